This design comes from an exercise in tuning for small area, a short achievable clock period and few clock cycles on the open sky130 flow, not from production work. Only simulation tests tie the RTL to the original design; equivalence was not proved. Order is by start time. A run may have started before the one above it ended, and the first run may already hold edits. Not every run is shown, and edits may drop behaviour that the tests do not exercise. No activity file was given, so power comes from the tool's default toggle rates.

**run.sh**
```bash
#!/bin/bash
# synth_recipe.tcl (not shown) runs the flow's synth.tcl, then flattens the netlist and writes it again
# the make line also repeats each setting of config.mk as NAME=value (left out here)
make -C /OpenROAD-flow-scripts/flow DESIGN_CONFIG=/design/flow/config.mk WORK_HOME=/design/flow/orfs CLKGATE_MAP_FILE= SYNTH_SCRIPT=/design/flow/synth_recipe.tcl finish
```
**design.v**
```verilog
package rv_core_pkg;
  typedef enum logic [6:0] {
    OP     = 7'b0110011,
    OP_IMM = 7'b0010011,
    LUI    = 7'b0110111,
    LOAD   = 7'b0000011,
    STORE  = 7'b0100011,
    SYSTEM = 7'b1110011
  } opcode_e;
  typedef enum logic [3:0] {
    ALU_ADD,
    ALU_SUB,
    ALU_AND,
    ALU_OR,
    ALU_XOR,
    ALU_SLT,
    ALU_SLTU,
    ALU_SLL,
    ALU_SRL,
    ALU_SRA
  } alu_op_e;
  typedef logic [4:0]          reg_addr_t;
  typedef logic [32-1:0] word_t;
  typedef struct packed {
    word_t     pc;
    word_t     inst;
    word_t     op_a;        
    word_t     op_b;        
    word_t     store_data;  
    reg_addr_t rs1_addr;
    reg_addr_t rs2_addr;
    word_t     rs1_rdata;   
    word_t     rs2_rdata;
    reg_addr_t rd;          
    alu_op_e   alu_op;
    logic      reg_wen;
    logic      mem_ren;
    logic      mem_wen;
  } id_ex_t;
  typedef struct packed {
    word_t     pc;
    word_t     inst;
    word_t     alu_result;  
    word_t     store_data;
    reg_addr_t rs1_addr;
    reg_addr_t rs2_addr;
    word_t     rs1_rdata;
    word_t     rs2_rdata;
    reg_addr_t rd;
    logic      reg_wen;
    logic      mem_ren;
    logic      mem_wen;
  } ex_mem_t;
  typedef struct packed {
    word_t     pc;
    word_t     inst;
    word_t     alu_result;
    reg_addr_t rs1_addr;
    reg_addr_t rs2_addr;
    word_t     rs1_rdata;
    word_t     rs2_rdata;
    reg_addr_t rd;
    logic      reg_wen;
    logic      mem_ren;
  } mem_wb_t;
  typedef struct packed {
    word_t addr;   
    logic  ren;
    logic  wen;    
    word_t wdata;
  } dmem_req_t;
  typedef struct packed {
    logic      valid;
    word_t     inst;
    word_t     pc;
    logic      halt;
    reg_addr_t rs1_addr;
    reg_addr_t rs2_addr;
    word_t     rs1_rdata;
    word_t     rs2_rdata;
    reg_addr_t rd_addr;
    word_t     rd_wdata;
  } retire_t;
endpackage
`timescale 1ns/1ps
module pipe_stage_reg #(
  parameter int W = 1
) (
  input  logic         i_clk,
  input  logic         i_rst,
  input  logic         i_valid,
  input  logic [W-1:0] i_data,
  output logic         o_valid,
  output logic [W-1:0] o_data
);
  always_ff @(posedge i_clk) begin
    if (i_rst) begin
      o_valid <= 1'b0;
    end else begin
      o_valid <= i_valid;  
    end
  end
  always_ff @(posedge i_clk) begin
    if (i_valid) begin
      o_data <= i_data;
    end
  end
endmodule
`timescale 1ns/1ps
module fetch_unit (
  input  logic               i_clk,
  input  logic               i_rst,
  input  logic               i_stall,
  input  rv_core_pkg::word_t i_imem_rdata,
  output rv_core_pkg::word_t o_imem_raddr,
  output rv_core_pkg::word_t o_pc,
  output rv_core_pkg::word_t o_inst,
  output logic               o_valid
);
  rv_core_pkg::word_t pc_q;     
  rv_core_pkg::word_t id_pc_q;  
  logic               valid_q;
  assign o_imem_raddr = i_stall ? id_pc_q : pc_q;
  always_ff @(posedge i_clk) begin
    if (i_rst) begin
      pc_q    <= 32'h0000_0000;
      id_pc_q <= 32'h0000_0000;
      valid_q <= 1'b0;  
    end else if (!i_stall) begin
      pc_q    <= pc_q + 32'd4;
      id_pc_q <= pc_q;
      valid_q <= 1'b1;  
    end
  end
  assign o_inst  = i_imem_rdata;
  assign o_pc    = id_pc_q;
  assign o_valid = valid_q;
endmodule
`timescale 1ns/1ps
module inst_decoder (
  input  rv_core_pkg::word_t     i_inst,
  input  rv_core_pkg::word_t     i_pc,
  input  rv_core_pkg::word_t     i_rs1_rdata,
  input  rv_core_pkg::word_t     i_rs2_rdata,
  output rv_core_pkg::reg_addr_t o_rs1_raddr,
  output rv_core_pkg::reg_addr_t o_rs2_raddr,
  output logic                   o_uses_rs1,
  output logic                   o_uses_rs2,
  output rv_core_pkg::id_ex_t    o_id_ex
);
  logic [2:0]           funct3;
  logic [6:0]           funct7;
  rv_core_pkg::word_t   imm_i;
  rv_core_pkg::word_t   imm_s;
  rv_core_pkg::word_t   imm_u;
  rv_core_pkg::word_t   imm;
  logic                 use_imm;
  logic                 is_lui;
  logic                 reg_wen;
  logic                 mem_ren;
  logic                 mem_wen;
  rv_core_pkg::alu_op_e alu_op;
  function automatic rv_core_pkg::alu_op_e alu_from_funct(input logic [2:0] f3, input logic alt);
    case (f3)
      3'b000:  alu_from_funct = alt ? rv_core_pkg::ALU_SUB : rv_core_pkg::ALU_ADD;
      3'b001:  alu_from_funct = rv_core_pkg::ALU_SLL;
      3'b010:  alu_from_funct = rv_core_pkg::ALU_SLT;
      3'b011:  alu_from_funct = rv_core_pkg::ALU_SLTU;
      3'b100:  alu_from_funct = rv_core_pkg::ALU_XOR;
      3'b101:  alu_from_funct = alt ? rv_core_pkg::ALU_SRA : rv_core_pkg::ALU_SRL;
      3'b110:  alu_from_funct = rv_core_pkg::ALU_OR;
      default: alu_from_funct = rv_core_pkg::ALU_AND;
    endcase
  endfunction
  assign funct3 = i_inst[14:12];
  assign funct7 = i_inst[31:25];
  assign imm_i = {{(32-12){i_inst[31]}}, i_inst[31:20]};
  assign imm_s = {{(32-12){i_inst[31]}}, i_inst[31:25], i_inst[11:7]};
  assign imm_u = {i_inst[31:12], 12'b0};
  always_comb begin
    o_uses_rs1 = 1'b0;  
    o_uses_rs2 = 1'b0;
    use_imm    = 1'b0;
    is_lui     = 1'b0;
    reg_wen    = 1'b0;
    mem_ren    = 1'b0;
    mem_wen    = 1'b0;
    imm        = imm_i;
    alu_op     = rv_core_pkg::ALU_ADD;  
    case (i_inst[6:0])
      rv_core_pkg::OP: begin
        if (funct7 == 7'b0 || (funct7 == 7'b0100000 && (funct3 == 3'b000 || funct3 == 3'b101))) begin
          o_uses_rs1 = 1'b1;
          o_uses_rs2 = 1'b1;
          reg_wen    = 1'b1;
          alu_op     = alu_from_funct(funct3, funct7[5]);
        end
      end
      rv_core_pkg::OP_IMM: begin
        if ((funct3 != 3'b001 || funct7 == 7'b0) &&
            (funct3 != 3'b101 || funct7 == 7'b0 || funct7 == 7'b0100000)) begin
          o_uses_rs1 = 1'b1;
          use_imm    = 1'b1;
          reg_wen    = 1'b1;
          alu_op     = alu_from_funct(funct3, funct3 == 3'b101 && funct7[5]);
        end
      end
      rv_core_pkg::LUI: begin
        is_lui  = 1'b1;
        use_imm = 1'b1;
        imm     = imm_u;
        reg_wen = 1'b1;
      end
      rv_core_pkg::LOAD: begin
        if (funct3 == 3'b010) begin  
          o_uses_rs1 = 1'b1;
          use_imm    = 1'b1;
          reg_wen    = 1'b1;
          mem_ren    = 1'b1;
        end
      end
      rv_core_pkg::STORE: begin
        if (funct3 == 3'b010) begin  
          o_uses_rs1 = 1'b1;
          o_uses_rs2 = 1'b1;
          use_imm    = 1'b1;
          imm        = imm_s;
          mem_wen    = 1'b1;
        end
      end
      rv_core_pkg::SYSTEM: ;  
      default: ;
    endcase
  end
  assign o_rs1_raddr = o_uses_rs1 ? i_inst[19:15] : '0;
  assign o_rs2_raddr = o_uses_rs2 ? i_inst[24:20] : '0;
  always_comb begin
    o_id_ex            = '0;
    o_id_ex.pc         = i_pc;
    o_id_ex.inst       = i_inst;
    o_id_ex.op_a       = is_lui ? '0 : i_rs1_rdata;
    o_id_ex.op_b       = use_imm ? imm : i_rs2_rdata;
    o_id_ex.store_data = i_rs2_rdata;
    o_id_ex.rs1_addr   = o_rs1_raddr;
    o_id_ex.rs2_addr   = o_rs2_raddr;
    o_id_ex.rs1_rdata  = i_rs1_rdata;
    o_id_ex.rs2_rdata  = i_rs2_rdata;
    o_id_ex.rd         = reg_wen ? i_inst[11:7] : '0;  
    o_id_ex.alu_op     = alu_op;
    o_id_ex.reg_wen    = reg_wen;
    o_id_ex.mem_ren    = mem_ren;
    o_id_ex.mem_wen    = mem_wen;
  end
endmodule
`timescale 1ns/1ps
module reg_file (
  input  logic                   i_clk,
  input  logic                   i_rst,
  input  rv_core_pkg::reg_addr_t i_rs1_raddr,
  input  rv_core_pkg::reg_addr_t i_rs2_raddr,
  input  rv_core_pkg::reg_addr_t i_rd_waddr,
  input  logic                   i_rd_wen,
  input  rv_core_pkg::word_t     i_rd_wdata,
  output rv_core_pkg::word_t     o_rs1_rdata,
  output rv_core_pkg::word_t     o_rs2_rdata
);
  rv_core_pkg::word_t regs [1:32-1];  
  logic               wr_en;
  assign wr_en = i_rd_wen && (i_rd_waddr != '0);  
  always_ff @(posedge i_clk) begin
    if (i_rst) begin
      for (int i = 1; i < 32; i++) begin
        regs[i] <= '0;
      end
    end else if (wr_en) begin
      regs[i_rd_waddr] <= i_rd_wdata;
    end
  end
  assign o_rs1_rdata = (i_rs1_raddr == '0) ? '0 :
                       (wr_en && i_rd_waddr == i_rs1_raddr) ? i_rd_wdata :
                       regs[i_rs1_raddr];
  assign o_rs2_rdata = (i_rs2_raddr == '0) ? '0 :
                       (wr_en && i_rd_waddr == i_rs2_raddr) ? i_rd_wdata :
                       regs[i_rs2_raddr];
endmodule
`timescale 1ns/1ps
module hazard_unit (
  input  logic                   i_if_valid,
  input  rv_core_pkg::reg_addr_t i_rs1_raddr,
  input  rv_core_pkg::reg_addr_t i_rs2_raddr,
  input  logic                   i_uses_rs1,
  input  logic                   i_uses_rs2,
  input  logic                   i_ex_valid,
  input  rv_core_pkg::reg_addr_t i_ex_rd,
  input  logic                   i_ex_wen,
  input  logic                   i_mem_valid,
  input  rv_core_pkg::reg_addr_t i_mem_rd,
  input  logic                   i_mem_wen,
  output logic                   o_stall
);
  logic ex_hit;
  logic mem_hit;
  assign ex_hit  = i_ex_valid && i_ex_wen && (i_ex_rd != '0) &&
                   ((i_uses_rs1 && i_rs1_raddr == i_ex_rd) ||
                    (i_uses_rs2 && i_rs2_raddr == i_ex_rd));
  assign mem_hit = i_mem_valid && i_mem_wen && (i_mem_rd != '0) &&
                   ((i_uses_rs1 && i_rs1_raddr == i_mem_rd) ||
                    (i_uses_rs2 && i_rs2_raddr == i_mem_rd));
  assign o_stall = i_if_valid && (ex_hit || mem_hit);
endmodule
`timescale 1ns/1ps
module alu (
  input  rv_core_pkg::alu_op_e i_op,
  input  rv_core_pkg::word_t   i_a,
  input  rv_core_pkg::word_t   i_b,
  output rv_core_pkg::word_t   o_result
);
  logic [4:0] shamt;
  assign shamt = i_b[4:0];  
  always_comb begin
    case (i_op)
      rv_core_pkg::ALU_ADD:  o_result = i_a + i_b;  
      rv_core_pkg::ALU_SUB:  o_result = i_a - i_b;
      rv_core_pkg::ALU_AND:  o_result = i_a & i_b;
      rv_core_pkg::ALU_OR:   o_result = i_a | i_b;
      rv_core_pkg::ALU_XOR:  o_result = i_a ^ i_b;
      rv_core_pkg::ALU_SLT:  o_result = rv_core_pkg::word_t'($signed(i_a) < $signed(i_b));
      rv_core_pkg::ALU_SLTU: o_result = rv_core_pkg::word_t'(i_a < i_b);
      rv_core_pkg::ALU_SLL:  o_result = i_a << shamt;
      rv_core_pkg::ALU_SRL:  o_result = i_a >> shamt;
      rv_core_pkg::ALU_SRA:  o_result = $signed(i_a) >>> shamt;
      default:               o_result = '0;
    endcase
  end
endmodule
`timescale 1ns/1ps
module rv_core (
  input  logic                   i_clk,
  input  logic                   i_rst,
  output rv_core_pkg::word_t     o_imem_raddr,
  input  rv_core_pkg::word_t     i_imem_rdata,
  output rv_core_pkg::dmem_req_t o_dmem_req,
  input  rv_core_pkg::word_t     i_dmem_rdata,
  output rv_core_pkg::retire_t   o_retire
);
  rv_core_pkg::word_t     if_pc;
  rv_core_pkg::word_t     if_inst;
  logic                   if_valid;
  logic                   stall;
  rv_core_pkg::reg_addr_t rs1_raddr;
  rv_core_pkg::reg_addr_t rs2_raddr;
  rv_core_pkg::word_t     rs1_rdata;
  rv_core_pkg::word_t     rs2_rdata;
  logic                   uses_rs1;
  logic                   uses_rs2;
  rv_core_pkg::id_ex_t    id_ex_d;
  rv_core_pkg::id_ex_t    id_ex_q;
  logic                   ex_valid;
  rv_core_pkg::word_t     alu_result;
  rv_core_pkg::ex_mem_t   ex_mem_d;
  rv_core_pkg::ex_mem_t   ex_mem_q;
  logic                   mem_valid;
  rv_core_pkg::mem_wb_t   mem_wb_d;
  rv_core_pkg::mem_wb_t   mem_wb_q;
  logic                   wb_valid;
  rv_core_pkg::word_t     wb_data;
  logic                   rf_wen;
  fetch_unit u_fetch (
    .i_clk        (i_clk),
    .i_rst        (i_rst),
    .i_stall      (stall),
    .i_imem_rdata (i_imem_rdata),
    .o_imem_raddr (o_imem_raddr),
    .o_pc         (if_pc),
    .o_inst       (if_inst),
    .o_valid      (if_valid)
  );
  inst_decoder u_decoder (
    .i_inst      (if_inst),
    .i_pc        (if_pc),
    .i_rs1_rdata (rs1_rdata),
    .i_rs2_rdata (rs2_rdata),
    .o_rs1_raddr (rs1_raddr),
    .o_rs2_raddr (rs2_raddr),
    .o_uses_rs1  (uses_rs1),
    .o_uses_rs2  (uses_rs2),
    .o_id_ex     (id_ex_d)
  );
  reg_file u_reg_file (
    .i_clk       (i_clk),
    .i_rst       (i_rst),
    .i_rs1_raddr (rs1_raddr),
    .i_rs2_raddr (rs2_raddr),
    .i_rd_waddr  (mem_wb_q.rd),
    .i_rd_wen    (rf_wen),
    .i_rd_wdata  (wb_data),
    .o_rs1_rdata (rs1_rdata),
    .o_rs2_rdata (rs2_rdata)
  );
  hazard_unit u_hazard (
    .i_if_valid  (if_valid),
    .i_rs1_raddr (rs1_raddr),
    .i_rs2_raddr (rs2_raddr),
    .i_uses_rs1  (uses_rs1),
    .i_uses_rs2  (uses_rs2),
    .i_ex_valid  (ex_valid),
    .i_ex_rd     (id_ex_q.rd),
    .i_ex_wen    (id_ex_q.reg_wen),
    .i_mem_valid (mem_valid),
    .i_mem_rd    (ex_mem_q.rd),
    .i_mem_wen   (ex_mem_q.reg_wen),
    .o_stall     (stall)
  );
  pipe_stage_reg #(.W($bits(id_ex_d))) u_id_ex (
    .i_clk   (i_clk),
    .i_rst   (i_rst),
    .i_valid (if_valid && !stall),
    .i_data  (id_ex_d),
    .o_valid (ex_valid),
    .o_data  (id_ex_q)
  );
  alu u_alu (
    .i_op     (id_ex_q.alu_op),
    .i_a      (id_ex_q.op_a),
    .i_b      (id_ex_q.op_b),
    .o_result (alu_result)
  );
  always_comb begin
    ex_mem_d            = '0;
    ex_mem_d.pc         = id_ex_q.pc;
    ex_mem_d.inst       = id_ex_q.inst;
    ex_mem_d.alu_result = alu_result;
    ex_mem_d.store_data = id_ex_q.store_data;
    ex_mem_d.rs1_addr   = id_ex_q.rs1_addr;
    ex_mem_d.rs2_addr   = id_ex_q.rs2_addr;
    ex_mem_d.rs1_rdata  = id_ex_q.rs1_rdata;
    ex_mem_d.rs2_rdata  = id_ex_q.rs2_rdata;
    ex_mem_d.rd         = id_ex_q.rd;
    ex_mem_d.reg_wen    = id_ex_q.reg_wen;
    ex_mem_d.mem_ren    = id_ex_q.mem_ren;
    ex_mem_d.mem_wen    = id_ex_q.mem_wen;
  end
  pipe_stage_reg #(.W($bits(ex_mem_d))) u_ex_mem (
    .i_clk   (i_clk),
    .i_rst   (i_rst),
    .i_valid (ex_valid),
    .i_data  (ex_mem_d),
    .o_valid (mem_valid),
    .o_data  (ex_mem_q)
  );
  always_comb begin
    o_dmem_req.addr  = {ex_mem_q.alu_result[32-1:2], 2'b00};
    o_dmem_req.ren   = mem_valid && ex_mem_q.mem_ren;
    o_dmem_req.wen   = mem_valid && ex_mem_q.mem_wen;  
    o_dmem_req.wdata = ex_mem_q.store_data;
  end
  always_comb begin
    mem_wb_d            = '0;
    mem_wb_d.pc         = ex_mem_q.pc;
    mem_wb_d.inst       = ex_mem_q.inst;
    mem_wb_d.alu_result = ex_mem_q.alu_result;
    mem_wb_d.rs1_addr   = ex_mem_q.rs1_addr;
    mem_wb_d.rs2_addr   = ex_mem_q.rs2_addr;
    mem_wb_d.rs1_rdata  = ex_mem_q.rs1_rdata;
    mem_wb_d.rs2_rdata  = ex_mem_q.rs2_rdata;
    mem_wb_d.rd         = ex_mem_q.rd;
    mem_wb_d.reg_wen    = ex_mem_q.reg_wen;
    mem_wb_d.mem_ren    = ex_mem_q.mem_ren;
  end
  pipe_stage_reg #(.W($bits(mem_wb_d))) u_mem_wb (
    .i_clk   (i_clk),
    .i_rst   (i_rst),
    .i_valid (mem_valid),
    .i_data  (mem_wb_d),
    .o_valid (wb_valid),
    .o_data  (mem_wb_q)
  );
  assign wb_data = mem_wb_q.mem_ren ? i_dmem_rdata : mem_wb_q.alu_result;
  assign rf_wen  = wb_valid && mem_wb_q.reg_wen;
  always_comb begin
    o_retire.valid     = wb_valid;
    o_retire.inst      = mem_wb_q.inst;
    o_retire.pc        = mem_wb_q.pc;
    o_retire.halt      = wb_valid && (mem_wb_q.inst == 32'h0010_0073);
    o_retire.rs1_addr  = mem_wb_q.rs1_addr;
    o_retire.rs2_addr  = mem_wb_q.rs2_addr;
    o_retire.rs1_rdata = mem_wb_q.rs1_rdata;
    o_retire.rs2_rdata = mem_wb_q.rs2_rdata;
    o_retire.rd_addr   = mem_wb_q.rd;
    o_retire.rd_wdata  = wb_data;
  end
endmodule
`timescale 1ns/1ps
module rv_core_top (
  input  logic        i_clk,
  input  logic        i_rst,
  output logic [31:0] o_imem_raddr,
  input  logic [31:0] i_imem_rdata,
  output logic [31:0] o_dmem_addr,
  output logic        o_dmem_ren,
  output logic        o_dmem_wen,
  output logic [31:0] o_dmem_wdata,
  input  logic [31:0] i_dmem_rdata,
  output logic        o_retire_valid,
  output logic [31:0] o_retire_inst,
  output logic [31:0] o_retire_pc,
  output logic        o_retire_halt,
  output logic [4:0]  o_retire_rs1_addr,
  output logic [4:0]  o_retire_rs2_addr,
  output logic [31:0] o_retire_rs1_rdata,
  output logic [31:0] o_retire_rs2_rdata,
  output logic [4:0]  o_retire_rd_addr,
  output logic [31:0] o_retire_rd_wdata
);
  rv_core_pkg::dmem_req_t dmem_req;
  rv_core_pkg::retire_t   retire;
  rv_core u_core (
    .i_clk        (i_clk),
    .i_rst        (i_rst),
    .o_imem_raddr (o_imem_raddr),
    .i_imem_rdata (i_imem_rdata),
    .o_dmem_req   (dmem_req),
    .i_dmem_rdata (i_dmem_rdata),
    .o_retire     (retire)
  );
  assign o_dmem_addr        = dmem_req.addr;
  assign o_dmem_ren         = dmem_req.ren;
  assign o_dmem_wen         = dmem_req.wen;
  assign o_dmem_wdata       = dmem_req.wdata;
  assign o_retire_valid     = retire.valid;
  assign o_retire_inst      = retire.inst;
  assign o_retire_pc        = retire.pc;
  assign o_retire_halt      = retire.halt;
  assign o_retire_rs1_addr  = retire.rs1_addr;
  assign o_retire_rs2_addr  = retire.rs2_addr;
  assign o_retire_rs1_rdata = retire.rs1_rdata;
  assign o_retire_rs2_rdata = retire.rs2_rdata;
  assign o_retire_rd_addr   = retire.rd_addr;
  assign o_retire_rd_wdata  = retire.rd_wdata;
endmodule
```
**constraint.sdc**
```tcl
create_clock -name core_clock -period 8.0 [get_ports {i_clk}]
set_input_delay 1.6000 -clock core_clock [delete_from_list [all_inputs] [get_ports {i_clk}]]
set_output_delay 1.6000 -clock core_clock [all_outputs]
set_load 0.01 [all_outputs]
```
**config.mk**
```make
export PLATFORM = sky130hd
export DESIGN_NAME = rv_core_top
export DESIGN_NICKNAME = rv_core_top
export VERILOG_FILES = /design/flow/design.v
export SDC_FILE = /design/flow/constraint.sdc
export NUM_CORES = 4
export LEC_CHECK = 0
export CAP_MARGIN = 20
export CORE_MARGIN = 2
export CORE_UTILIZATION = 40
export SLEW_MARGIN = 20
```
==> flow_summary.toml, run 1 <==
[floorplan]
start_util = 0.402
core_area_um2 = 217000
die_area_um2 = 222000
std_cell_rows = 171
die_h_um = 471
die_x_um = 471
io_pins = 341

[sta]
worst_slew_pin_slew_ps = 1200
final.setup.worst_slack_ps = 839
fmax_mhz = 140
hold_viol = 0
holdWs_ps = 397
fin_crit_sh = 0.895
fin_tns_setup_ps = 0
relSlewSlack = 0.199
slew_violations = 0
layout_min_cycle_time_ps = 7160
finClkSkew_ps = 64.6
setup_viol = 0
rsz0062_at_grt = "no"

[clocking]
htreeDepth = 4
cts_tree = "built"
clock_latency_ps = 880
cts_setup_buffers = 0
clock-sinks = 1659
ctsResizeCount = 0
clk_pin_slew_ps = 60
cts_root_buf = "clkbuf_16"
cts_max_path_buffers = 3
hold_buffers = 0
cts_buffers = 175

[run_status]
status = "timing/DRC/antenna clean"

[critical_path]
worstReg2RegStart = "u_core.u_id_ex.o_data[118]$_DFFE_PP_"
cp_cell_sequence = "clkdlybuf4s50_1 -> nand4bb_1 -> nor4_4 -> and2_1 -> nor2_4 -> o21bai_1 -> buf_4 -> and3_1 -> clkdlybuf4s50_1"
critPathArrivalTime_ps = 5560
crit_fanout = 12
worstPathRequired_ps = 6400
crit_top_cell = "clkdlybuf4s50_1"
cp_slowest_stage_delay_ps = 760
endpoint_kind = "output port"
critPathLaunch = "i_imem_rdata[6]"
crit_slowest_cell = "nor4_4"
r2r_cells = 11
cp-start-kind = "input pin"
worstSetupPathType = "input pin to output port"

[power]
power_mw = 20.1
vdd_drop_max_mv = 0.270
p_leak_nw = 35.2
powerDensity_nw_per_um2 = 204

[flow_run]
maxCapViolCount = 0

[min_path]
hold_class = "flip-flop to flip-flop"
holdCritStartpoint = "u_core.u_ex_mem.o_data[115]$_DFFE_PP_"
holdPathStages = 0

[yosys]
synth.area.top_cells = "edfxtp_1 (55%), mux2i_1 (6.4%), nor2_1 (6.2%)"
ys.flop_type = "edfxtp_1"
synthesis.area_um2 = 87200
netlist_instances = 7859
netlist_top_cells_count = "edfxtp_1 (1593), nor2_1 (1434), mux2i_1 (556), clkbuf_1 (536), nand2_1 (514)"
syn_avg_cell_area_um2 = 11.1
async_flop_share = 0
ys_types = 97
ys_seq_area_frac = 0.563
yosysMostFrequentCell = "edfxtp_1"
synth_warnings = 8
synth_edf_count = 1593
synth_top_cell_by_area = "edfxtp_1"
synth.top_cell.area_share = 0.548
ys_ff_latch = 1659

[grt]
grt_first_pass_wirelength_um = 506000
overflow = 0
grt_max_degree = 145
grt_usage = 0.318
grt_pass1_vias = 65901
antenna_found_initial = 28

[final_layout]
fillers = 19756
drive_gt1_frac = 0.101
syn_to_final_growth_pct = 13.0
nNetsFinal = 7916

[placement]
io_buffer_count = 338
hpwlAfterDp_um = 241000
place_ws_ps = 906
gp_congestion = 1.01

[detailed_routing]
wl_um = 363000
wl_per_cell_um = 33.7
firstDrtPassIters = 6
dr_total_vias = 69831
drt-initial-drc-count = 11846
vias_per_cell = 6.48
drcViolationCount = 0
ant_nets = 0
## flip-flops by register name, summed over array words and instances, names as in the netlist
signal,cells
u_core.u_fetch.pc_q,30
u_core.u_ex_mem.o_data,178
u_core.u_id_ex.o_data,214
u_core.u_mem_wb.o_data,177
u_core.u_mem_wb.o_valid,1
u_core.u_id_ex.o_valid,1
u_core.u_reg_file.regs,1024
u_core.u_ex_mem.o_valid,1
u_core.u_fetch.id_pc_q,32
u_core.u_fetch.valid_q,1
## worst max-delay path: cells and delay by family
family,cells,cell delay (ps)
simple gates,5,2460
buf+inv,3,1240
compound gates,1,220
## power by group
part	switching [mW]	total [mW]	internal, mW
Clock	3.67	8.33	4.66
Combinational	1.19	1.73	0.541
Sequential	0.234	10.1	9.84
## kinds of logic (layout without fill, tap and decap cells)
group,count (synthesis),after routing,synth area share
buf+inv,1075,1081,0.0581
compound gates,1708,1708,0.138
fa+ha+maj,100,100,0.0145
other cells,1,52,0.0000430
mux,707,707,0.0946
flops,1659,1659,0.563
xor+xnor,68,68,0.00683
simple gates,2541,2541,0.124
## through the flow
stage	util	area, um^2	cells
after detailed placement	0.427	92700	10426
final	0.454	98600	10770
after floorplan	-	87400	7892
after global placement	0.427	92700	10425
after global routing	0.454	98600	10761
after CTS	0.454	98500	10751
## layout by cell type, fill, tap and decap left out, drive strengths merged, types with 159 or more instances in the layout
cell type / Yosys / routed
edfxtp: 1593 / 1593
o21ai: 307 / 307
a21oi: 282 / 282
buf: 384 / 269
nor2: 1434 / 1434
nand2: 517 / 517
inv: 148 / 162
clkbuf: 536 / 215
mux2i: 556 / 556
o221ai: 159 / 159
clkdlybuf4s50: 0 / 331
## cell type report
cell class	count	area, um^2	share of cell area
antenna	18	45.0	0.000457
tap	2854	3570	0.0362
timing repair buffer	601	5670	0.0575
inverter	155	599	0.00608
clock inverter	111	1200	0.0122
clock buffer	214	4600	0.0466
sequential	1659	49200	0.499
multi-input combinational	5158	33700	0.342
## worst paths after layout
| check | endpoint | slack (ps) |
|---|---|---|
| max | o_imem_raddr[1] | 840 |
| min reg2reg | u_core.u_mem_wb.o_data[82]$_DFFE_PP_ | 400 |
| max reg2reg | u_core.u_ex_mem.o_data[144]$_DFFE_PP_ | 3240 |
| min | u_core.u_mem_wb.o_data[82]$_DFFE_PP_ | 400 |
## per-layer routing
| layer | share of wire | GRT usage | vias up |
|---|---|---|---|
| li1 | - | - | 28798 |
| met1 | 0.38 | 0.417 | 34878 |
| met2 | 0.44 | 0.478 | 5138 |
| met3 | 0.12 | 0.0878 | 1003 |
| met4 | 0.061 | 0.170 | 14 |
| met5 | 0.00025 | 0 | - |
Testbench counts, summed over its fixed seeds: cycles 18,357.
==> run 2: changes to the inputs <==
==> design.v (replaced) <==
package rv_core_pkg;
  typedef enum logic [6:0] {
    OP     = 7'b0110011,
    OP_IMM = 7'b0010011,
    LUI    = 7'b0110111,
    LOAD   = 7'b0000011,
    STORE  = 7'b0100011,
    SYSTEM = 7'b1110011
  } opcode_e;
  typedef enum logic [3:0] {
    ALU_ADD,
    ALU_SUB,
    ALU_AND,
    ALU_OR,
    ALU_XOR,
    ALU_SLT,
    ALU_SLTU,
    ALU_SLL,
    ALU_SRL,
    ALU_SRA
  } alu_op_e;
  typedef logic [4:0]          reg_addr_t;
  typedef logic [32-1:0] word_t;
  typedef struct packed {
    word_t     pc;
    word_t     inst;
    word_t     op_a;        
    word_t     op_b;        
    word_t     store_data;  
    reg_addr_t rs1_addr;
    reg_addr_t rs2_addr;
    word_t     rs1_rdata;   
    word_t     rs2_rdata;
    reg_addr_t rd;          
    alu_op_e   alu_op;
    logic      reg_wen;
    logic      mem_ren;
    logic      mem_wen;
  } id_ex_t;
  typedef struct packed {
    word_t     pc;
    word_t     inst;
    word_t     alu_result;  
    word_t     store_data;
    reg_addr_t rs1_addr;
    reg_addr_t rs2_addr;
    word_t     rs1_rdata;
    word_t     rs2_rdata;
    reg_addr_t rd;
    logic      reg_wen;
    logic      mem_ren;
    logic      mem_wen;
  } ex_mem_t;
  typedef struct packed {
    word_t     pc;
    word_t     inst;
    word_t     alu_result;
    reg_addr_t rs1_addr;
    reg_addr_t rs2_addr;
    word_t     rs1_rdata;
    word_t     rs2_rdata;
    reg_addr_t rd;
    logic      reg_wen;
    logic      mem_ren;
  } mem_wb_t;
  typedef struct packed {
    word_t addr;   
    logic  ren;
    logic  wen;    
    word_t wdata;
  } dmem_req_t;
  typedef struct packed {
    logic      valid;
    word_t     inst;
    word_t     pc;
    logic      halt;
    reg_addr_t rs1_addr;
    reg_addr_t rs2_addr;
    word_t     rs1_rdata;
    word_t     rs2_rdata;
    reg_addr_t rd_addr;
    word_t     rd_wdata;
  } retire_t;
endpackage
`timescale 1ns/1ps
module inst_decoder (
  input  logic [31:0] i_inst,
  output logic        o_is_r,
  output logic        o_is_i,
  output logic        o_is_lui,
  output logic        o_is_lw,
  output logic        o_is_sw,
  output logic        o_uses_rs1,
  output logic        o_uses_rs2,
  output logic        o_wen
);
  logic [6:0] op;
  logic [2:0] f3;
  logic [6:0] f7;
  assign op = i_inst[6:0];
  assign f3 = i_inst[14:12];
  assign f7 = i_inst[31:25];
  assign o_is_r   = (op == 7'b0110011) &&
                    (f7 == 7'b0 || (f7 == 7'b0100000 && (f3 == 3'b000 || f3 == 3'b101)));
  assign o_is_i   = (op == 7'b0010011) &&
                    (f3 != 3'b001 || f7 == 7'b0) &&
                    (f3 != 3'b101 || f7 == 7'b0 || f7 == 7'b0100000);
  assign o_is_lui = (op == 7'b0110111);
  assign o_is_lw  = (op == 7'b0000011) && (f3 == 3'b010);
  assign o_is_sw  = (op == 7'b0100011) && (f3 == 3'b010);
  assign o_uses_rs1 = o_is_r | o_is_i | o_is_lw | o_is_sw;
  assign o_uses_rs2 = o_is_r | o_is_sw;
  assign o_wen      = o_is_r | o_is_i | o_is_lui | o_is_lw;
endmodule
`timescale 1ns/1ps
module reg_file (
  input  logic        i_clk,
  input  logic        i_rst,
  input  logic [4:0]  i_rs1_raddr,
  input  logic [4:0]  i_rs2_raddr,
  input  logic [4:0]  i_rd_waddr,
  input  logic        i_rd_wen,
  input  logic [31:0] i_rd_wdata,
  output logic [31:0] o_rs1_rdata,
  output logic [31:0] o_rs2_rdata
);
  logic [31:0] regs [1:31];
  logic [31:0] wdata;
  assign wdata = i_rst ? 32'd0 : i_rd_wdata;
  always_ff @(posedge i_clk) begin
    for (int i = 1; i < 32; i++) begin
      if (i_rst || (i_rd_wen && i_rd_waddr == 5'(i))) regs[i] <= wdata;
    end
  end
  always_comb begin
    o_rs1_rdata = '0;
    o_rs2_rdata = '0;
    for (int i = 1; i < 32; i++) begin
      o_rs1_rdata = o_rs1_rdata | ({32{i_rs1_raddr == 5'(i)}} & regs[i]);
      o_rs2_rdata = o_rs2_rdata | ({32{i_rs2_raddr == 5'(i)}} & regs[i]);
    end
  end
endmodule
`timescale 1ns/1ps
module alu (
  input  logic [31:0] i_a,
  input  logic [31:0] i_b,
  input  logic        i_cin,
  input  logic        i_sel_add,
  input  logic        i_sel_slt,
  input  logic        i_sel_sltu,
  input  logic        i_sel_xor,
  input  logic        i_sel_or,
  input  logic        i_sel_and,
  input  logic        i_sel_sll,
  input  logic        i_sel_sr,
  input  logic        i_arith,
  output logic [31:0] o_sum,
  output logic [31:0] o_result
);
  logic [32:0] sum;
  logic        lt_s;
  logic        lt_u;
  logic [31:0] sh_in;
  logic [31:0] sh_out;
  logic [31:0] shl;
  logic        fill;
  assign sum   = {1'b0, i_a} + {1'b0, i_b} + {32'd0, i_cin};
  assign o_sum = sum[31:0];
  assign lt_s  = (i_a[31] == i_b[31]) ? i_a[31] : sum[31];
  assign lt_u  = ~sum[32];
  always_comb begin
    for (int i = 0; i < 32; i++) sh_in[i] = i_sel_sll ? i_a[31-i] : i_a[i];
  end
  assign fill   = i_arith & i_a[31];
  assign sh_out = 32'($signed({fill, sh_in}) >>> i_b[4:0]);
  always_comb begin
    for (int i = 0; i < 32; i++) shl[i] = sh_out[31-i];
  end
  assign o_result = ({32{i_sel_add}}  & sum[31:0])
                  | ({32{i_sel_slt}}  & {31'd0, lt_s})
                  | ({32{i_sel_sltu}} & {31'd0, lt_u})
                  | ({32{i_sel_xor}}  & (i_a ^ i_b))
                  | ({32{i_sel_or}}   & (i_a | i_b))
                  | ({32{i_sel_and}}  & (i_a & i_b))
                  | ({32{i_sel_sll}}  & shl)
                  | ({32{i_sel_sr}}   & sh_out);
endmodule
`timescale 1ns/1ps
module rv_core_top (
  input  logic        i_clk,
  input  logic        i_rst,
  output logic [31:0] o_imem_raddr,
  input  logic [31:0] i_imem_rdata,
  output logic [31:0] o_dmem_addr,
  output logic        o_dmem_ren,
  output logic        o_dmem_wen,
  output logic [31:0] o_dmem_wdata,
  input  logic [31:0] i_dmem_rdata,
  output logic        o_retire_valid,
  output logic [31:0] o_retire_inst,
  output logic [31:0] o_retire_pc,
  output logic        o_retire_halt,
  output logic [4:0]  o_retire_rs1_addr,
  output logic [4:0]  o_retire_rs2_addr,
  output logic [31:0] o_retire_rs1_rdata,
  output logic [31:0] o_retire_rs2_rdata,
  output logic [4:0]  o_retire_rd_addr,
  output logic [31:0] o_retire_rd_wdata
);
  logic [29:0] fpc;       
  logic        f_vld;     
  logic        stall_q;   
  logic        stall_d;
  logic [31:0] d_inst;
  logic        d_vld;
  logic        d_is_r, d_is_i, d_is_lui, d_is_lw, d_is_sw, d_u1, d_u2, d_wen;
  logic        d_wr;      
  logic [4:0]  d_rs1, d_rs2;
  logic [31:0] rf_rd1, rf_rd2;
  logic [31:0] v1, v2;
  logic        eh1, eh2, wh1, wh2;
  logic [2:0]  d_f3;
  logic        d_alt;
  logic        d_inv;
  logic [31:0] d_imm;
  logic [31:0] d_b;
  logic        e_vld;
  logic [31:0] e_inst;
  logic [31:0] e_a, e_b, e_rs2d;
  logic        e_cin, e_sel_add, e_sel_slt, e_sel_sltu, e_sel_xor, e_sel_or;
  logic        e_sel_and, e_sel_sll, e_sel_sr, e_arith;
  logic        e_lw, e_sw, e_wr, e_u1, e_u2, e_wen;
  logic [31:0] e_sum, e_res;
  logic        w_vld;
  logic [31:0] w_inst;
  logic [31:0] w_rs1d, w_rs2d, w_res;
  logic        w_lw, w_wr, w_u1, w_u2, w_wen;
  logic [31:0] w_data;
  logic [29:0] rpc;
  logic n_u1, n_u2;
  inst_decoder u_dec_next (
    .i_inst (i_imem_rdata), .o_is_r (), .o_is_i (), .o_is_lui (), .o_is_lw (),
    .o_is_sw (), .o_uses_rs1 (n_u1), .o_uses_rs2 (n_u2), .o_wen ()
  );
  assign stall_d = !stall_q && f_vld && d_vld && d_is_lw && d_wr &&
                   ((n_u1 && i_imem_rdata[19:15] == d_inst[11:7]) ||
                    (n_u2 && i_imem_rdata[24:20] == d_inst[11:7]));
  always_ff @(posedge i_clk) begin
    if (i_rst) begin
      fpc     <= 30'd0;
      f_vld   <= 1'b0;
      stall_q <= 1'b0;
    end else begin
      if (!stall_d) fpc <= fpc + 30'd1;  
      f_vld   <= 1'b1;
      stall_q <= stall_d;
    end
  end
  assign o_imem_raddr = {fpc, 2'b00};
  always_ff @(posedge i_clk) begin
    if (i_rst) begin
      d_vld <= 1'b0;
    end else if (!stall_q) begin
      d_vld <= f_vld;
    end
  end
  always_ff @(posedge i_clk) begin
    if (!stall_q) d_inst <= i_imem_rdata;
  end
  inst_decoder u_dec (
    .i_inst (d_inst), .o_is_r (d_is_r), .o_is_i (d_is_i), .o_is_lui (d_is_lui),
    .o_is_lw (d_is_lw), .o_is_sw (d_is_sw), .o_uses_rs1 (d_u1), .o_uses_rs2 (d_u2),
    .o_wen (d_wen)
  );
  assign d_wr  = d_wen && (d_inst[11:7] != 5'd0);
  assign d_rs1 = d_inst[19:15];
  assign d_rs2 = d_inst[24:20];
  assign d_f3  = d_inst[14:12];
  assign d_alt = d_inst[30] && (d_is_r ? (d_f3 == 3'b000 || d_f3 == 3'b101) : (d_f3 == 3'b101));
  reg_file u_rf (
    .i_clk       (i_clk),
    .i_rst       (i_rst),
    .i_rs1_raddr (d_rs1),
    .i_rs2_raddr (d_rs2),
    .i_rd_waddr  (w_inst[11:7]),
    .i_rd_wen    (w_vld && w_wr),
    .i_rd_wdata  (w_data),
    .o_rs1_rdata (rf_rd1),
    .o_rs2_rdata (rf_rd2)
  );
  assign eh1 = e_vld && e_wr && (e_inst[11:7] == d_rs1);
  assign eh2 = e_vld && e_wr && (e_inst[11:7] == d_rs2);
  assign wh1 = w_vld && w_wr && (w_inst[11:7] == d_rs1);
  assign wh2 = w_vld && w_wr && (w_inst[11:7] == d_rs2);
  assign v1 = !d_u1 ? 32'd0 : eh1 ? e_res : wh1 ? w_data : rf_rd1;
  assign v2 = !d_u2 ? 32'd0 : eh2 ? e_res : wh2 ? w_data : rf_rd2;
  always_comb begin
    if (d_is_lui)     d_imm = {d_inst[31:12], 12'd0};
    else if (d_is_sw) d_imm = {{20{d_inst[31]}}, d_inst[31:25], d_inst[11:7]};
    else              d_imm = {{20{d_inst[31]}}, d_inst[31:20]};
  end
  assign d_inv = (d_is_r && d_f3 == 3'b000 && d_alt) ||
                 ((d_is_r || d_is_i) && (d_f3 == 3'b010 || d_f3 == 3'b011));
  assign d_b   = (d_is_r ? v2 : d_imm) ^ {32{d_inv}};
  always_ff @(posedge i_clk) begin
    if (i_rst) begin
      e_vld <= 1'b0;
    end else begin
      e_vld <= d_vld && !stall_q;
    end
  end
  always_ff @(posedge i_clk) begin
    e_inst     <= d_inst;
    e_a        <= v1;
    e_b        <= d_b;
    e_rs2d     <= v2;
    e_cin      <= d_inv;
    e_sel_add  <= !(d_is_r || d_is_i) || d_f3 == 3'b000;
    e_sel_slt  <= (d_is_r || d_is_i) && d_f3 == 3'b010;
    e_sel_sltu <= (d_is_r || d_is_i) && d_f3 == 3'b011;
    e_sel_xor  <= (d_is_r || d_is_i) && d_f3 == 3'b100;
    e_sel_or   <= (d_is_r || d_is_i) && d_f3 == 3'b110;
    e_sel_and  <= (d_is_r || d_is_i) && d_f3 == 3'b111;
    e_sel_sll  <= (d_is_r || d_is_i) && d_f3 == 3'b001;
    e_sel_sr   <= (d_is_r || d_is_i) && d_f3 == 3'b101;
    e_arith    <= d_alt;
    e_lw       <= d_is_lw;
    e_sw       <= d_is_sw;
    e_wr       <= d_wr;
    e_u1       <= d_u1;
    e_u2       <= d_u2;
    e_wen      <= d_wen;
  end
  alu u_alu (
    .i_a        (e_a),
    .i_b        (e_b),
    .i_cin      (e_cin),
    .i_sel_add  (e_sel_add),
    .i_sel_slt  (e_sel_slt),
    .i_sel_sltu (e_sel_sltu),
    .i_sel_xor  (e_sel_xor),
    .i_sel_or   (e_sel_or),
    .i_sel_and  (e_sel_and),
    .i_sel_sll  (e_sel_sll),
    .i_sel_sr   (e_sel_sr),
    .i_arith    (e_arith),
    .o_sum      (e_sum),
    .o_result   (e_res)
  );
  assign o_dmem_addr  = {e_sum[31:2], 2'b00};
  assign o_dmem_ren   = e_vld && e_lw;
  assign o_dmem_wen   = e_vld && e_sw;
  assign o_dmem_wdata = e_rs2d;
  always_ff @(posedge i_clk) begin
    if (i_rst) begin
      w_vld <= 1'b0;
      rpc   <= 30'd0;
    end else begin
      w_vld <= e_vld;
      if (w_vld) rpc <= rpc + 30'd1;
    end
  end
  always_ff @(posedge i_clk) begin
    w_inst <= e_inst;
    w_rs1d <= e_a;
    w_rs2d <= e_rs2d;
    w_res  <= e_res;
    w_lw   <= e_lw;
    w_wr   <= e_wr;
    w_u1   <= e_u1;
    w_u2   <= e_u2;
    w_wen  <= e_wen;
  end
  assign w_data = w_lw ? i_dmem_rdata : w_res;
  assign o_retire_valid     = w_vld;
  assign o_retire_inst      = w_inst;
  assign o_retire_pc        = {rpc, 2'b00};
  assign o_retire_halt      = w_vld && (w_inst == 32'h0010_0073);
  assign o_retire_rs1_addr  = w_u1 ? w_inst[19:15] : 5'd0;
  assign o_retire_rs2_addr  = w_u2 ? w_inst[24:20] : 5'd0;
  assign o_retire_rs1_rdata = w_rs1d;
  assign o_retire_rs2_rdata = w_rs2d;
  assign o_retire_rd_addr   = w_wen ? w_inst[11:7] : 5'd0;
  assign o_retire_rd_wdata  = w_data;
endmodule
==> run 2 against run 1 <==
Sequential power decreased by 17%. Worst setup slack improved by 220 ps. Still clean. Clock skew is 38 ps lower. Critical path type is now flip-flop to output port. Sequential share of layout area increased by 2.6 points. Largest power group unchanged.
==> flow_summary.toml, run 2 <==
[critical_path]
cp_num_buf_inv = 3
cp-start-kind = "flip-flop"
critPathArrivalTime_ps = 5340
cp_cell_sequence = "buf_4 -> inv_2 -> ha_1 -> nor2b_1 -> o2111ai_1 -> a21oi_1 -> o31ai_1 -> nor4b_1 -> o31a_1 -> xnor2_1 -> clkdlybuf4s50_1"
worstSetupPathType = "flip-flop to output port"
crit_fanout = 28
endpoint_kind = "output port"
crit_slowest_cell = "nor4b_1"
cp_slowest_stage_delay_ps = 750
crit_family = "compound AO/OA/AOI/OAI gates"
worstPathRequired_ps = 6400

[clocking]
ctsResizeCount = 0
clk_pin_slew_ps = 60
cts_setup_buffers = 0
cts_root_buf = "clkbuf_16"
cts_max_path_buffers = 3
clock-sinks = 1366
cts_buffers = 144
htreeDepth = 4
hold_buffers = 0
cts_tree = "built"
clock_latency_ps = 820

[power]
vdd_drop_max_mv = 0.238
power_mw = 16.7
p_leak_nw = 25.5
powerDensity_nw_per_um2 = 233

[floorplan]
die_h_um = 392
std_cell_rows = 142
start_util = 0.403
core_area_um2 = 150000
die_area_um2 = 154000
die_x_um = 392
io_pins = 341

[final_layout]
largest_reg_flops = 992
multi_input_area_um2 = 21500
drive_gt1_frac = 0.119
area.sequential_um2 = 37600
fillers = 13317
final_common_cell = "edfxtp_1"
syn_to_final_growth_pct = 18.9
regMostFlops = "u_rf.regs"
nNetsFinal = 5287
final_cell_mix = "edfxtp_1 (1024), a22oi_1 (649), dfxtp_1 (339)"

[yosys]
synth.area.top_cells = "edfxtp_1 (51%), dfxtp_1 (11%), a22oi_1 (8.1%)"
ys_types = 83
synthesis.area_um2 = 60200
ys_ff_latch = 1366
synth_edf_count = 1024
ys.flop_type = "edfxtp_1"
ys_seq_area_frac = 0.624
netlist_instances = 4829
syn_avg_cell_area_um2 = 12.5
synth_top_cell_by_area = "edfxtp_1"
yosysMostFrequentCell = "edfxtp_1"
async_flop_share = 0
netlist_top_cells_count = "edfxtp_1 (1024), a22oi_1 (649), dfxtp_1 (342), nand2_1 (330), clkbuf_1 (285)"
synth.top_cell.area_share = 0.511
synth_warnings = 4

[sta]
fmax_mhz = 144
finClkSkew_ps = 27.0
fin_tns_setup_ps = 0
slew_violations = 0
rsz0062_at_grt = "no"
fin_crit_sh = 0.867
worst_slew_pin_slew_ps = 1260
hold_viol = 0
layout_min_cycle_time_ps = 6940
setup_viol = 0
relSlewSlack = 0.155

[grt]
grt_first_pass_wirelength_um = 409000
grt_usage = 0.390
gr-usage-met1 = 0.465
overflow = 0
grt_max_degree = 69
gr-max-usage-layer = "met2"
grt_pass1_vias = 48825
use_met2 = 0.549
antenna_found_initial = 24
use_met3 = 0.186

[detailed_routing]
dr_total_vias = 52808
drcViolationCount = 0
ant_nets = 0
wl_um = 310000
drt-initial-drc-count = 12233
vias_per_cell = 7.23
wl_per_cell_um = 42.4
firstDrtPassIters = 13

[placement]
hpwlAfterDp_um = 188000
gp_congestion = 1.02
io_buffer_count = 334

[flow_run]
maxCapViolCount = 0

[run_status]
status = "timing/DRC/antenna clean"

[min_path]
hold_class = "flip-flop to flip-flop"
[run 2: cell count changes in the layout (fill, tap and decap cells not counted), moves of 193 or more]
cell and delta:
dfxtp_1 +275, a22oi_1 +618, edfxtp_1 -569, mux2i_1 -473, nand2_1 -193, nor2_1 -1203
[run 2: path summary, 6_finish.rpt]
path	from	slack, ps	cells past startpoint	to
setup / recovery	e_b[2]$_DFF_P_	1060	11	o_dmem_addr[28]
hold reg to reg	e_inst[20]$_DFF_P_	320	0	w_inst[20]$_DFF_P_
hold / removal	e_inst[20]$_DFF_P_	320	0	w_inst[20]$_DFF_P_
setup reg to reg	e_sel_sll$_DFF_P_	2960	9	e_b[28]$_DFF_P_
[run 2: power by group]
group / switching, mW / leakage [nW] / internal, mW
sequential: 0.265 / 13.2 / 8.09
clock: 3.02 / 2.31 / 3.82
combinational: 1.11 / 9.90 / 0.372
total: 4.39 / 25.5 / 12.3
[run 2: through the flow]
step	setup WS, ps	instances	area [um^2]	hold WS [ps]	utilization
3_5_place_dp	2020	7022	66800	312	0.447
3_3_place_gp	2070	7022	66800	312	0.447
6_report	1060	7301	71600	324	0.479
5_1_grt	847	7289	71600	330	0.479
2_1_floorplan	2880	4834	60200	310	-
4_1_cts	1140	7286	71600	326	0.478
[run 2: cell families (layout without fill, tap and decap cells)]
logic type      after synthesis  after routing  share of synthesized area
xor+xnor                    129            129                     0.0188
other cells                   1             20                  0.0000623
flops                      1366           1366                      0.624
fa+ha+maj                    68             68                     0.0144
buf+inv                     460            897                     0.0297
mux                         142            142                     0.0335
compound gates             1452           1452                      0.182
simple gates               1211           1211                     0.0977
[run 2: layer usage]
metal | part of all wire | wire [um]
met1 | 0.33 | 103000
met2 | 0.40 | 125000
met3 | 0.17 | 52600
met4 | 0.091 | 28300
met5 | 0.00073 | 227
[run 2: layout make-up]
class / instances / area share
Antenna cell: 14 / 0.000489
Clock buffer: 174 / 0.0544
Clock inverter: 90 / 0.0118
Inverter: 116 / 0.00611
Multi-Input combinational cell: 3008 / 0.301
Sequential cell: 1366 / 0.525
Tap cell: 2016 / 0.0352
Timing Repair Buffer: 517 / 0.0665
[run 2: worst reg2reg max path, stage by stage (launching register included)]
cell      delay (ps)
dfxtp_2          870
buf_4            460
mux4_2           560
mux4_2           470
mux4_2           500
a221oi_1         800
o211ai_1         540
a22oi_2          410
o21ai_1          120
xnor2_1          170
Testbench counts for the RTL of run 2, summed over its fixed seeds: cycles 14,905.
==> run 3: changes to the inputs <==
--- a/design.v
+++ b/design.v
@@ -145,6 +145,7 @@
 module alu (
   input  logic [31:0] i_a,
   input  logic [31:0] i_b,
+  input  logic [4:0]  i_shamt,
   input  logic        i_cin,
   input  logic        i_sel_add,
   input  logic        i_sel_slt,
@@ -165,7 +166,29 @@
   logic [31:0] sh_out;
   logic [31:0] shl;
   logic        fill;
-  assign sum   = {1'b0, i_a} + {1'b0, i_b} + {32'd0, i_cin};
+  logic [32:0] g [0:6];
+  logic [32:0] p [0:6];
+  always_comb begin
+    g[0][0] = i_cin;
+    p[0][0] = 1'b0;
+    for (int i = 0; i < 32; i++) begin
+      g[0][i+1] = i_a[i] & i_b[i];
+      p[0][i+1] = i_a[i] ^ i_b[i];
+    end
+    for (int l = 0; l < 6; l++) begin
+      for (int i = 0; i < 33; i++) begin
+        if (i >= (1 << l)) begin
+          g[l+1][i] = g[l][i] | (p[l][i] & g[l][i - (1 << l)]);
+          p[l+1][i] = p[l][i] & p[l][i - (1 << l)];
+        end else begin
+          g[l+1][i] = g[l][i];
+          p[l+1][i] = p[l][i];
+        end
+      end
+    end
+    for (int i = 0; i < 32; i++) sum[i] = p[0][i+1] ^ g[6][i];
+    sum[32] = g[6][32];
+  end
   assign o_sum = sum[31:0];
   assign lt_s  = (i_a[31] == i_b[31]) ? i_a[31] : sum[31];
   assign lt_u  = ~sum[32];
@@ -173,7 +196,7 @@
     for (int i = 0; i < 32; i++) sh_in[i] = i_sel_sll ? i_a[31-i] : i_a[i];
   end
   assign fill   = i_arith & i_a[31];
-  assign sh_out = 32'($signed({fill, sh_in}) >>> i_b[4:0]);
+  assign sh_out = 32'($signed({fill, sh_in}) >>> i_shamt);
   always_comb begin
     for (int i = 0; i < 32; i++) shl[i] = sh_out[31-i];
   end
@@ -219,7 +242,7 @@
   logic [4:0]  d_rs1, d_rs2;
   logic [31:0] rf_rd1, rf_rd2;
   logic [31:0] v1, v2;
-  logic        eh1, eh2, wh1, wh2;
+  logic        eh1, eh2, mh1, mh2, wh1, wh2;
   logic [2:0]  d_f3;
   logic        d_alt;
   logic        d_inv;
@@ -228,24 +251,40 @@
   logic        e_vld;
   logic [31:0] e_inst;
   logic [31:0] e_a, e_b, e_rs2d;
+  logic [4:0]  e_sh;      
   logic        e_cin, e_sel_add, e_sel_slt, e_sel_sltu, e_sel_xor, e_sel_or;
   logic        e_sel_and, e_sel_sll, e_sel_sr, e_arith;
   logic        e_lw, e_sw, e_wr, e_u1, e_u2, e_wen;
   logic [31:0] e_sum, e_res;
+  logic        m_vld;
+  logic [31:0] m_inst, m_rs1d, m_rs2d, m_res;
+  logic        m_lw, m_sw, m_wr, m_u1, m_u2, m_wen;
   logic        w_vld;
-  logic [31:0] w_inst;
-  logic [31:0] w_rs1d, w_rs2d, w_res;
+  logic [31:0] w_inst, w_rs1d, w_rs2d, w_res;
   logic        w_lw, w_wr, w_u1, w_u2, w_wen;
   logic [31:0] w_data;
+  logic        rst_q;     
+  logic        r_vld;
+  logic [31:0] r_inst, r_rs1d, r_rs2d, r_data;
+  logic [4:0]  r_rs1a, r_rs2a, r_rda;
+  logic        r_halt;
   logic [29:0] rpc;
-  logic n_u1, n_u2;
+  logic       n_u1, n_u2;
+  logic [4:0] n_rs1, n_rs2;
+  logic       hz_d, hz_e, hz_de;
   inst_decoder u_dec_next (
     .i_inst (i_imem_rdata), .o_is_r (), .o_is_i (), .o_is_lui (), .o_is_lw (),
     .o_is_sw (), .o_uses_rs1 (n_u1), .o_uses_rs2 (n_u2), .o_wen ()
   );
-  assign stall_d = !stall_q && f_vld && d_vld && d_is_lw && d_wr &&
-                   ((n_u1 && i_imem_rdata[19:15] == d_inst[11:7]) ||
-                    (n_u2 && i_imem_rdata[24:20] == d_inst[11:7]));
+  assign n_rs1 = i_imem_rdata[19:15];
+  assign n_rs2 = i_imem_rdata[24:20];
+  assign hz_d  = d_vld && d_is_lw && d_wr &&
+                 ((n_u1 && n_rs1 == d_inst[11:7]) || (n_u2 && n_rs2 == d_inst[11:7]));
+  assign hz_e  = e_vld && e_lw && e_wr &&
+                 ((n_u1 && n_rs1 == e_inst[11:7]) || (n_u2 && n_rs2 == e_inst[11:7]));
+  assign hz_de = e_vld && e_lw && e_wr &&
+                 ((d_u1 && d_rs1 == e_inst[11:7]) || (d_u2 && d_rs2 == e_inst[11:7]));
+  assign stall_d = stall_q ? (d_vld && hz_de) : (f_vld && (hz_d || hz_e));
   always_ff @(posedge i_clk) begin
     if (i_rst) begin
       fpc     <= 30'd0;
@@ -280,7 +319,7 @@
   assign d_alt = d_inst[30] && (d_is_r ? (d_f3 == 3'b000 || d_f3 == 3'b101) : (d_f3 == 3'b101));
   reg_file u_rf (
     .i_clk       (i_clk),
-    .i_rst       (i_rst),
+    .i_rst       (rst_q),
     .i_rs1_raddr (d_rs1),
     .i_rs2_raddr (d_rs2),
     .i_rd_waddr  (w_inst[11:7]),
@@ -291,10 +330,12 @@
   );
   assign eh1 = e_vld && e_wr && (e_inst[11:7] == d_rs1);
   assign eh2 = e_vld && e_wr && (e_inst[11:7] == d_rs2);
+  assign mh1 = m_vld && m_wr && (m_inst[11:7] == d_rs1);
+  assign mh2 = m_vld && m_wr && (m_inst[11:7] == d_rs2);
   assign wh1 = w_vld && w_wr && (w_inst[11:7] == d_rs1);
   assign wh2 = w_vld && w_wr && (w_inst[11:7] == d_rs2);
-  assign v1 = !d_u1 ? 32'd0 : eh1 ? e_res : wh1 ? w_data : rf_rd1;
-  assign v2 = !d_u2 ? 32'd0 : eh2 ? e_res : wh2 ? w_data : rf_rd2;
+  assign v1 = !d_u1 ? 32'd0 : eh1 ? e_res : mh1 ? m_res : wh1 ? w_data : rf_rd1;
+  assign v2 = !d_u2 ? 32'd0 : eh2 ? e_res : mh2 ? m_res : wh2 ? w_data : rf_rd2;
   always_comb begin
     if (d_is_lui)     d_imm = {d_inst[31:12], 12'd0};
     else if (d_is_sw) d_imm = {{20{d_inst[31]}}, d_inst[31:25], d_inst[11:7]};
@@ -314,6 +355,7 @@
     e_inst     <= d_inst;
     e_a        <= v1;
     e_b        <= d_b;
+    e_sh       <= d_is_r ? v2[4:0] : d_imm[4:0];
     e_rs2d     <= v2;
     e_cin      <= d_inv;
     e_sel_add  <= !(d_is_r || d_is_i) || d_f3 == 3'b000;
@@ -335,6 +377,7 @@
   alu u_alu (
     .i_a        (e_a),
     .i_b        (e_b),
+    .i_shamt    (e_sh),
     .i_cin      (e_cin),
     .i_sel_add  (e_sel_add),
     .i_sel_slt  (e_sel_slt),
@@ -348,39 +391,78 @@
     .o_sum      (e_sum),
     .o_result   (e_res)
   );
-  assign o_dmem_addr  = {e_sum[31:2], 2'b00};
-  assign o_dmem_ren   = e_vld && e_lw;
-  assign o_dmem_wen   = e_vld && e_sw;
-  assign o_dmem_wdata = e_rs2d;
+  always_ff @(posedge i_clk) begin
+    if (i_rst) begin
+      m_vld <= 1'b0;
+    end else begin
+      m_vld <= e_vld;
+    end
+  end
+  always_ff @(posedge i_clk) begin
+    m_inst <= e_inst;
+    m_rs1d <= e_a;
+    m_rs2d <= e_rs2d;
+    m_res  <= e_res;
+    m_lw   <= e_lw;
+    m_sw   <= e_sw;
+    m_wr   <= e_wr;
+    m_u1   <= e_u1;
+    m_u2   <= e_u2;
+    m_wen  <= e_wen;
+  end
+  assign o_dmem_addr  = {m_res[31:2], 2'b00};
+  assign o_dmem_ren   = m_vld && m_lw;
+  assign o_dmem_wen   = m_vld && m_sw;
+  assign o_dmem_wdata = m_rs2d;
   always_ff @(posedge i_clk) begin
     if (i_rst) begin
       w_vld <= 1'b0;
-      rpc   <= 30'd0;
     end else begin
-      w_vld <= e_vld;
-      if (w_vld) rpc <= rpc + 30'd1;
+      w_vld <= m_vld;
     end
   end
   always_ff @(posedge i_clk) begin
-    w_inst <= e_inst;
-    w_rs1d <= e_a;
-    w_rs2d <= e_rs2d;
-    w_res  <= e_res;
-    w_lw   <= e_lw;
-    w_wr   <= e_wr;
-    w_u1   <= e_u1;
-    w_u2   <= e_u2;
-    w_wen  <= e_wen;
+    w_inst <= m_inst;
+    w_rs1d <= m_rs1d;
+    w_rs2d <= m_rs2d;
+    w_res  <= m_res;
+    w_lw   <= m_lw;
+    w_wr   <= m_wr;
+    w_u1   <= m_u1;
+    w_u2   <= m_u2;
+    w_wen  <= m_wen;
   end
   assign w_data = w_lw ? i_dmem_rdata : w_res;
-  assign o_retire_valid     = w_vld;
-  assign o_retire_inst      = w_inst;
+  always_ff @(posedge i_clk) begin
+    rst_q <= i_rst;
+  end
+  always_ff @(posedge i_clk) begin
+    if (i_rst) begin
+      r_vld <= 1'b0;
+      rpc   <= 30'd0;
+    end else begin
+      r_vld <= w_vld;
+      if (r_vld) rpc <= rpc + 30'd1;
+    end
+  end
+  always_ff @(posedge i_clk) begin
+    r_inst <= w_inst;
+    r_rs1d <= w_rs1d;
+    r_rs2d <= w_rs2d;
+    r_data <= w_data;
+    r_rs1a <= w_u1 ? w_inst[19:15] : 5'd0;
+    r_rs2a <= w_u2 ? w_inst[24:20] : 5'd0;
+    r_rda  <= w_wen ? w_inst[11:7] : 5'd0;
+    r_halt <= w_vld && (w_inst == 32'h0010_0073);
+  end
+  assign o_retire_valid     = r_vld;
+  assign o_retire_inst      = r_inst;
   assign o_retire_pc        = {rpc, 2'b00};
-  assign o_retire_halt      = w_vld && (w_inst == 32'h0010_0073);
-  assign o_retire_rs1_addr  = w_u1 ? w_inst[19:15] : 5'd0;
-  assign o_retire_rs2_addr  = w_u2 ? w_inst[24:20] : 5'd0;
-  assign o_retire_rs1_rdata = w_rs1d;
-  assign o_retire_rs2_rdata = w_rs2d;
-  assign o_retire_rd_addr   = w_wen ? w_inst[11:7] : 5'd0;
-  assign o_retire_rd_wdata  = w_data;
+  assign o_retire_halt      = r_halt;
+  assign o_retire_rs1_addr  = r_rs1a;
+  assign o_retire_rs2_addr  = r_rs2a;
+  assign o_retire_rs1_rdata = r_rs1d;
+  assign o_retire_rs2_rdata = r_rs2d;
+  assign o_retire_rd_addr   = r_rda;
+  assign o_retire_rd_wdata  = r_data;
 endmodule
--- a/config.mk
+++ b/config.mk
@@ -8,4 +8,5 @@
 export CAP_MARGIN = 20
 export CORE_MARGIN = 2
 export CORE_UTILIZATION = 40
+export SETUP_SLACK_MARGIN = 4.6
 export SLEW_MARGIN = 20
==> run 3 against run 2 <==
Still clean. Largest power group unchanged. Wire length is 7.4% higher. Largest cell class unchanged. Total power increased by 19%. Via count grew 10%.
==> flow_summary.toml, run 3 <==
[final_layout]
drive_gt1_frac = 0.207
final_core_util = 0.502
regMostFlops = "u_rf.regs"
final_common_cell = "edfxtp_1"
final_cell_mix = "edfxtp_1 (1024), a22oi_1 (758), dfxtp_1 (542)"
nNetsFinal = 6067
syn_to_final_growth_pct = 24.7
largest_reg_flops = 992

[critical_path]
endpoint_kind = "flip-flop"
crit_fanout = 10
worstSetupPathType = "flip-flop to flip-flop"
critPathArrivalTime_ps = 4350
r2r_cells = 14
rrSetupSlack_ps = 4380
worstReg2RegStart = "d_inst[22]$_DFFE_PN_"
cp-start-kind = "flip-flop"
r2r_end = "e_b[19]$_DFF_P_"
worstPathRequired_ps = 8740

[detailed_routing]
wl_per_cell_um = 40.0
ant_nets = 0
wl_um = 332000
drcViolationCount = 0
vias_per_cell = 7.01
dr_total_vias = 58317
drt-initial-drc-count = 12819
firstDrtPassIters = 12

[sta]
worst_slew_pin_slew_ps = 1220
hold_viol = 0
finClkSkew_ps = 57.8
slew_violations = 0
final.setup.worst_slack_ps = 4380
fin_crit_sh = 0.452
fmax_mhz = 277
layout_min_cycle_time_ps = 3620
rsz0062_at_grt = "yes"
fin_tns_setup_ps = 0
setup_viol = 0
relSlewSlack = 0.187

[power]
combinationalPowerShare = 0.085
p_clk_frac = 0.418
power.internal_mw = 14.8
vdd_drop_max_mv = 0.201
powerDensity_nw_per_um2 = 234
seq_power_share = 0.497
power_mw = 19.8
p_leak_nw = 31.7
switching_power_mw = 5.06
swShare = 0.255

[clocking]
cts_root_buf = "clkbuf_16"
cts_tree = "built"
clock_latency_ps = 860
clock-sinks = 1652
htreeDepth = 4
cts_max_path_buffers = 3
clk_pin_slew_ps = 70
cts_buffers = 170

[yosys]
ys_ff_latch = 1652
ys_seq_area_frac = 0.636
synth_warnings = 6
ys.flop_type = "edfxtp_1"
netlist_instances = 5434
synth.area.top_cells = "edfxtp_1 (45%), dfxtp_1 (18%), a22oi_1 (8.5%)"
async_flop_share = 0
yosysMostFrequentCell = "edfxtp_1"
synth_top_cell_by_area = "edfxtp_1"
synthesis.area_um2 = 68200
syn_avg_cell_area_um2 = 12.5
ys_types = 83
synth_edf_count = 1024
synth.top_cell.area_share = 0.451
netlist_top_cells_count = "edfxtp_1 (1024), a22oi_1 (768), dfxtp_1 (628), nand2_1 (358), clkbuf_1 (281)"

[flow_run]
maxCapViolCount = 0

[placement]
hpwlAfterDp_um = 195000
place_ws_ps = 3000
gp_congestion = 0.993
io_buffer_count = 334

[min_path]
holdPathStages = 0
min_to = "m_inst[24]$_DFF_P_"
hold_class = "flip-flop to flip-flop"
holdCritStartpoint = "e_inst[24]$_DFF_P_"

[floorplan]
start_util = 0.403
core_area_um2 = 169000
die_x_um = 417
die_area_um2 = 174000
io_pins = 341
die_h_um = 417
std_cell_rows = 151

[grt]
antenna_found_initial = 23
overflow = 0
grt_usage = 0.366
grt_max_degree = 68
grt_pass1_vias = 53764
grt_first_pass_wirelength_um = 443000

[run_status]
status = "timing/DRC/antenna clean"
[run 3: layer usage]
metal | wire length, um | GRT usage | vias to the layer above | part of all wire
li1 | - | - | 22155 | -
met1 | 108000 | 0.436 | 28073 | 0.33
met2 | 138000 | 0.536 | 6129 | 0.41
met3 | 52800 | 0.151 | 1932 | 0.16
met4 | 32800 | 0.260 | 28 | 0.099
met5 | 582 | 0.00167 | - | 0.0018
[run 3: cell type report]
cell class | instances | area (um^2)
diodes | 18 | 45.0
clock buffers | 209 | 4590
clock inverters | 107 | 1170
fillers | 14555 | 84300
inverters | 127 | 487
multi-input cells | 3256 | 25200
flip-flops and latches | 1652 | 43500
well taps | 2218 | 2780
repair buffers | 727 | 7260
[run 3: worst max-delay path by stage]
stage                                     from                    endpoint  slack [ps]  cells past startpoint
final                     d_inst[22]$_DFFE_PN_             e_b[19]$_DFF_P_        4380                     14
after global routing           e_sh[1]$_DFF_P_             e_b[19]$_DFF_P_        4450                     11
after detailed placement      i_imem_rdata[13]        fpc[23]$_SDFFE_PP0N_        3000                     10
after CTS                    e_sel_sll$_DFF_P_             e_b[19]$_DFF_P_        4370                     12
after floorplan             w_inst[11]$_DFF_P_  u_rf.regs[17][0]$_DFFE_PP_        4090                      4
after global placement         e_sh[0]$_DFF_P_             e_b[19]$_DFF_P_        3070                     10
[run 3: kinds of logic after synthesis]
| kind of cell | Yosys count | share of synthesized area |
|---|---|---|
| xor gates and xnor gates | 151 | 0.0194 |
| buffers and inverters | 539 | 0.0327 |
| muxes | 201 | 0.0424 |
| AOI/OAI and AO/OA | 1492 | 0.161 |
| DFF | 1652 | 0.636 |
| other | 1 | 0.0000550 |
| and+or+nand+nor | 1331 | 0.0965 |
| adders and majority gates | 67 | 0.0124 |
[run 3: repair_timing]
item / CTS / global route
hold buffers: 0 / 0
setup buffers: 120 / 81
gates cloned: 13 / 7
setup endpoints to repair: 264 / 122
resized for setup: 535 / 258
pin swaps: 76 / 88
[run 3: power by group through the flow]
stage | registers [mW] | logic, mW | clock network, mW
global route | 9.87 | 1.67 | 8.64
CTS | 9.84 | 1.49 | 8.30
detailed placement | 10.0 | 1.36 | 0
finish | 9.86 | 1.69 | 8.30
floorplan | 9.88 | 0.649 | 0
global placement | 10.0 | 1.36 | 0
[run 3: worst max-delay path: stages, from the launching register on]
cell and delay (ps):
edfxtp_1 490, buf_4 180, buf_4 140, nor3b_4 310, buf_6 250, and2_4 350, clkbuf_16 290, a22oi_1 90
nand3_1 130, nor4_2 70, a21o_2 290, o211ai_1 300, o21ai_4 170, o21ai_4 230, xor2_1 200
[run 3: metrics by stage]
step           std cells  area, um^2  hold slack [ps]
2_1_floorplan       5439       68300              310
3_3_place_gp        7757       74500              310
3_5_place_dp        7758       74500              312
4_1_cts             8207       83000              310
5_1_grt             8298       84900              306
6_report            8314       85000              316
Testbench counts for the RTL of run 3, summed over its fixed seeds: cycles 15,586.
==> run 4: changes to the inputs <==
--- a/design.v
+++ b/design.v
@@ -162,7 +162,6 @@
   logic [32:0] sum;
   logic        lt_s;
   logic        lt_u;
-  logic [31:0] sh_in;
   logic [31:0] sh_out;
   logic [31:0] shl;
   logic        fill;
@@ -192,14 +191,9 @@
   assign o_sum = sum[31:0];
   assign lt_s  = (i_a[31] == i_b[31]) ? i_a[31] : sum[31];
   assign lt_u  = ~sum[32];
-  always_comb begin
-    for (int i = 0; i < 32; i++) sh_in[i] = i_sel_sll ? i_a[31-i] : i_a[i];
-  end
   assign fill   = i_arith & i_a[31];
-  assign sh_out = 32'($signed({fill, sh_in}) >>> i_shamt);
-  always_comb begin
-    for (int i = 0; i < 32; i++) shl[i] = sh_out[31-i];
-  end
+  assign sh_out = 32'($signed({fill, i_a}) >>> i_shamt);
+  assign shl    = i_a << i_shamt;
   assign o_result = ({32{i_sel_add}}  & sum[31:0])
                   | ({32{i_sel_slt}}  & {31'd0, lt_s})
                   | ({32{i_sel_sltu}} & {31'd0, lt_u})
--- a/config.mk
+++ b/config.mk
@@ -8,5 +8,6 @@
 export CAP_MARGIN = 20
 export CORE_MARGIN = 2
 export CORE_UTILIZATION = 40
+export CTS_BUF_LIST = sky130_fd_sc_hd__clkbuf_8
 export SETUP_SLACK_MARGIN = 4.6
 export SLEW_MARGIN = 20
==> run 4 against run 3 <==
Worst setup slack lost 90 ps. Sequential power about the same. Critical endpoint is now e_b[15]$_DFF_P_. Wire length is 0.26% higher. Count of clock-buffer cells in the layout rose by 99. Register-to-register slack worse by 90 ps. Still clean. Core utilization is 0.66 points lower. Largest cell class unchanged.
==> flow_summary.toml, run 4 <==
[placement]
hpwlAfterDp_um = 187000
placed_area_um2 = 74600
io_buffer_count = 334
place_ws_ps = 3400
gp_congestion = 0.997
dp.cells = 7788

[critical_path]
crit_fanout = 16
endpoint_kind = "flip-flop"
endpoint = "e_b[15]$_DFF_P_"
r2r_end = "e_b[15]$_DFF_P_"
r2r_cells = 11
cp-start-kind = "flip-flop"
worstReg2RegStart = "d_inst[24]$_DFFE_PN_"
critPathArrivalTime_ps = 4650
critPathLaunch = "d_inst[24]$_DFFE_PN_"
worstSetupPathType = "flip-flop to flip-flop"
rrSetupSlack_ps = 4290
worstPathRequired_ps = 8940

[yosys]
ys_ff_latch = 1652
async_flop_share = 0
netlist_instances = 5468
ys.flop_type = "edfxtp_1"
synth_edf_count = 1024
synth_top_cell_by_area = "edfxtp_1"
synth_comb_area_leader = "compound AO/OA/AOI/OAI gates"
synth_xor_area_frac = 0.0195
synth.top_cell.area_share = 0.451
ys_seq_area_frac = 0.635
synthesis.area_um2 = 68200
synth_fa_ha_area_frac = 0.0124
synth.area.top_cells = "edfxtp_1 (45%), dfxtp_1 (18%), a22oi_1 (9.6%)"
synth_warnings = 6
synth-compound-area-share = 0.167
muxShareOfSynthArea = 0.0385
yosysMostFrequentCell = "edfxtp_1"
synthSimpleGateAreaFrac = 0.0919
syn_avg_cell_area_um2 = 12.5
ys_types = 98
netlist_top_cells_count = "edfxtp_1 (1024), a22oi_1 (873), dfxtp_1 (628), nand2_1 (368), nor2_1 (293)"

[clocking]
clock-sinks = 1652
clock_latency_ps = 1090
clk_pin_slew_ps = 60
hold_buffers = 0
cts_tree = "built"
cts_buffers = 286
htreeDepth = 5
cts_root_buf = "clkbuf_8"
cts_max_path_buffers = 4

[sta]
finClkSkew_ps = 96.9
final.setup.worst_slack_ps = 4290
relSlewSlack = 0.234
fmax_mhz = 270
layout_min_cycle_time_ps = 3710
setup_viol = 0
holdWs_ps = 270
fin_crit_sh = 0.463
worst_slew_pin_slew_ps = 1150
rsz0062_at_grt = "yes"
fin_tns_setup_ps = 0
slew_violations = 0
hold_viol = 0

[power]
switching_power_mw = 5.12
p_leak_nw = 31.7
p_clk_frac = 0.392
swShare = 0.268
vdd_drop_max_mv = 0.173
power_mw = 19.1
combinationalPowerShare = 0.090
powerDensity_nw_per_um2 = 227
power.internal_mw = 14.0
seq_power_share = 0.518

[final_layout]
drive_gt1_frac = 0.212
final-instance-count-excl-fill = 8492
nNetsFinal = 6188
regMostFlops = "u_rf.regs"
syn_to_final_growth_pct = 23.0
final_cell_mix = "edfxtp_1 (1024), a22oi_1 (870), dfxtp_1 (538)"
largest_reg_flops = 992
final_common_cell = "edfxtp_1"
final_core_util = 0.495
fillers = 14745
final_cell_area_um2 = 83900

[flow_run]
maxCapViolCount = 0

[run_status]
status = "timing/DRC/antenna clean"

[grt]
antenna_found_initial = 28
grt_pass1_vias = 54842
grt_first_pass_wirelength_um = 441000
grt_max_degree = 68
grt_usage = 0.364
overflow = 0

[detailed_routing]
drcViolationCount = 0
drt-initial-drc-count = 12477
vias_per_cell = 6.94
dr_total_vias = 58910
wl_um = 333000
wl_per_cell_um = 39.2
firstDrtPassIters = 13
ant_nets = 0

[min_path]
hold_class = "flip-flop to flip-flop"

[floorplan]
die_area_um2 = 174000
die_h_um = 417
start_util = 0.403
io_pins = 341
die_x_um = 417
std_cell_rows = 151
core_area_um2 = 169000
==> run 4: logic make-up (layout without fill, tap and decap cells) <==
| group | after synthesis | count (layout) |
|---|---|---|
| buffers and inverters | 543 | 1318 |
| adders and majority gates | 67 | 67 |
| AOI/OAI and AO/OA | 1571 | 1571 |
| xor gates and xnor gates | 152 | 152 |
| muxes | 183 | 183 |
| and+or+nand+nor | 1299 | 1304 |
| other | 1 | 27 |
| DFF | 1652 | 1652 |
==> run 4: power groups by stage <==
| stage | Sequential (mW) | Combinational (mW) | Clock, mW |
|---|---|---|---|
| floorplan | 9.89 | 0.690 | 0 |
| global placement | 10.0 | 1.39 | 0 |
| detailed placement | 10.0 | 1.40 | 0 |
| CTS | 9.85 | 1.50 | 7.47 |
| global route | 9.88 | 1.71 | 7.87 |
| finish | 9.87 | 1.72 | 7.48 |
==> run 4: worst max-delay path, stage by stage (launching register included) <==
cell and delay (ps):
edfxtp_1 390, buf_6 170, buf_4 180, xnor2_2 150, nand4_1 140, or3_4 500, buf_4 310, o21ai_0 920
a21oi_4 220, a211oi_2 330, o31ai_2 110, xor2_1 160
==> run 4: final cells by class <==
cell class              count  area, um^2  share of cell area
flip-flops and latches   1652       43500               0.519
repair buffers            703        6900              0.0822
repair inverters            1        5.00           0.0000596
multi-input cells        3283       24900               0.296
clock buffers             308        4240              0.0505
inverters                 128         484             0.00577
diodes                     21        52.6            0.000626
clock inverters           178        1080              0.0129
well taps                2218        2780              0.0331
==> run 4: worst min path at each step <==
stage                      start                 to  depth (start not counted)  slack (ps)
6_report       e_inst[0]$_DFF_P_  m_inst[0]$_DFF_P_                          0         270
5_1_grt        e_inst[0]$_DFF_P_  m_inst[0]$_DFF_P_                          0         280
3_5_place_dp   w_rs1d[1]$_DFF_P_  r_rs1d[1]$_DFF_P_                          0         310
3_3_place_gp   m_inst[0]$_DFF_P_  w_inst[0]$_DFF_P_                          0         310
4_1_cts        e_inst[0]$_DFF_P_  m_inst[0]$_DFF_P_                          0         270
2_1_floorplan  e_inst[0]$_DFF_P_  m_inst[0]$_DFF_P_                          0         310
==> run 4: routing by layer <==
metal,vias up,GRT usage,part of all wire
li1,22419,-,-
met1,28193,0.425,0.33
met2,6283,0.537,0.42
met3,1988,0.164,0.16
met4,27,0.247,0.094
met5,-,0.0108,0.0013
==> run 4: what timing repair did <==
item                                   in CTS  in global routing
pin swaps                                  47                 80
setup endpoints to repair                 429                116
endpoints found under the hold margin       0                  0
gates resized for setup                   700                236
cloned                                      4                 12
setup buffers                             112                 67
Testbench counts for the RTL of run 4, summed over its fixed seeds: cycles 15,586.
==> run 5: changes to the inputs <==
--- a/design.v
+++ b/design.v
@@ -251,6 +251,7 @@
   logic        e_lw, e_sw, e_wr, e_u1, e_u2, e_wen;
   logic [31:0] e_sum, e_res;
   logic        m_vld;
+  logic        m_ren, m_wen_mem;
   logic [31:0] m_inst, m_rs1d, m_rs2d, m_res;
   logic        m_lw, m_sw, m_wr, m_u1, m_u2, m_wen;
   logic        w_vld;
@@ -266,10 +267,9 @@
   logic       n_u1, n_u2;
   logic [4:0] n_rs1, n_rs2;
   logic       hz_d, hz_e, hz_de;
-  inst_decoder u_dec_next (
-    .i_inst (i_imem_rdata), .o_is_r (), .o_is_i (), .o_is_lui (), .o_is_lw (),
-    .o_is_sw (), .o_uses_rs1 (n_u1), .o_uses_rs2 (n_u2), .o_wen ()
-  );
+  assign n_u1 = (i_imem_rdata[6:0] == 7'b0110011) || (i_imem_rdata[6:0] == 7'b0010011) ||
+                (i_imem_rdata[6:0] == 7'b0000011) || (i_imem_rdata[6:0] == 7'b0100011);
+  assign n_u2 = (i_imem_rdata[6:0] == 7'b0110011) || (i_imem_rdata[6:0] == 7'b0100011);
   assign n_rs1 = i_imem_rdata[19:15];
   assign n_rs2 = i_imem_rdata[24:20];
   assign hz_d  = d_vld && d_is_lw && d_wr &&
@@ -387,9 +387,13 @@
   );
   always_ff @(posedge i_clk) begin
     if (i_rst) begin
-      m_vld <= 1'b0;
+      m_vld     <= 1'b0;
+      m_ren     <= 1'b0;
+      m_wen_mem <= 1'b0;
     end else begin
-      m_vld <= e_vld;
+      m_vld     <= e_vld;
+      m_ren     <= e_vld && e_lw;
+      m_wen_mem <= e_vld && e_sw;
     end
   end
   always_ff @(posedge i_clk) begin
@@ -405,8 +409,8 @@
     m_wen  <= e_wen;
   end
   assign o_dmem_addr  = {m_res[31:2], 2'b00};
-  assign o_dmem_ren   = m_vld && m_lw;
-  assign o_dmem_wen   = m_vld && m_sw;
+  assign o_dmem_ren   = m_ren;
+  assign o_dmem_wen   = m_wen_mem;
   assign o_dmem_wdata = m_rs2d;
   always_ff @(posedge i_clk) begin
     if (i_rst) begin
==> flow/run.sh (new file) <==
#!/bin/bash
# The standard layout (standard.sh: standard synthesis, ORFS
# floorplan to finish), with two layout choices changed:
#  - ports are buffered with buf_2 cells instead of the smallest buffer the
#    resizer finds (a delay cell on sky130hd)
#  - clock tree synthesis inserts no dummy loads and uses larger sink clusters
# Each tool's full output stays in ORFS's own logs under orfs/logs; make's
# output goes to flow_make.log here.
set -euo pipefail
export BUFFER_PORTS_ARGS="-buffer_cell sky130_fd_sc_hd__buf_2"
export CTS_ARGS="-sink_clustering_enable -repair_clock_nets -dont_use_dummy_load -sink_clustering_size 30 -sink_clustering_max_diameter 100"
bash standard.sh > flow_make.log 2>&1
==> standard.sh (new file) <==
#!/bin/bash
# synth_recipe.tcl (not shown) runs the flow's synth.tcl, then flattens the netlist and writes it again
# the make line also repeats each setting of config.mk as NAME=value (left out here)
make -C /OpenROAD-flow-scripts/flow DESIGN_CONFIG=/design/flow/config.mk WORK_HOME=/design/flow/orfs CLKGATE_MAP_FILE= SYNTH_SCRIPT=/design/flow/synth_recipe.tcl "${@:-finish}"
--- a/config.mk
+++ b/config.mk
@@ -8,6 +8,5 @@
 export CAP_MARGIN = 20
 export CORE_MARGIN = 2
 export CORE_UTILIZATION = 40
-export CTS_BUF_LIST = sky130_fd_sc_hd__clkbuf_8
 export SETUP_SLACK_MARGIN = 4.6
 export SLEW_MARGIN = 20
removed: run.sh
==> run 5 against run 4 <==
First-iteration DRC count shrank 0.18%. Critical path type unchanged. Maximum frequency grew 3.6%. Still clean on timing, DRC and antenna. Die area grew 0.12%. Via count shrank 2.4%. Register-to-register slack gained 130 ps. Worst setup slack gained 130 ps. Highest routed layer unchanged.
==> flow_summary.toml, run 5 <==
[run_status]
status = "timing/DRC/antenna clean"

[floorplan]
die_x_um = 417
start_util = 0.403
io_pins = 341
die_area_um2 = 174000
core_area_um2 = 169000
die_h_um = 417
std_cell_rows = 151

[sta]
fin_tns_setup_ps = 0
fin_crit_sh = 0.447
fmax_mhz = 280
final.setup.worst_slack_ps = 4420
hold_viol = 0
relSlewSlack = 0.225
rsz0062_at_grt = "yes"
finClkSkew_ps = 84.7
worst_slew_pin_slew_ps = 1160
slew_violations = 0
setup_viol = 0
layout_min_cycle_time_ps = 3580

[grt]
overflow = 0
grt_usage = 0.360
grt_first_pass_wirelength_um = 435000
grt_max_degree = 68
antenna_found_initial = 25
grt_pass1_vias = 52543

[min_path]
holdPathStages = 0
hold_class = "flip-flop to flip-flop"
min_to = "w_rs1d[25]$_DFF_P_"
holdCritStartpoint = "m_rs1d[25]$_DFF_P_"

[clocking]
clock_latency_ps = 780
clk_pin_slew_ps = 120
cts_buffers = 69
hold_buffers = 0
clock-sinks = 1653
cts_tree = "built"
htreeDepth = 3
cts_root_buf = "clkbuf_16"
cts_max_path_buffers = 3

[yosys]
ys_ff_latch = 1653
synth_warnings = 6
synth.area.top_cells = "edfxtp_1 (45%), dfxtp_1 (18%), a22oi_1 (9.7%)"
synthesis.area_um2 = 68300
synth_top_cell_by_area = "edfxtp_1"
netlist_top_cells_count = "edfxtp_1 (1024), a22oi_1 (881), dfxtp_1 (629), nand2_1 (407), nor2_1 (305)"
yosysMostFrequentCell = "edfxtp_1"
syn_avg_cell_area_um2 = 12.4
synth.top_cell.area_share = 0.450
ys_seq_area_frac = 0.634
ys.flop_type = "edfxtp_1"
ys_types = 87
async_flop_share = 0
synth_edf_count = 1024
netlist_instances = 5500

[final_layout]
nNetsFinal = 6001
drive_gt1_frac = 0.200
final_cell_mix = "edfxtp_1 (1024), a22oi_1 (871), dfxtp_1 (596)"
largest_reg_flops = 992
final_common_cell = "edfxtp_1"
syn_to_final_growth_pct = 14.2
regMostFlops = "u_rf.regs"
final_cell_area_um2 = 78000

[placement]
place_ws_ps = 3500
gp_congestion = 1.02
placed_area_um2 = 72700
io_buffer_count = 334
hpwlAfterDp_um = 190000

[critical_path]
cp_cell_sequence = "buf_6 -> clkbuf_16 -> nor3b_4 -> buf_4 -> and2_4 -> a22oi_1 -> nand2_1 -> nor4_2 -> nand4_1 -> a221oi_2 -> o21bai_2 -> o21ai_1 -> xor2_1"
worstSetupPathType = "flip-flop to flip-flop"
worstReg2RegStart = "d_inst[23]$_DFFE_PN_"
r2r_end = "e_b[20]$_DFF_P_"
worstPathRequired_ps = 8670
r2r_cells = 13
rrSetupSlack_ps = 4420
crit_fanout = 16
critPathArrivalTime_ps = 4250
cp-start-kind = "flip-flop"
crit_slowest_cell = "and2_4"
endpoint_kind = "flip-flop"
cp_slowest_stage_delay_ps = 590

[detailed_routing]
drt-initial-drc-count = 12455
wl_um = 330000
ant_nets = 0
drcViolationCount = 0
vias_per_cell = 7.09
dr_total_vias = 57520
firstDrtPassIters = 14
wl_per_cell_um = 40.6

[power]
power_mw = 15.5
vdd_drop_max_mv = 0.186
p_leak_nw = 29.1
powerDensity_nw_per_um2 = 199

[flow_run]
maxCapViolCount = 0
## run 5: cell count changes in the layout (fill, tap and decap cells not counted), moves of 44 or more
cell and delta:
clkdlybuf4s50_1 -60, dlygate4sd2_1 -218, clkinv_1 -44, inv_1 -51, dfxtp_1 +58, clkbuf_8 -307
buf_2 +329, clkbuf_16 +69
## run 5: timing repair
item / in CTS / in global routing
gates resized for setup: 227 / 180
endpoints found under the setup margin: 161 / 92
setup buffers: 91 / 87
cloned: 8 / 12
pin swaps: 41 / 56
## run 5: power breakdown
part	switching (mW)	total, mW	internal (mW)
logic	1.12	1.54	0.417
clock network	2.60	4.16	1.56
registers	0.316	9.85	9.54
total	4.03	15.5	11.5
## run 5: kinds of logic after synthesis
group           after synthesis  share of synthesized area
xor+xnor                    137                     0.0176
buf+inv                     554                     0.0348
mux                         178                     0.0403
other cells                   1                  0.0000549
simple gates               1360                     0.0955
compound gates             1550                      0.165
flops                      1653                      0.634
fa+ha+maj                    67                     0.0124
## run 5: area by class of cell
| type | instances | area (um^2) |
|---|---|---|
| fillers | 15139 | 91400 |
| diodes | 28 | 70.1 |
| well taps | 2218 | 2780 |
| flip-flops and latches | 1653 | 43400 |
| clock buffers | 69 | 1730 |
| repair buffers | 689 | 5210 |
| multi-input cells | 3308 | 24300 |
| inverters | 146 | 563 |
| repair inverters | 1 | 5.00 |
## run 5: worst max path at each step
stage / startpoint / endpoint / cells after the start
finish: d_inst[23]$_DFFE_PN_ / e_b[20]$_DFF_P_ / 13
global route: e_a[18]$_SDFF_PP0_ / e_b[29]$_DFF_P_ / 12
CTS: d_inst[22]$_DFFE_PN_ / e_b[14]$_DFF_P_ / 11
detailed placement: d_inst[16]$_DFFE_PN_ / e_a[0]$_SDFF_PP0_ / 11
global placement: d_inst[16]$_DFFE_PN_ / e_a[0]$_SDFF_PP0_ / 11
floorplan: w_inst[10]$_DFF_P_ / u_rf.regs[31][0]$_DFFE_PP_ / 3
## run 5: critical path: cells and delay by family, from the launching register on
kind | cells | cell delay (ps)
xor+xnor | 1 | 170
compound gates | 4 | 810
flops | 1 | 500
simple gates | 5 | 1460
buf+inv | 3 | 570
## run 5: layer usage
metal / up-vias / track usage / wire length (um)
met2: 5900 / 0.527 / 135000
li1: 21892 / - / -
met4: 33 / 0.290 / 36300
met5: - / 0.0175 / 666
met3: 1921 / 0.146 / 50700
met1: 27774 / 0.415 / 107000
## run 5: through the flow
stage                     utilization  cells  hold slack, ps
after detailed placement        0.429   7817             312
after CTS                       0.449   7985             300
after floorplan                     -   5505             310
after global placement          0.429   7817             310
final                           0.460   8112             299
after global routing            0.460   8096             297
Testbench counts for the RTL of run 5, summed over its fixed seeds: cycles 15,586.
==> run 6: changes to the inputs <==
--- a/design.v
+++ b/design.v
@@ -116,8 +116,8 @@
 module reg_file (
   input  logic        i_clk,
   input  logic        i_rst,
-  input  logic [4:0]  i_rs1_raddr,
-  input  logic [4:0]  i_rs2_raddr,
+  input  logic [31:1] i_rs1_sel,    
+  input  logic [31:1] i_rs2_sel,
   input  logic [4:0]  i_rd_waddr,
   input  logic        i_rd_wen,
   input  logic [31:0] i_rd_wdata,
@@ -136,8 +136,8 @@
     o_rs1_rdata = '0;
     o_rs2_rdata = '0;
     for (int i = 1; i < 32; i++) begin
-      o_rs1_rdata = o_rs1_rdata | ({32{i_rs1_raddr == 5'(i)}} & regs[i]);
-      o_rs2_rdata = o_rs2_rdata | ({32{i_rs2_raddr == 5'(i)}} & regs[i]);
+      o_rs1_rdata = o_rs1_rdata | ({32{i_rs1_sel[i]}} & regs[i]);
+      o_rs2_rdata = o_rs2_rdata | ({32{i_rs2_sel[i]}} & regs[i]);
     end
   end
 endmodule
@@ -230,6 +230,8 @@
   logic        stall_q;   
   logic        stall_d;
   logic [31:0] d_inst;
+  logic [31:1] d_s1, d_s2;  
+  logic [31:1] n_s1, n_s2;
   logic        d_vld;
   logic        d_is_r, d_is_i, d_is_lui, d_is_lw, d_is_sw, d_u1, d_u2, d_wen;
   logic        d_wr;      
@@ -298,14 +300,33 @@
       d_vld <= f_vld;
     end
   end
-  always_ff @(posedge i_clk) begin
-    if (!stall_q) d_inst <= i_imem_rdata;
+  always_comb begin
+    for (int i = 1; i < 32; i++) begin
+      n_s1[i] = (n_rs1 == 5'(i));
+      n_s2[i] = (n_rs2 == 5'(i));
+    end
   end
+  logic n_is_r, n_is_i, n_is_lui, n_is_lw, n_is_sw, n_du1, n_du2, n_wen;
   inst_decoder u_dec (
-    .i_inst (d_inst), .o_is_r (d_is_r), .o_is_i (d_is_i), .o_is_lui (d_is_lui),
-    .o_is_lw (d_is_lw), .o_is_sw (d_is_sw), .o_uses_rs1 (d_u1), .o_uses_rs2 (d_u2),
-    .o_wen (d_wen)
+    .i_inst (i_imem_rdata), .o_is_r (n_is_r), .o_is_i (n_is_i), .o_is_lui (n_is_lui),
+    .o_is_lw (n_is_lw), .o_is_sw (n_is_sw), .o_uses_rs1 (n_du1), .o_uses_rs2 (n_du2),
+    .o_wen (n_wen)
   );
+  always_ff @(posedge i_clk) begin
+    if (!stall_q) begin
+      d_inst   <= i_imem_rdata;
+      d_s1     <= n_s1;
+      d_s2     <= n_s2;
+      d_is_r   <= n_is_r;
+      d_is_i   <= n_is_i;
+      d_is_lui <= n_is_lui;
+      d_is_lw  <= n_is_lw;
+      d_is_sw  <= n_is_sw;
+      d_u1     <= n_du1;
+      d_u2     <= n_du2;
+      d_wen    <= n_wen;
+    end
+  end
   assign d_wr  = d_wen && (d_inst[11:7] != 5'd0);
   assign d_rs1 = d_inst[19:15];
   assign d_rs2 = d_inst[24:20];
@@ -314,8 +335,8 @@
   reg_file u_rf (
     .i_clk       (i_clk),
     .i_rst       (rst_q),
-    .i_rs1_raddr (d_rs1),
-    .i_rs2_raddr (d_rs2),
+    .i_rs1_sel   (d_s1),
+    .i_rs2_sel   (d_s2),
     .i_rd_waddr  (w_inst[11:7]),
     .i_rd_wen    (w_vld && w_wr),
     .i_rd_wdata  (w_data),
--- a/config.mk
+++ b/config.mk
@@ -8,5 +8,5 @@
 export CAP_MARGIN = 20
 export CORE_MARGIN = 2
 export CORE_UTILIZATION = 40
-export SETUP_SLACK_MARGIN = 4.6
+export SETUP_SLACK_MARGIN = 5.0
 export SLEW_MARGIN = 20
==> run 6 against run 5 <==
First-iteration DRC count is 7.3% higher. Via count is 1.3% higher. Sequential power is 5% higher. Largest power group unchanged. Critical endpoint is now e_b[31]$_DFF_P_. Synthesized area is 3.5% higher. Synthesized cell count is 3.0% lower. Core utilization is 0.13 points higher.
==> flow_summary.toml, run 6 <==
[grt]
antenna_found_initial = 24
gr-usage-met1 = 0.416
grt_first_pass_wirelength_um = 445000
overflow = 0
gr-max-usage-layer = "met2"
grt_pass1_vias = 53263
grt_max_degree = 68
use_met2 = 0.517
use_met3 = 0.145
grt_usage = 0.356

[yosys]
async_flop_share = 0
synth.top_cell.area_share = 0.465
synth_top_cell_by_area = "edfxtp_1"
synth_edf_count = 1094
ys.flop_type = "edfxtp_1"
netlist_instances = 5336
synth.area.top_cells = "edfxtp_1 (46%), dfxtp_1 (18%), a221oi_1 (5.0%)"
ys_types = 88
synthesis.area_um2 = 70700
ys_ff_latch = 1723
ys_seq_area_frac = 0.643
netlist_top_cells_count = "edfxtp_1 (1094), dfxtp_1 (629), a221oi_1 (405), a22o_1 (402), clkbuf_1 (302)"
synth_warnings = 6
yosysMostFrequentCell = "edfxtp_1"
syn_avg_cell_area_um2 = 13.2

[detailed_routing]
vias_per_cell = 7.23
ant_nets = 0
drcViolationCount = 0
wl_um = 337000
drt-initial-drc-count = 13368
dr_total_vias = 58259
firstDrtPassIters = 14
wl_per_cell_um = 41.8

[clocking]
cts_root_buf = "clkbuf_16"
cts_buffers = 72
clock-sinks = 1723
cts_max_path_buffers = 3
clk_pin_slew_ps = 120
htreeDepth = 3
cts_tree = "built"
clock_latency_ps = 780
hold_buffers = 0

[critical_path]
worstPathRequired_ps = 8650
cp_slowest_stage_delay_ps = 640
crit_top_cell = "a211o_1"
crit_slowest_cell = "mux4_2"
cp-start-kind = "flip-flop"
crit_fanout = 6
worstSetupPathType = "flip-flop to flip-flop"
cp_cell_sequence = "buf_6 -> mux4_2 -> mux2i_4 -> mux2_4 -> o22ai_4 -> a211o_1 -> a211o_1 -> o22ai_2 -> a2bb2oi_2 -> xnor2_1"
endpoint_kind = "flip-flop"
r2r_cells = 10
critPathArrivalTime_ps = 3830

[final_layout]
largest_reg_flops = 992
syn_to_final_growth_pct = 14.9
final_cell_area_um2 = 81200
regMostFlops = "u_rf.regs"
final_common_cell = "edfxtp_1"
nNetsFinal = 5823
drive_gt1_frac = 0.229
fillers = 15499
final_cell_mix = "edfxtp_1 (1094), dfxtp_1 (530), a22o_1 (402)"

[sta]
fin_crit_sh = 0.397
slew_violations = 0
worst_slew_pin_slew_ps = 1250
fmax_mhz = 315
finClkSkew_ps = 113
setup_viol = 0
relSlewSlack = 0.146
rsz0062_at_grt = "yes"
hold_viol = 0
layout_min_cycle_time_ps = 3180
fin_tns_setup_ps = 0

[power]
power.internal_mw = 12.0
vdd_drop_max_mv = 0.192
seq_power_share = 0.630
p_clk_frac = 0.270
combinationalPowerShare = 0.100
swShare = 0.261
powerDensity_nw_per_um2 = 200
switching_power_mw = 4.25
p_leak_nw = 29.4

[floorplan]
std_cell_rows = 154
io_pins = 341
die_area_um2 = 180000
start_util = 0.402
die_h_um = 424
core_area_um2 = 176000
die_x_um = 424

[placement]
hpwlAfterDp_um = 198000
gp_congestion = 1.03
io_buffer_count = 334
placed_area_um2 = 75300

[flow_run]
maxCapViolCount = 0

[min_path]
hold_class = "flip-flop to flip-flop"
holdPathStages = 0

[run_status]
status = "timing/DRC/antenna clean"
## run 6: cell families after synthesis
kind of cell / Yosys count / synth area share
AO/OA/AOI/OAI: 1567 / 0.176
multiplexers: 184 / 0.0414
XOR/XNOR: 134 / 0.0166
AND/OR/NAND/NOR: 1094 / 0.0769
flip-flops: 1723 / 0.643
adder cells (fa/ha/maj): 67 / 0.0120
buffers and inverters: 566 / 0.0339
other: 1 / 0.0000531
## run 6: area by class of cell
cell class                 count  area, um^2  area share
timing repair buffer         704        5520      0.0679
sequential                  1723       45700       0.562
multi-input combinational   3052       24700       0.304
clock buffer                  72        1800      0.0222
antenna                       27        67.6    0.000832
tap                         2340        2930      0.0360
inverter                     137         533     0.00656
## run 6: power groups by stage
stage / Clock, mW / Combinational (mW) / Sequential, mW
3_3_place_gp: 0 / 1.31 / 10.4
6_report: 4.40 / 1.63 / 10.3
3_5_place_dp: 0 / 1.32 / 10.4
5_1_grt: 4.66 / 1.61 / 10.3
2_1_floorplan: 0 / 0.673 / 10.3
4_1_cts: 4.38 / 1.43 / 10.2
## run 6: metrics by stage
step	hold slack, ps	setup WS (ps)	power (mW)	utilization	cells
after floorplan	310	4180	11.0	-	5341
after detailed placement	312	3540	11.8	0.428	7790
after CTS	228	4870	16.0	0.451	7949
after global placement	310	3580	11.7	0.428	7789
after global routing	228	4810	16.6	0.461	8030
final	249	4820	16.3	0.462	8055
## run 6: path summary, 6_finish.rpt
| check | start | endpoint | slack (ps) |
|---|---|---|---|
| setup / recovery | e_sh[0]$_DFF_P_ | e_b[31]$_DFF_P_ | 4820 |
| hold / removal | m_rs1d[27]$_DFF_P_ | w_rs1d[27]$_DFF_P_ | 250 |
| setup reg to reg | e_sh[0]$_DFF_P_ | e_b[31]$_DFF_P_ | 4820 |
| hold reg to reg | m_rs1d[27]$_DFF_P_ | w_rs1d[27]$_DFF_P_ | 250 |
## run 6: repair_timing
item | CTS | global route
endpoints found under the setup margin | 1364 | 139
pin swaps | 46 | 107
resized for setup | 378 | 266
setup buffers | 82 | 71
gates cloned | 5 | 8
## run 6: worst max-delay path: cells and delay by family, from the launching register on
kind            cells  cell delay (ps)
flops               1              500
xor+xnor            1               80
buf+inv             1              160
mux                 3             1260
compound gates      5             1070
## run 6: per-layer routing
layer | wire, um | up-vias | part of all wire
met5 | 712 | - | 0.0021
met1 | 110000 | 28248 | 0.33
met3 | 52200 | 1964 | 0.15
met4 | 35000 | 28 | 0.10
met2 | 139000 | 6127 | 0.41
li1 | - | 21892 | -
Testbench counts for the RTL of run 6, summed over its fixed seeds: cycles 15,586.
==> run 7: changes to the inputs <==
--- a/flow/run.sh
+++ b/flow/run.sh
@@ -8,5 +8,5 @@
 # output goes to flow_make.log here.
 set -euo pipefail
 export BUFFER_PORTS_ARGS="-buffer_cell sky130_fd_sc_hd__buf_2"
-export CTS_ARGS="-sink_clustering_enable -repair_clock_nets -dont_use_dummy_load -sink_clustering_size 30 -sink_clustering_max_diameter 100"
+export CTS_ARGS="-sink_clustering_enable -repair_clock_nets -dont_use_dummy_load -sink_clustering_size 20 -sink_clustering_max_diameter 80"
 bash standard.sh > flow_make.log 2>&1
--- a/config.mk
+++ b/config.mk
@@ -5,6 +5,7 @@
 export SDC_FILE = /design/flow/constraint.sdc
 export NUM_CORES = 4
 export LEC_CHECK = 0
+export ABC_AREA = 1
 export CAP_MARGIN = 20
 export CORE_MARGIN = 2
 export CORE_UTILIZATION = 40
==> run 7 against run 6 <==
Core utilization fell by 1.5 points. Clock power rose by 17%. Critical path depth did not move. Non-clock buffer count fell by 149. Hold slack improved by 17 ps. Synthesized cell count rose by 49%. Sequential power barely moved. First-iteration DRC count fell by 13%. Sequential share of layout area fell by 1.0 points. Die area rose by 5.0%. Critical endpoint is now e_a[11]$_SDFF_PN0_. Largest cell class unchanged.
==> flow_summary.toml, run 7 <==
[run_status]
status = "timing/DRC/antenna clean"

[yosys]
async_flop_share = 0
ys_seq_area_frac = 0.612
synth.area.top_cells = "edfxtp_1 (44%), dfxtp_1 (17%), nand2_1 (14%)"
yosysMostFrequentCell = "nand2_1"
netlist_instances = 7964
ys.flop_type = "edfxtp_1"
synth.top_cell.area_share = 0.443
synthesis.area_um2 = 74200
synth_top_cell_by_area = "edfxtp_1"
ys_types = 62
ys_ff_latch = 1723
synth_warnings = 6
syn_avg_cell_area_um2 = 9.32
synth_edf_count = 1094
netlist_top_cells_count = "nand2_1 (2725), edfxtp_1 (1094), dfxtp_1 (629), nand3_1 (610), inv_1 (562)"

[clocking]
clock-sinks = 1723
clock_latency_ps = 820
cts_max_path_buffers = 3
cts_root_buf = "clkbuf_16"
clk_pin_slew_ps = 90
cts_buffers = 103
htreeDepth = 3
cts_tree = "built"

[critical_path]
worstReg2RegStart = "d_s1[14]$_DFFE_PN_"
critPathArrivalTime_ps = 3720
cp.depth = 10
crit_slowest_cell = "nand4_1"
critPathLaunch = "d_s1[14]$_DFFE_PN_"
cp_slowest_stage_delay_ps = 540
cp_num_buf_inv = 3
endpoint_kind = "flip-flop"
cp-start-kind = "flip-flop"
r2r_cells = 10
rrSetupSlack_ps = 4930
crit_family = "simple AND/OR/NAND/NOR gates"
crit_fanout = 21
worstPathRequired_ps = 8660
cp_cell_sequence = "buf_4 -> buf_4 -> nand2_1 -> nand4_1 -> nor3_1 -> nand4_1 -> o221ai_2 -> nand3_1 -> nand3_1 -> inv_1"
worstSetupPathType = "flip-flop to flip-flop"

[placement]
gp_congestion = 1.01
io_buffer_count = 334
hpwlAfterDp_um = 209000

[sta]
setup_viol = 0
fin_tns_setup_ps = 0
fin_crit_sh = 0.383
rsz0062_at_grt = "yes"
slew_violations = 0
finClkSkew_ps = 117
fmax_mhz = 326
relSlewSlack = 0.192
worst_slew_pin_slew_ps = 1210
layout_min_cycle_time_ps = 3070
hold_viol = 0

[final_layout]
final_common_cell = "nand2_1"
drive_gt1_frac = 0.113
area.sequential_um2 = 45600
multi_input_area_um2 = 25600
syn_to_final_growth_pct = 11.4
regMostFlops = "u_rf.regs"
nNetsFinal = 8371
final_cell_mix = "nand2_1 (2713), edfxtp_1 (1094), nand3_1 (602)"
largest_reg_flops = 992
fillers = 17576

[power]
p_leak_nw = 34.0
vdd_drop_max_mv = 0.179
power_mw = 16.8
powerDensity_nw_per_um2 = 204

[detailed_routing]
wl_um = 346000
wl_per_cell_um = 32.2
dr_total_vias = 65849
drt-initial-drc-count = 11659
drcViolationCount = 0
ant_nets = 0
vias_per_cell = 6.13
firstDrtPassIters = 10

[min_path]
hold_class = "flip-flop to flip-flop"
holdCritStartpoint = "w_rs2d[2]$_DFF_P_"
holdPathStages = 0

[floorplan]
start_util = 0.402
die_h_um = 435
die_area_um2 = 189000
core_area_um2 = 185000
std_cell_rows = 158
io_pins = 341
die_x_um = 435

[grt]
grt_usage = 0.351
overflow = 0
grt_max_degree = 79
grt_first_pass_wirelength_um = 468000
antenna_found_initial = 19
grt_pass1_vias = 59947

[flow_run]
maxCapViolCount = 0
-- run 7: cell count changes after synthesis, sizes merged, moves of 64 or more --
cell,change
a21oi,+121
a221oi,-327
a222oi,-64
a22o,-277
a22oi,-102
and3,-73
inv,+445
mux4,-80
nand2,+2458
nand3,+550
nand4,+162
nor2,+238
o21ai,+92
-- run 7: final timing paths --
kind,to
setup / recovery,e_a[11]$_SDFF_PN0_
hold / removal,r_rs2d[2]$_DFF_P_
setup reg to reg,e_a[11]$_SDFF_PN0_
hold reg to reg,r_rs2d[2]$_DFF_P_
-- run 7: final cells by class --
| cell class | count | area share |
|---|---|---|
| Sequential cell | 1723 | 0.552 |
| Multi-Input combinational cell | 5269 | 0.309 |
| Timing Repair Buffer | 555 | 0.0425 |
| Tap cell | 2480 | 0.0375 |
| Clock buffer | 103 | 0.0312 |
| Inverter | 586 | 0.0269 |
| Antenna cell | 23 | 0.000696 |
-- run 7: logic make-up after synthesis --
| group | count (synthesis) | synth area share |
|---|---|---|
| xor+xnor | 60 | 0.00708 |
| other cells | 1 | 0.0000505 |
| buf+inv | 979 | 0.0536 |
| compound gates | 808 | 0.0695 |
| simple gates | 4323 | 0.246 |
| flops | 1723 | 0.612 |
| fa+ha+maj | 67 | 0.0114 |
| mux | 3 | 0.000405 |
-- run 7: per-layer routing --
layer | vias to the layer above | track usage | share of wire
li1 | 27439 | - | -
met1 | 31226 | 0.429 | 0.34
met2 | 5649 | 0.521 | 0.42
met3 | 1523 | 0.115 | 0.14
met4 | 12 | 0.253 | 0.089
met5 | - | 0.00731 | 0.00094
-- run 7: through the flow --
stage | std cells | instance area (um^2) | hold slack, ps | utilization | worst slack [ps]
2_1_floorplan | 7969 | 74300 | 310 | - | 4480
3_3_place_gp | 10580 | 79000 | 310 | 0.428 | 3580
3_5_place_dp | 10584 | 79100 | 312 | 0.428 | 3610
4_1_cts | 10700 | 82200 | 260 | 0.444 | 5000
5_1_grt | 10730 | 82700 | 274 | 0.447 | 5000
6_report | 10739 | 82700 | 266 | 0.447 | 4930
-- run 7: power by group --
group,internal [mW],switching [mW],leakage (nW)
clock,2.27,2.90,1.27
sequential,9.92,0.266,16.5
combinational,0.321,1.16,16.3
-- run 7: repair_timing --
| item | in CTS | in global routing |
|---|---|---|
| hold buffers | 0 | 0 |
| endpoints found under the setup margin | 172 | 112 |
| cloned | 2 | 0 |
| setup buffers | 11 | 15 |
| resized for setup | 132 | 104 |
| pin swaps | 1 | 6 |
==> run 8: changes to the inputs <==
--- a/config.mk
+++ b/config.mk
@@ -8,6 +8,6 @@
 export ABC_AREA = 1
 export CAP_MARGIN = 20
 export CORE_MARGIN = 2
-export CORE_UTILIZATION = 40
+export CORE_UTILIZATION = 55
 export SETUP_SLACK_MARGIN = 5.0
 export SLEW_MARGIN = 20
==> run 8 against run 7 <==
Synthesized area stayed put. Wire length down 4.7%. Final area shrank 1.8%. Via count rose by 0.30%. Final cell count fell by 7.1%. Global-route usage grew 12 points. Combinational power shrank 3%. Highest routed layer unchanged.
==> flow_summary.toml, run 8 <==
[run_status]
status = "timing/DRC/antenna clean"

[critical_path]
r2r_cells = 9
cp-start-kind = "flip-flop"
endpoint_kind = "flip-flop"
r2r_end = "e_a[1]$_SDFF_PN0_"
critPathLaunch = "d_s1[22]$_DFFE_PN_"
rrSetupSlack_ps = 4910
critPathArrivalTime_ps = 3720
worstReg2RegStart = "d_s1[22]$_DFFE_PN_"
worstSetupPathType = "flip-flop to flip-flop"
crit_fanout = 31
endpoint = "e_a[1]$_SDFF_PN0_"
worstPathRequired_ps = 8640

[grt]
grt_max_degree = 74
overflow = 0
grt_pass1_vias = 60390
grt_usage = 0.467
antenna_found_initial = 21
grt_first_pass_wirelength_um = 447000

[power]
powerDensity_nw_per_um2 = 206
vdd_drop_max_mv = 0.177
power_mw = 16.7
p_leak_nw = 33.7

[floorplan]
die_h_um = 371
std_cell_rows = 134
core_area_um2 = 134000
io_pins = 341
die_area_um2 = 138000
die_x_um = 371
start_util = 0.555

[sta]
layout_min_cycle_time_ps = 3090
hold_viol = 0
fin_crit_sh = 0.386
slew_violations = 0
setup_viol = 0
fmax_mhz = 324
relSlewSlack = 0.172
finClkSkew_ps = 102
worst_slew_pin_slew_ps = 1240
fin_tns_setup_ps = 0
rsz0062_at_grt = "yes"

[clocking]
clock_latency_ps = 780
cts_max_path_buffers = 3
cts_buffers = 101
clock-sinks = 1723
cts_root_buf = "clkbuf_16"
clk_pin_slew_ps = 80
htreeDepth = 3
cts_tree = "built"
hold_buffers = 0

[final_layout]
nNetsFinal = 8332
largest_reg_flops = 992
drive_gt1_frac = 0.104
fillers = 11534
multi_input_area_um2 = 25400
regMostFlops = "u_rf.regs"
syn_to_final_growth_pct = 9.40
final_common_cell = "nand2_1"
final_cell_mix = "nand2_1 (2718), edfxtp_1 (1094), nand3_1 (604)"
final_cell_area_um2 = 81200
area.sequential_um2 = 45600

[detailed_routing]
vias_per_cell = 6.62
ant_nets = 0
dr_total_vias = 66049
drcViolationCount = 0
wl_um = 330000
drt-initial-drc-count = 12804
wl_per_cell_um = 33.0
firstDrtPassIters = 9

[yosys]
synthSimpleGateAreaFrac = 0.246
ys_types = 62
synthesis.area_um2 = 74200
ys.flop_type = "edfxtp_1"
synth_warnings = 6
ys_seq_area_frac = 0.612
syn_avg_cell_area_um2 = 9.32
netlist_top_cells_count = "nand2_1 (2725), edfxtp_1 (1094), dfxtp_1 (629), nand3_1 (610), inv_1 (562)"
synth.top_cell.area_share = 0.443
muxShareOfSynthArea = 0.000405
synth-compound-area-share = 0.0695
synth_comb_area_leader = "simple AND/OR/NAND/NOR gates"
ys_ff_latch = 1723
synth_fa_ha_area_frac = 0.0114
synth_edf_count = 1094
synth_xor_area_frac = 0.00708
synth_top_cell_by_area = "edfxtp_1"
yosysMostFrequentCell = "nand2_1"
netlist_instances = 7964
async_flop_share = 0
synth.area.top_cells = "edfxtp_1 (44%), dfxtp_1 (17%), nand2_1 (14%)"

[min_path]
hold_class = "flip-flop to flip-flop"

[placement]
io_buffer_count = 334
placed_area_um2 = 78000
hpwlAfterDp_um = 193000
gp_congestion = 1.04

[flow_run]
maxCapViolCount = 0
## run 8: cell counts after synthesis
Identical to the previous run, type by type.
## run 8: stage by stage
step	setup WS, ps	hold WS, ps	instances	utilization
2_1_floorplan	4480	310	7969	-
3_3_place_gp	3730	310	9844	0.584
3_5_place_dp	3740	312	9844	0.584
4_1_cts	5000	301	9954	0.605
5_1_grt	4960	299	9967	0.607
6_report	4910	297	9981	0.608
## run 8: cell families after synthesis
family / after synthesis
AND/OR/NAND/NOR: 4323
flip-flops: 1723
buffers and inverters: 979
AO/OA/AOI/OAI: 808
adder cells (fa/ha/maj): 67
XOR/XNOR: 60
multiplexers: 3
other: 1
## run 8: critical path: stages, from the launching register on
cell	delay [ps]
edfxtp_1	490
buf_4	470
a221oi_1	460
nand4_1	120
nor2_1	120
nand3_1	430
o211ai_1	360
nand3_1	260
nand3_1	160
inv_1	60
## run 8: where the power goes
part	switching, mW	total [mW]	internal [mW]	leakage (nW)
Sequential	0.275	10.2	9.92	16.5
Clock	2.84	5.07	2.23	1.24
Combinational	1.11	1.43	0.313	16.0
Total	4.22	16.7	12.5	33.7
## run 8: layout make-up
| type | instances | area share |
|---|---|---|
| clock buffers | 101 | 0.0311 |
| inverters | 586 | 0.0274 |
| diodes | 16 | 0.000493 |
| multi-input cells | 5269 | 0.313 |
| flip-flops and latches | 1723 | 0.562 |
| repair buffers | 518 | 0.0392 |
| well taps | 1768 | 0.0272 |
## run 8: layer usage
layer / vias to the layer above / GRT usage / share of wire
met5: - / 0 / 0.00077
met4: 28 / 0.332 / 0.088
met3: 1559 / 0.175 / 0.17
met2: 6335 / 0.641 / 0.40
met1: 30769 / 0.605 / 0.35
li1: 27358 / - / -
## run 8: timing repair
action | CTS | global route
endpoints found under the setup margin | 613 | 159
gates resized for setup | 97 | 94
pin swaps | 4 | 3
setup buffers | 9 | 9
cloned | 0 | 2
## run 8: how the worst min path moves through the flow
stage                             startpoint                 end  slack, ps  cells past startpoint
after global routing      m_rs1d[20]$_DFF_P_  w_rs1d[20]$_DFF_P_        300                      0
after CTS                 m_rs1d[20]$_DFF_P_  w_rs1d[20]$_DFF_P_        300                      0
after global placement    m_inst[27]$_DFF_P_  w_inst[27]$_DFF_P_        310                      0
final                     m_rs1d[20]$_DFF_P_  w_rs1d[20]$_DFF_P_        300                      0
after detailed placement   e_rs2d[2]$_DFF_P_   m_rs2d[2]$_DFF_P_        310                      0
after floorplan            e_inst[0]$_DFF_P_   m_inst[0]$_DFF_P_        310                      0
==> run 9: changes to the inputs <==
--- a/design.v
+++ b/design.v
@@ -253,7 +253,11 @@
   logic        e_lw, e_sw, e_wr, e_u1, e_u2, e_wen;
   logic [31:0] e_sum, e_res;
   logic        m_vld;
-  logic        m_ren, m_wen_mem;
+  logic        e_early, m_early, w_early;  
+  logic        d_early;
+  logic [29:0] q_addr;    
+  logic        q_ren, q_wen;
+  logic [31:0] m_fwd;
   logic [31:0] m_inst, m_rs1d, m_rs2d, m_res;
   logic        m_lw, m_sw, m_wr, m_u1, m_u2, m_wen;
   logic        w_vld;
@@ -276,9 +280,9 @@
   assign n_rs2 = i_imem_rdata[24:20];
   assign hz_d  = d_vld && d_is_lw && d_wr &&
                  ((n_u1 && n_rs1 == d_inst[11:7]) || (n_u2 && n_rs2 == d_inst[11:7]));
-  assign hz_e  = e_vld && e_lw && e_wr &&
+  assign hz_e  = e_vld && e_lw && !e_early && e_wr &&
                  ((n_u1 && n_rs1 == e_inst[11:7]) || (n_u2 && n_rs2 == e_inst[11:7]));
-  assign hz_de = e_vld && e_lw && e_wr &&
+  assign hz_de = e_vld && e_lw && !e_early && e_wr &&
                  ((d_u1 && d_rs1 == e_inst[11:7]) || (d_u2 && d_rs2 == e_inst[11:7]));
   assign stall_d = stall_q ? (d_vld && hz_de) : (f_vld && (hz_d || hz_e));
   always_ff @(posedge i_clk) begin
@@ -349,8 +353,9 @@
   assign mh2 = m_vld && m_wr && (m_inst[11:7] == d_rs2);
   assign wh1 = w_vld && w_wr && (w_inst[11:7] == d_rs1);
   assign wh2 = w_vld && w_wr && (w_inst[11:7] == d_rs2);
-  assign v1 = !d_u1 ? 32'd0 : eh1 ? e_res : mh1 ? m_res : wh1 ? w_data : rf_rd1;
-  assign v2 = !d_u2 ? 32'd0 : eh2 ? e_res : mh2 ? m_res : wh2 ? w_data : rf_rd2;
+  assign m_fwd = m_early ? i_dmem_rdata : m_res;
+  assign v1 = !d_u1 ? 32'd0 : eh1 ? e_res : mh1 ? m_fwd : wh1 ? w_data : rf_rd1;
+  assign v2 = !d_u2 ? 32'd0 : eh2 ? e_res : mh2 ? m_fwd : wh2 ? w_data : rf_rd2;
   always_comb begin
     if (d_is_lui)     d_imm = {d_inst[31:12], 12'd0};
     else if (d_is_sw) d_imm = {{20{d_inst[31]}}, d_inst[31:25], d_inst[11:7]};
@@ -359,11 +364,15 @@
   assign d_inv = (d_is_r && d_f3 == 3'b000 && d_alt) ||
                  ((d_is_r || d_is_i) && (d_f3 == 3'b010 || d_f3 == 3'b011));
   assign d_b   = (d_is_r ? v2 : d_imm) ^ {32{d_inv}};
+  assign d_early = d_vld && !stall_q && d_is_lw && (d_rs1 == 5'd0) &&
+                   !(e_vld && (e_lw || e_sw) && !e_early);
   always_ff @(posedge i_clk) begin
     if (i_rst) begin
-      e_vld <= 1'b0;
+      e_vld   <= 1'b0;
+      e_early <= 1'b0;
     end else begin
-      e_vld <= d_vld && !stall_q;
+      e_vld   <= d_vld && !stall_q;
+      e_early <= d_early;
     end
   end
   always_ff @(posedge i_clk) begin
@@ -408,13 +417,20 @@
   );
   always_ff @(posedge i_clk) begin
     if (i_rst) begin
-      m_vld     <= 1'b0;
-      m_ren     <= 1'b0;
-      m_wen_mem <= 1'b0;
+      m_vld   <= 1'b0;
+      m_early <= 1'b0;
+      q_ren   <= 1'b0;
+      q_wen   <= 1'b0;
     end else begin
-      m_vld     <= e_vld;
-      m_ren     <= e_vld && e_lw;
-      m_wen_mem <= e_vld && e_sw;
+      m_vld   <= e_vld;
+      m_early <= e_early;
+      if (d_early) begin
+        q_ren <= 1'b1;
+        q_wen <= 1'b0;
+      end else begin
+        q_ren <= e_vld && e_lw && !e_early;
+        q_wen <= e_vld && e_sw;
+      end
     end
   end
   always_ff @(posedge i_clk) begin
@@ -422,6 +438,7 @@
     m_rs1d <= e_a;
     m_rs2d <= e_rs2d;
     m_res  <= e_res;
+    q_addr <= d_early ? d_imm[31:2] : e_sum[31:2];
     m_lw   <= e_lw;
     m_sw   <= e_sw;
     m_wr   <= e_wr;
@@ -429,29 +446,31 @@
     m_u2   <= e_u2;
     m_wen  <= e_wen;
   end
-  assign o_dmem_addr  = {m_res[31:2], 2'b00};
-  assign o_dmem_ren   = m_ren;
-  assign o_dmem_wen   = m_wen_mem;
+  assign o_dmem_addr  = {q_addr, 2'b00};
+  assign o_dmem_ren   = q_ren;
+  assign o_dmem_wen   = q_wen;
   assign o_dmem_wdata = m_rs2d;
   always_ff @(posedge i_clk) begin
     if (i_rst) begin
-      w_vld <= 1'b0;
+      w_vld   <= 1'b0;
+      w_early <= 1'b0;
     end else begin
-      w_vld <= m_vld;
+      w_vld   <= m_vld;
+      w_early <= m_early;
     end
   end
   always_ff @(posedge i_clk) begin
     w_inst <= m_inst;
     w_rs1d <= m_rs1d;
     w_rs2d <= m_rs2d;
-    w_res  <= m_res;
+    w_res  <= m_fwd;       
     w_lw   <= m_lw;
     w_wr   <= m_wr;
     w_u1   <= m_u1;
     w_u2   <= m_u2;
     w_wen  <= m_wen;
   end
-  assign w_data = w_lw ? i_dmem_rdata : w_res;
+  assign w_data = (w_lw && !w_early) ? i_dmem_rdata : w_res;
   always_ff @(posedge i_clk) begin
     rst_q <= i_rst;
   end
--- a/config.mk
+++ b/config.mk
@@ -8,6 +8,6 @@
 export ABC_AREA = 1
 export CAP_MARGIN = 20
 export CORE_MARGIN = 2
-export CORE_UTILIZATION = 55
+export CORE_UTILIZATION = 40
 export SETUP_SLACK_MARGIN = 5.0
 export SLEW_MARGIN = 20
==> run 9 against run 8 <==
Clock power is 5.5% higher. Count of clock-buffer cells in the layout grew 6. First-iteration DRC count shrank 13%. Synthesized cell count is 2.6% higher. Final area increased by 3.6%. Global-route usage is 11 points lower. Non-clock buffer count up 38. Clock skew fell by 5.4 ps. Final cell count grew 10%. Hold slack better by 19 ps. Via count rose by 1.2%. Largest cell class unchanged.
==> flow_summary.toml, run 9 <==
[detailed_routing]
firstDrtPassIters = 8
drcViolationCount = 0
dr_total_vias = 66843
drt-initial-drc-count = 11149
ant_nets = 0
wl_per_cell_um = 32.2
wl_um = 353000
vias_per_cell = 6.09

[clocking]
clock_latency_ps = 780
cts_buffers = 107
htreeDepth = 3
clk_pin_slew_ps = 80
cts_max_path_buffers = 3
cts_root_buf = "clkbuf_16"
cts_tree = "built"
clock-sinks = 1756

[yosys]
netlist_top_cells_count = "nand2_1 (3020), edfxtp_1 (1094), nand3_1 (672), dfxtp_1 (662), inv_1 (544)"
synthSimpleGateAreaFrac = 0.267
ys_ff_latch = 1756
muxShareOfSynthArea = 0
synth_edf_count = 1094
synth_warnings = 6
synth_top_cell_by_area = "edfxtp_1"
async_flop_share = 0
yosysMostFrequentCell = "nand2_1"
synth_comb_area_leader = "simple AND/OR/NAND/NOR gates"
synth.top_cell.area_share = 0.437
synth.area.top_cells = "edfxtp_1 (44%), dfxtp_1 (18%), nand2_1 (15%)"
ys_seq_area_frac = 0.614
synth_fa_ha_area_frac = 0.0113
netlist_instances = 8172
synth_xor_area_frac = 0.00828
syn_avg_cell_area_um2 = 9.20
synthesis.area_um2 = 75100
ys_types = 55
ys.flop_type = "edfxtp_1"
synth-compound-area-share = 0.0518

[floorplan]
core_area_um2 = 187000
die_h_um = 437
die_area_um2 = 191000
die_x_um = 437
io_pins = 341
std_cell_rows = 159
start_util = 0.401

[final_layout]
final_cell_area_um2 = 84100
final_cell_mix = "nand2_1 (3011), edfxtp_1 (1094), nand3_1 (638)"
nNetsFinal = 8602
final-instance-count-excl-fill = 10980
drive_gt1_frac = 0.107
final_common_cell = "nand2_1"
syn_to_final_growth_pct = 11.9
largest_reg_flops = 992
regMostFlops = "u_rf.regs"

[power]
vdd_drop_max_mv = 0.195
powerDensity_nw_per_um2 = 205
p_leak_nw = 34.6
power_mw = 17.2

[critical_path]
cp-start-kind = "flip-flop"
worstSetupPathType = "flip-flop to flip-flop"
cp_cell_sequence = "buf_4 -> buf_4 -> nand2_1 -> nand4_1 -> nor3_1 -> nand3_1 -> nand2_1 -> a21oi_2 -> nand3_1 -> nand2_1 -> nand2_1 -> nand2_1"
crit_top_cell = "nand2_1"
crit_family = "simple AND/OR/NAND/NOR gates"
cp_slowest_stage_delay_ps = 580
crit_slowest_cell = "buf_4"
critPathLaunch = "d_s2[23]$_DFFE_PN_"
crit_fanout = 20
cp_num_buf_inv = 2
endpoint_kind = "flip-flop"
critPathArrivalTime_ps = 3770
worstReg2RegStart = "d_s2[23]$_DFFE_PN_"
worstPathRequired_ps = 8710

[sta]
worst_slew_pin_slew_ps = 1110
fin_tns_setup_ps = 0
fmax_mhz = 326
slew_violations = 0
layout_min_cycle_time_ps = 3060
hold_viol = 0
rsz0062_at_grt = "yes"
final.setup.worst_slack_ps = 4940
relSlewSlack = 0.259
fin_crit_sh = 0.383
finClkSkew_ps = 96.7
setup_viol = 0

[grt]
overflow = 0
grt_first_pass_wirelength_um = 481000
grt_pass1_vias = 61997
grt_max_degree = 69
antenna_found_initial = 18
grt_usage = 0.357

[placement]
place_ws_ps = 3680
io_buffer_count = 334
hpwlAfterDp_um = 214000
dp.cells = 10821
gp_congestion = 1.05
placed_area_um2 = 80200

[min_path]
holdCritStartpoint = "m_rs1d[9]$_DFF_P_"
hold_class = "flip-flop to flip-flop"

[run_status]
status = "timing/DRC/antenna clean"

[flow_run]
maxCapViolCount = 0
==> run 9: cell count changes in the layout (fill, tap and decap cells not counted), sizes merged, moves of 29 or more <==
cell    previous run  this run
o211ai            35        67
nand2           2726      3024
inv              578       549
dfxtp            629       662
nor2             476       419
nor4              36        80
o21ai            230       181
buf              517       555
a21oi            264       211
nand3            615       676
a22o             125        66
nand4            317       385
==> run 9: final timing paths <==
kind                             to  slack (ps)  cells past startpoint
setup reg to reg     e_b[6]$_DFF_P_        4940                     12
hold / removal    w_rs1d[9]$_DFF_P_         320                      0
hold reg to reg   w_rs1d[9]$_DFF_P_         320                      0
setup / recovery     e_b[6]$_DFF_P_        4940                     12
==> run 9: kinds of logic after synthesis <==
family	Yosys count
and+or+nand+nor	4715
DFF	1756
buffers and inverters	933
AOI/OAI and AO/OA	629
xor gates and xnor gates	71
adders and majority gates	67
other	1
==> run 9: what timing repair did <==
action / 4_1_cts / 5_1_grt
cloned: 3 / 1
resized for setup: 108 / 134
hold buffers: 0 / 0
pin swaps: 2 / 8
hold endpoints to repair: 0 / 0
setup buffers: 16 / 14
setup endpoints to repair: 176 / 117
==> run 9: power breakdown <==
part           internal [mW]  total [mW]  switching [mW]
clock                   2.36        5.35            2.99
sequential              10.1        10.3           0.257
combinational          0.334        1.53            1.20
total                   12.8        17.2            4.44
==> run 9: final cells by class <==
type / count / area (um^2)
Antenna cell: 18 / 45.0
Clock buffer: 107 / 2680
Fill cell: 17972 / 103000
Inverter: 556 / 2100
Multi-Input combinational cell: 5490 / 26400
Sequential cell: 1756 / 46200
Tap cell: 2495 / 3120
Timing Repair Buffer: 556 / 3470
Timing Repair inverter: 2 / 12.5
==> run 9: routing by layer <==
layer	track usage	vias up	share of wire
met3	0.114	1476	0.14
li1	-	28138	-
met4	0.271	10	0.096
met5	0.00428	-	0.00048
met1	0.425	31856	0.34
met2	0.539	5363	0.43
==> run 9: worst reg2reg max path: cells and delay by family, from the launching register on <==
kind,cells,cell delay [ps]
compound gates,1,340
buf+inv,2,970
flops,1,320
simple gates,9,1420
==> run 9: through the flow <==
step	hold slack (ps)	util
final	316	0.449
after global routing	314	0.449
after CTS	309	0.445
after detailed placement	312	0.429
after global placement	310	0.429
after floorplan	310	-
Testbench counts for the RTL of run 9, summed over its fixed seeds: cycles 15,216.
==> run 10: changes to the inputs <==
--- a/config.mk
+++ b/config.mk
@@ -8,6 +8,6 @@
 export ABC_AREA = 1
 export CAP_MARGIN = 20
 export CORE_MARGIN = 2
-export CORE_UTILIZATION = 40
+export CORE_UTILIZATION = 55
 export SETUP_SLACK_MARGIN = 5.0
 export SLEW_MARGIN = 20
==> run 10 against run 9 <==
Largest cell class unchanged. Critical path type unchanged. Largest power group unchanged. Critical path depth decreased by 1. Sequential power about the same. Synthesized cell count unchanged. Count of clock-buffer cells in the layout decreased by 2.
==> flow_summary.toml, run 10 <==
[critical_path]
crit_slowest_cell = "edfxtp_1"
cp_cell_sequence = "buf_6 -> nand2_1 -> nand4_1 -> nor4_1 -> nand3_2 -> nand2_1 -> a21oi_1 -> nand3_1 -> nand2_1 -> nand2_1 -> nand2_1"
worstPathRequired_ps = 8650
critPathArrivalTime_ps = 3770
cp_slowest_stage_delay_ps = 810
worstSetupPathType = "flip-flop to flip-flop"
endpoint_kind = "flip-flop"
cp-start-kind = "flip-flop"
r2r_cells = 11
crit_top_cell = "nand2_1"
rrSetupSlack_ps = 4880
crit_fanout = 26

[grt]
grt_max_degree = 75
grt_pass1_vias = 61430
grt_first_pass_wirelength_um = 451000
overflow = 0
grt_usage = 0.458
antenna_found_initial = 22

[sta]
fin_crit_sh = 0.390
relSlewSlack = 0.160
layout_min_cycle_time_ps = 3120
hold_viol = 0
worst_slew_pin_slew_ps = 1260
fmax_mhz = 320
setup_viol = 0
finClkSkew_ps = 80.7
slew_violations = 0
rsz0062_at_grt = "yes"
fin_tns_setup_ps = 0

[floorplan]
die_x_um = 374
io_pins = 341
start_util = 0.555
core_area_um2 = 135000
die_area_um2 = 140000
die_h_um = 374
std_cell_rows = 135

[yosys]
synth_top_cell_by_area = "edfxtp_1"
synth_warnings = 6
synth.area.top_cells = "edfxtp_1 (44%), dfxtp_1 (18%), nand2_1 (15%)"
async_flop_share = 0
ys.flop_type = "edfxtp_1"
yosysMostFrequentCell = "nand2_1"
syn_avg_cell_area_um2 = 9.20
ys_seq_area_frac = 0.614
netlist_instances = 8172
netlist_top_cells_count = "nand2_1 (3020), edfxtp_1 (1094), nand3_1 (672), dfxtp_1 (662), inv_1 (544)"
synth_edf_count = 1094
synthesis.area_um2 = 75100
ys_types = 55
ys_ff_latch = 1756
synth.top_cell.area_share = 0.437

[run_status]
status = "timing/DRC/antenna clean"

[power]
powerDensity_nw_per_um2 = 206
vdd_drop_max_mv = 0.224
p_leak_nw = 34.4

[detailed_routing]
wl_um = 329000
dr_total_vias = 66989
ant_nets = 0
firstDrtPassIters = 9
drt-initial-drc-count = 12252
drcViolationCount = 0
vias_per_cell = 6.55
wl_per_cell_um = 32.2

[final_layout]
fillers = 11755
drive_gt1_frac = 0.0962
syn_to_final_growth_pct = 9.81
final-instance-count-excl-fill = 10221
nNetsFinal = 8564
final_cell_mix = "nand2_1 (3013), edfxtp_1 (1094), nand3_1 (662)"
largest_reg_flops = 992
regMostFlops = "u_rf.regs"
final_common_cell = "nand2_1"
final_cell_area_um2 = 82500

[clocking]
cts_buffers = 105
cts_max_path_buffers = 3
clock_latency_ps = 770
hold_buffers = 0
cts_root_buf = "clkbuf_16"
clk_pin_slew_ps = 90
clock-sinks = 1756
cts_tree = "built"
htreeDepth = 3

[placement]
placed_area_um2 = 79200
io_buffer_count = 334
hpwlAfterDp_um = 198000
dp.cells = 10088
gp_congestion = 1.06

[flow_run]
maxCapViolCount = 0

[min_path]
hold_class = "flip-flop to flip-flop"
holdPathStages = 0
==> run 10: layer usage <==
| layer | routed length [um] | track usage | up-vias |
|---|---|---|---|
| met1 | 114000 | 0.590 | 31381 |
| met3 | 55400 | 0.176 | 1441 |
| met5 | 227 | 0.00206 | - |
| met4 | 27200 | 0.302 | 26 |
| li1 | - | - | 28050 |
| met2 | 132000 | 0.641 | 6091 |
==> run 10: final cells by class <==
cell class / instances / area, um^2 / share of cell area
antenna: 11 / 27.5 / 0.000334
clock buffer: 105 / 2630 / 0.0318
inverter: 556 / 2100 / 0.0255
multi-input combinational: 5491 / 26100 / 0.316
sequential: 1756 / 46200 / 0.560
tap: 1781 / 2230 / 0.0270
timing repair buffer: 520 / 3230 / 0.0392
timing repair inverter: 1 / 5.00 / 0.0000607
==> run 10: cells by family after synthesis <==
| group | after synthesis | synth area share |
|---|---|---|
| compound gates | 629 | 0.0518 |
| xor+xnor | 71 | 0.00828 |
| fa+ha+maj | 67 | 0.0113 |
| buf+inv | 933 | 0.0485 |
| flops | 1756 | 0.614 |
| other cells | 1 | 0.0000499 |
| simple gates | 4715 | 0.267 |
==> run 10: path summary, 6_finish.rpt <==
kind	endpoint	startpoint
worst max-delay path	e_b[4]$_DFF_P_	d_s2[9]$_DFFE_PN_
worst max register to register	e_b[4]$_DFF_P_	d_s2[9]$_DFFE_PN_
worst min-delay path	w_rs1d[19]$_DFF_P_	m_rs1d[19]$_DFF_P_
worst min register to register	w_rs1d[19]$_DFF_P_	m_rs1d[19]$_DFF_P_
==> run 10: worst max-delay path: cells and delay by family (launching register included) <==
kind            cells  cell delay, ps
compound gates      1             390
buf+inv             1             530
flops               1             810
simple gates        9            1240
==> run 10: report_power, final <==
| part | switching, mW | internal, mW |
|---|---|---|
| registers | 0.258 | 10.1 |
| logic | 1.13 | 0.318 |
| clock network | 2.91 | 2.32 |
| total | 4.30 | 12.7 |
==> run 10: timing repair <==
action                     4_1_cts  5_1_grt
setup endpoints to repair      172      117
gates resized for setup         63      101
cloned                           3        1
setup buffers                    3       10
pin swaps                        3        4
==> run 10: stage by stage <==
| step | total power, mW | worst slack [ps] | util | hold WS, ps |
|---|---|---|---|---|
| floorplan | 11.1 | 4490 | - | 310 |
| global placement | 11.9 | 2830 | 0.584 | 310 |
| detailed placement | 11.9 | 3380 | 0.585 | 312 |
| CTS | 16.9 | 5000 | 0.606 | 298 |
| global route | 17.4 | 4950 | 0.609 | 299 |
| finish | 17.0 | 4880 | 0.609 | 297 |

==> re-timing with driven ports <==
Ports are ideal in the flow. The routed layouts listed here were re-timed in OpenROAD. Step 1 assumes that a clkbuf_16 drives the clock port and a buf_2 every other input. Step 2 times the ports against the registers' clock, not the clock port: input delays grow and output delays shrink by t, the midpoint of the rising clock arrivals with the driver on. Three values: ideal ports, drivers, drivers and shift; two values: the first two.
run | shift t [ns] | slack for setup (ns) | hold slack, ns | slew at the worst register clock pin (ns) | worst slew at a driven data input, ns
run 1 | 0.942 | 0.839 / 0.808 / 0.485 | 0.397 / 0.397 / 0.397 | 0.07 / 0.07 | 0.12
run 2 | 0.890 | 1.061 / 0.979 / 1.869 | 0.324 / 0.324 / 0.324 | 0.07 / 0.07 | 0.10
run 3 | 0.920 | 4.385 / 4.385 / 3.791 | 0.316 / 0.316 / 0.316 | 0.07 / 0.07 | 0.11
run 4 | 1.122 | 4.295 / 4.295 / 3.636 | 0.270 / 0.270 / 0.270 | 0.08 / 0.08 | 0.09
run 5 | 0.818 | 4.424 / 4.424 / 4.086 | 0.299 / 0.299 / 0.299 | 0.12 / 0.12 | 0.09
run 6 | 0.811 | 4.821 / 4.821 / 4.200 | 0.249 / 0.249 / 0.249 | 0.12 / 0.12 | 0.11
run 7 | 0.847 | 4.934 / 4.913 / 4.404 | 0.266 / 0.266 / 0.266 | 0.10 / 0.10 | 0.11
run 8 | 0.815 | 4.913 / 4.913 / 4.387 | 0.297 / 0.297 / 0.297 | 0.09 / 0.09 | 0.12
run 9 | 0.840 | 4.935 / 4.897 / 4.434 | 0.316 / 0.316 / 0.316 | 0.09 / 0.09 | 0.18
run 10 | 0.817 | 4.877 / 4.877 / 4.435 | 0.297 / 0.297 / 0.297 | 0.09 / 0.09 | 0.21
After both steps every run listed still meets setup and hold. The setup slack of run 4, which loses most, moves by 0.000 ns with the drivers and by -0.659 ns with both steps.
